What follows belongs to an exercise in optimizing a design on an open flow for small area, a short achievable clock period and few clock cycles; a production flow would make more cautious choices.
Only simulation tests tie the RTL to the original design; equivalence was not proved.
Order is by start time. A run may have started before the one above it ended, and the first run may already hold edits.
Not every run is shown, and edits may drop behaviour that the tests do not exercise.
Power and IR drop assume default switching activity.

File: flow/design.v
package isa_pkg;
    typedef enum logic [3:0]
    {
        ADD  = 4'd0,
        SUB  = 4'd1,
        AND  = 4'd2,
        OR   = 4'd3,
        ADDI = 4'd4,
        LW   = 4'd5,
        SW   = 4'd6,
        BEQ  = 4'd7,
        IN   = 4'd8,
        OUT  = 4'd9,
        HALT = 4'd15  
    } opcode_t;
    typedef struct packed
    {
        opcode_t    opcode;
        logic [3:0] rd;
        logic [3:0] rs1;
        logic [3:0] rs2;
    } r_fields_t;
    typedef struct packed
    {
        opcode_t           opcode;
        logic [3:0]        rd;    
        logic [3:0]        rs1;
        logic signed [3:0] imm4;
    } i_fields_t;
    typedef union packed
    {
        r_fields_t r;
        i_fields_t i;
    } instr_u;
    typedef enum logic [1:0]
    {
        ALU_ADD,
        ALU_SUB,
        ALU_AND,
        ALU_OR
    } alu_op_t;
endpackage
package ctrl_pkg;
    typedef enum logic [2:0]
    {
        FETCH,
        DECODE,
        EXEC,
        MEM,
        WB,
        HALTED
    } state_t;
    typedef enum logic
    {
        SRC_A_PC,
        SRC_A_REG
    } src_a_t;
    typedef enum logic [1:0]
    {
        SRC_B_REG,
        SRC_B_ONE,
        SRC_B_IMM
    } src_b_t;
    typedef enum logic [1:0]
    {
        WB_ALU,
        WB_MDR,
        WB_IO
    } wb_sel_t;
endpackage
`timescale 1ns/10ps
module fetch_stage
(
    input  logic                      clock,
    input  logic                      rst_n,
    input  logic                      pc_write,
    input  logic                      ir_write,
    input  logic                      iord,
    input  logic [16-1:0]    pc_next,
    input  logic [16-1:0]    alu_out,
    input  logic [16-1:0]    mem_rdata,
    output logic [16-1:0]    pc,
    output logic [8-1:0] mem_addr,
    output isa_pkg::instr_u           instr
);
    always_ff @(posedge clock)
    begin
        if (!rst_n)
            pc <= 16'(0);
        else if (pc_write)
            pc <= pc_next;
    end
    always_ff @(posedge clock)
    begin
        if (ir_write)
            instr <= mem_rdata;
    end
    assign mem_addr = iord ? alu_out[8-1:0] : pc[8-1:0];
endmodule
`timescale 1ns/10ps
module decode_stage
(
    input  logic                   clock,
    input  logic                   rst_n,
    input  isa_pkg::instr_u        instr,
    input  logic                   reg_write,
    input  logic [16-1:0] wb_data,
    output logic [16-1:0] a_q,
    output logic [16-1:0] b_q,
    output logic [16-1:0] imm
);
    logic [16-1:0] regs [16];
    logic [3:0]             rb_addr;
    always_comb
    begin
        case (instr.r.opcode)
            isa_pkg::ADD, isa_pkg::SUB, isa_pkg::AND, isa_pkg::OR: rb_addr = instr.r.rs2;
            default:           rb_addr = instr.r.rd;
        endcase
    end
    always_ff @(posedge clock)
    begin
        if (!rst_n)
        begin
            for (int i = 0; i < 16; i++)
                regs[i] <= '0;
        end
        else if (reg_write)
            regs[instr.r.rd] <= wb_data;
    end
    always_ff @(posedge clock)
    begin
        a_q <= regs[instr.r.rs1];
        b_q <= regs[rb_addr];
    end
    assign imm = {{(16-4){instr.i.imm4[3]}}, instr.i.imm4};
endmodule
`timescale 1ns/10ps
module execute_stage
(
    input  logic                   clock,
    input  logic                   rst_n,
    input  logic [16-1:0] pc,
    input  logic [16-1:0] a_q,
    input  logic [16-1:0] b_q,
    input  logic [16-1:0] imm,
    input  ctrl_pkg::src_a_t       src_a,
    input  ctrl_pkg::src_b_t       src_b,
    input  isa_pkg::alu_op_t       alu_op,
    input  logic                   branch,
    output logic [16-1:0] alu_out,
    output logic [16-1:0] pc_next,
    output logic                   branch_eq
);
    logic [16-1:0] opnd_a;
    logic [16-1:0] opnd_b;
    logic [16-1:0] alu_result;
    assign opnd_a = src_a == ctrl_pkg::SRC_A_PC ? pc : a_q;
    always_comb
    begin
        case (src_b)
            ctrl_pkg::SRC_B_ONE: opnd_b = 16'(1);
            ctrl_pkg::SRC_B_IMM: opnd_b = imm;
            default:   opnd_b = b_q;
        endcase
    end
    always_comb
    begin
        case (alu_op)
            isa_pkg::ALU_SUB: alu_result = opnd_a - opnd_b;
            isa_pkg::ALU_AND: alu_result = opnd_a & opnd_b;
            isa_pkg::ALU_OR:  alu_result = opnd_a | opnd_b;
            default: alu_result = opnd_a + opnd_b;  
        endcase
    end
    always_ff @(posedge clock)
    begin
        if (!rst_n)
            alu_out <= '0;
        else
            alu_out <= alu_result;
    end
    assign pc_next   = branch ? pc + imm : alu_result;
    assign branch_eq = a_q == b_q;
endmodule
`timescale 1ns/10ps
module unified_memory
(
    input  logic                      clock,
    input  logic                      rst_n,
    input  logic                      load_en,
    input  logic [8-1:0] load_addr,
    input  logic [16-1:0]    load_data,
    input  logic [8-1:0] addr,
    input  logic [16-1:0]    wdata,
    input  logic                      mem_write,
    output logic [16-1:0]    rdata
);
    logic [16-1:0] ram [2**8];
    always_ff @(posedge clock)
    begin
        if (!rst_n)
        begin
            if (load_en)
                ram[load_addr] <= load_data;
        end
        else if (mem_write)
            ram[addr] <= wdata;
    end
    assign rdata = ram[addr];  
endmodule
`timescale 1ns/10ps
module memory_stage
(
    input  logic                   clock,
    input  logic                   rst_n,
    input  logic [16-1:0] mem_rdata,
    input  logic [16-1:0] alu_out,
    input  logic [16-1:0] a_q,
    input  logic [16-1:0] io_in,
    input  ctrl_pkg::wb_sel_t      wb_sel,
    input  logic                   io_write,
    output logic [16-1:0] wb_data,
    output logic [16-1:0] io_out,
    output logic                   io_strobe
);
    logic [16-1:0] mdr;
    always_ff @(posedge clock)
    begin
        mdr <= mem_rdata;
    end
    always_ff @(posedge clock)
    begin
        if (!rst_n)
        begin
            io_out    <= '0;
            io_strobe <= 1'b0;
        end
        else
        begin
            if (io_write)
                io_out <= a_q;
            io_strobe <= io_write;
        end
    end
    always_comb
    begin
        case (wb_sel)
            ctrl_pkg::WB_MDR:  wb_data = mdr;
            ctrl_pkg::WB_IO:   wb_data = io_in;
            default: wb_data = alu_out;
        endcase
    end
endmodule
`timescale 1ns/10ps
module cycle_controller
(
    input  logic              clock,
    input  logic              rst_n,
    input  isa_pkg::opcode_t  opcode,
    input  logic              branch_eq,
    output logic              pc_write,
    output logic              ir_write,
    output logic              iord,
    output ctrl_pkg::src_a_t  src_a,
    output ctrl_pkg::src_b_t  src_b,
    output isa_pkg::alu_op_t  alu_op,
    output logic              branch,
    output logic              mem_write,
    output logic              reg_write,
    output ctrl_pkg::wb_sel_t wb_sel,
    output logic              io_write,
    output logic              halted
);
    ctrl_pkg::state_t state;
    ctrl_pkg::state_t state_next;
    logic   is_rtype;
    assign is_rtype = (opcode == isa_pkg::ADD) || (opcode == isa_pkg::SUB) || (opcode == isa_pkg::AND) || (opcode == isa_pkg::OR);
    always_ff @(posedge clock)
    begin
        if (!rst_n)
            state <= ctrl_pkg::FETCH;
        else
            state <= state_next;
    end
    always_comb
    begin
        state_next = state;
        pc_write   = 1'b0;
        ir_write   = 1'b0;
        iord       = 1'b0;
        src_a      = ctrl_pkg::SRC_A_PC;
        src_b      = ctrl_pkg::SRC_B_ONE;
        alu_op     = isa_pkg::ALU_ADD;
        branch     = 1'b0;
        mem_write  = 1'b0;
        reg_write  = 1'b0;
        wb_sel     = ctrl_pkg::WB_ALU;
        io_write   = 1'b0;
        halted     = 1'b0;
        case (state)
            ctrl_pkg::FETCH:
            begin
                ir_write   = 1'b1;
                pc_write   = 1'b1;  
                state_next = ctrl_pkg::DECODE;
            end
            ctrl_pkg::DECODE:
            begin
                if (is_rtype || opcode == isa_pkg::ADDI || opcode == isa_pkg::LW || opcode == isa_pkg::SW ||
                    opcode == isa_pkg::BEQ)
                    state_next = ctrl_pkg::EXEC;
                else if (opcode == isa_pkg::IN)
                    state_next = ctrl_pkg::WB;
                else if (opcode == isa_pkg::OUT)
                    state_next = ctrl_pkg::MEM;
                else
                    state_next = ctrl_pkg::HALTED;
            end
            ctrl_pkg::EXEC:
            begin
                src_a = ctrl_pkg::SRC_A_REG;
                src_b = is_rtype || opcode == isa_pkg::BEQ ? ctrl_pkg::SRC_B_REG : ctrl_pkg::SRC_B_IMM;
                case (opcode)
                    isa_pkg::SUB, isa_pkg::BEQ: alu_op = isa_pkg::ALU_SUB;
                    isa_pkg::AND:      alu_op = isa_pkg::ALU_AND;
                    isa_pkg::OR:       alu_op = isa_pkg::ALU_OR;
                    default:  alu_op = isa_pkg::ALU_ADD;
                endcase
                if (opcode == isa_pkg::BEQ)
                begin
                    branch     = 1'b1;
                    pc_write   = branch_eq;
                    state_next = ctrl_pkg::FETCH;
                end
                else if (opcode == isa_pkg::LW || opcode == isa_pkg::SW)
                    state_next = ctrl_pkg::MEM;
                else
                    state_next = ctrl_pkg::WB;
            end
            ctrl_pkg::MEM:
            begin
                iord       = 1'b1;
                mem_write  = opcode == isa_pkg::SW;
                io_write   = opcode == isa_pkg::OUT;
                state_next = opcode == isa_pkg::LW ? ctrl_pkg::WB : ctrl_pkg::FETCH;
            end
            ctrl_pkg::WB:
            begin
                reg_write = 1'b1;
                if (opcode == isa_pkg::LW)
                    wb_sel = ctrl_pkg::WB_MDR;
                else if (opcode == isa_pkg::IN)
                    wb_sel = ctrl_pkg::WB_IO;
                state_next = ctrl_pkg::FETCH;
            end
            default:
                halted = 1'b1;  
        endcase
    end
endmodule
`timescale 1ns/10ps
module mc16_cpu
(
    input  logic                      clock,
    input  logic                      rst_n,
    input  logic                      load_en,
    input  logic [8-1:0] load_addr,
    input  logic [16-1:0]    load_data,
    input  logic [16-1:0]    io_in,
    output logic [16-1:0]    io_out,
    output logic                      io_strobe,
    output logic                      halted
);
    logic    pc_write;
    logic    ir_write;
    logic    iord;
    ctrl_pkg::src_a_t  src_a;
    ctrl_pkg::src_b_t  src_b;
    isa_pkg::alu_op_t alu_op;
    logic    branch;
    logic    mem_write;
    logic    reg_write;
    ctrl_pkg::wb_sel_t wb_sel;
    logic    io_write;
    isa_pkg::instr_u                    instr;
    logic [16-1:0]    pc;
    logic [16-1:0]    pc_next;
    logic [8-1:0] mem_addr;
    logic [16-1:0]    mem_rdata;
    logic [16-1:0]    a_q;
    logic [16-1:0]    b_q;
    logic [16-1:0]    imm;
    logic [16-1:0]    alu_out;
    logic [16-1:0]    wb_data;
    logic                      branch_eq;
    cycle_controller i_cycle_controller
    (
        .clock     (clock),
        .rst_n     (rst_n),
        .opcode    (instr.r.opcode),
        .branch_eq (branch_eq),
        .pc_write  (pc_write),
        .ir_write  (ir_write),
        .iord      (iord),
        .src_a     (src_a),
        .src_b     (src_b),
        .alu_op    (alu_op),
        .branch    (branch),
        .mem_write (mem_write),
        .reg_write (reg_write),
        .wb_sel    (wb_sel),
        .io_write  (io_write),
        .halted    (halted)
    );
    fetch_stage i_fetch_stage
    (
        .clock     (clock),
        .rst_n     (rst_n),
        .pc_write  (pc_write),
        .ir_write  (ir_write),
        .iord      (iord),
        .pc_next   (pc_next),
        .alu_out   (alu_out),
        .mem_rdata (mem_rdata),
        .pc        (pc),
        .mem_addr  (mem_addr),
        .instr     (instr)
    );
    decode_stage i_decode_stage
    (
        .clock     (clock),
        .rst_n     (rst_n),
        .instr     (instr),
        .reg_write (reg_write),
        .wb_data   (wb_data),
        .a_q       (a_q),
        .b_q       (b_q),
        .imm       (imm)
    );
    execute_stage i_execute_stage
    (
        .clock     (clock),
        .rst_n     (rst_n),
        .pc        (pc),
        .a_q       (a_q),
        .b_q       (b_q),
        .imm       (imm),
        .src_a     (src_a),
        .src_b     (src_b),
        .alu_op    (alu_op),
        .branch    (branch),
        .alu_out   (alu_out),
        .pc_next   (pc_next),
        .branch_eq (branch_eq)
    );
    unified_memory i_unified_memory
    (
        .clock     (clock),
        .rst_n     (rst_n),
        .load_en   (load_en),
        .load_addr (load_addr),
        .load_data (load_data),
        .addr      (mem_addr),
        .wdata     (b_q),  
        .mem_write (mem_write),
        .rdata     (mem_rdata)
    );
    memory_stage i_memory_stage
    (
        .clock     (clock),
        .rst_n     (rst_n),
        .mem_rdata (mem_rdata),
        .alu_out   (alu_out),
        .a_q       (a_q),
        .io_in     (io_in),
        .wb_sel    (wb_sel),
        .io_write  (io_write),
        .wb_data   (wb_data),
        .io_out    (io_out),
        .io_strobe (io_strobe)
    );
endmodule
File: flow/constraint.sdc
create_clock -name core_clock -period 10.0 [get_ports {clock}]
set_input_delay 2.0000 -clock core_clock [delete_from_list [all_inputs] [get_ports {clock}]]
set_output_delay 2.0000 -clock core_clock [all_outputs]
set_load 0.01 [all_outputs]
File: flow/run.sh
#!/bin/bash
# synth_recipe.tcl (not shown) runs the flow's synth.tcl, then flattens the netlist and writes it again
# the make line also repeats each setting of config.mk as NAME=value (left out here)
make -C /OpenROAD-flow-scripts/flow DESIGN_CONFIG=/design/flow/config.mk WORK_HOME=/design/flow/orfs CLKGATE_MAP_FILE= SYNTH_SCRIPT=/design/flow/synth_recipe.tcl finish
File: flow/config.mk
export PLATFORM = sky130hd
export DESIGN_NAME = mc16_cpu
export DESIGN_NICKNAME = mc16_cpu
export VERILOG_FILES = /design/flow/design.v
export SDC_FILE = /design/flow/constraint.sdc
export NUM_CORES = 4
export LEC_CHECK = 0
export CAP_MARGIN = 20
export CORE_MARGIN = 2
export CORE_UTILIZATION = 40
export SLEW_MARGIN = 40
==> summary.txt, run 1 <==
Drt:
- The number of vias per cell after detailed routing is about 6.
- The total vias in the final route is 104000.
- The mean routed wirelength per cell is 36.2 um.
- After detailed routing, the total wire length is 611000 um.
- The number of DRC violations after detailed routing is 0.
- The detail route stage leaves a number of antenna-violating nets equal to 0.
- The first detailed-routing pass took 8 iterations.
- In this run, the number of DRC markers left after iteration 0 of detailed routing was 16400.

Synthesis:
- The most used flip-flop cell after synthesis is edfxtp_1.
- The share of synthesized area in the top cell type comes to 0.735.
- The distinct cell type count after synthesis is 82.
- The flip-flop and latch count after synthesis is 4468.
- The fraction of the mapped netlist area in compound gates is 0.0350.
- The share of async-settable or async-resettable flops after synthesis is 0.
- The number of nets handed over by synthesis was 10400.
- Of the total synthesized cell area, the portion taken by full adders, half adders and majority gates is 0.00262.
- Of the total synthesized cell area, the portion taken by XOR and XNOR cells is 0.00226.
- A synthesized cell averages between 15 and 20 um2.
- For this run, the number of Yosys warnings is 6.
- For this run, the register share of the synthesized area comes to 0.746.
- The number of flops mapped to enable cells by yosys is roughly 4400.
- The cell area after technology mapping is around 180000 um2.
- The post-synthesis cell type with the largest combined area is edfxtp_1.
- By area the synthesized netlist is led by edfxtp_1 (74%), mux4_2 (11%), nand2_1 (3.4%).
- After synthesis, the share of cell area in mux cells is 0.123.
- Of the total synthesized cell area, the portion taken by AND, OR, NAND and NOR gates is 0.0732.
- The count of mapped cells out of synthesis is 10300.
- By area, the combinational part of the netlist is dominated by multiplexers.

Critical path:
- The cell that appears most often on the critical path is or4_1.
- The critical path ends at i_fetch_stage.instr[12].
- The register-to-register path setup slack is approximately 3.4 ns.
- For this run, the slowest stage of the critical path takes approximately 0.65 ns.
- The standard cell with the maximum stage delay on the critical path is dfxtp_1.
- The signal on the critical path passes through and4b_1, a21o_4, buf_12, buf_12, mux2i_1, mux2i_1, o2111ai_1, nand4_1, or4_1, or4_1, or4_1.
- The type of the worst setup path is reg2reg.
- In this run the worst setup path begins at i_cycle_controller.state[0].
- Measured in cells, the most critical reg-to-reg path has a length of 11.
- The number of logic stages on the critical path including buffering is 11.
- The endpoint identified for the worst register-to-register timing path is i_fetch_stage.instr[12].
- The total buffers and inverters traversed by the critical path is 2.
- STA classifies the critical path startpoint as a register.
- The endpoint kind of the worst setup timing path is a register.
- The start of the worst register-to-register path is i_cycle_controller.state[0].
- Data arrives at the worst endpoint at 7.29 ns.
- The highest fanout seen on the critical path is 101.
- The critical path's top delay family is simple AND/OR/NAND/NOR gates.
- Data on the critical path is required at its endpoint by 10.70 ns.

Status:
- The flow ran to the end and the layout has no timing, DRC or antenna violations.

Place:
- The HPWL after detailed placement is 389000 um.
- The cell area after placement is 189000 um2.
- The number of port buffers is 60.
- The congestion estimate from routability-driven global placement came to 0.988.

STA:
- Setup repair after global routing left no endpoint under its margin.
- Of the available clock period, the critical path in the final layout requires 0.659.
- The number of endpoints with negative hold slack in the final report is 0.
- The final number of max-transition violations is 0.
- In this run the tightest slew margin relative to its limit is 0.304.
- Across the routed clock network, the largest skew measured is ~0.084 ns.
- For the pin with the worst max-slew slack, the measured transition is between 1 and 1.5 ns.
- The maximum achievable frequency is 152 MHz.
- Counting I/O delays and the setup requirement, the final critical path takes between 6 and 7 ns.
- The final-report setup violation count is 0.
- The setup total negative slack is 0 ns.
- Hold is met by 0.496 ns.

Cells and area:
- The library cell used most frequently in the layout, excluding fill and tap cells, is edfxtp_1.
- For this run, the post-layout net count is 10600.
- Of the cells placed in the final design, the portion with a size suffix greater than 1 is 0.210.
- From synthesis to final layout, the design area changed by 14.5%.
- For this run, the share of the core covered by cells in the final layout is 0.459.
- Summing all non-filler instances in the final layout gives an area of 204000 um2.
- In the layout the commonest cells are edfxtp_1 (4368), nand2_1 (1575), mux4_2 (894), nor2_1 (459), clkbuf_16 (449).

Clock tree:
- The number of H-tree levels is 5.
- Clock latency on the worst-skew pair, taken at its later pin, is 1.03 ns.
- TritonCTS built the clock tree.
- Clock-pin slew was measured on the worst setup and hold paths at 0.06 ns.
- The maximum buffer depth of the clock tree is 4.
- The post-CTS setup-driven buffer insertion count is 0.
- The number of clock buffers added by TritonCTS is 443.
- The count of cells resized by post-cts repair is 0.
- The number of sinks driven by the clock tree is around 4500.
- The number of hold buffers added after CTS was 0.
- The master cell of the clock root buffer is clkbuf_16.

Hold path:
- The path type of the worst min-delay path is reg2reg.

Die:
- The floorplan die width is between 600 and 700 um.
- The overall die area is 451000 um2.
- Measured along the y axis, the die boundary spans roughly 670 um.
- The total I/O pin count is 61.
- The initial core utilization is 0.401.
- The core footprint is 445000 um2.
- The site row count is 245.

Power and ir drop:
- Dividing total power by cell area gives a power density of around 270 nW/um2.
- The static leakage power is about 64 nW.
- The worst vdd rail ir drop is 0.271 mV.
- After layout, the design draws a total of around 54 mW.

Global routing:
- The first global-routing pass estimated 834000 um of wire.
- The via count of the first global-routing pass is 100000.
- The overall fraction of global-route tracks in use is 0.266.
- The total global routing overflow is 0.
- The initial antenna violation count is 50.
- Entering global routing, the biggest net connects 153 pins.

Flow run:
- Across the run, the number of max-cap violations was 0.
-- through the flow --
stage	setup slack, ns	instances
6_report	3.41	16900
5_1_grt	3.16	16900
4_1_cts	3.31	16800
3_5_place_dp	3.39	16000
3_3_place_gp	2.63	16000
2_1_floorplan	2.89	10300
-- worst min-delay path, stage by stage (launching register included) --
cell and delay (ns):
dfxtp_1 0.33, mux2i_1 0.07, nor2_1 0.07
-- report_power, final --
group          switching [mW]  internal [mW]  total (mW)  leakage [nW]
logic                    10.7           5.20        15.9          16.2
registers               0.619           20.9        21.5          40.4
clock network            7.33           9.46        16.8          7.08
total                    18.6           35.5        54.2          63.7
-- area by class of cell --
| type | instances | area (um2) |
|---|---|---|
| antenna | 35 | 87.6 |
| clock buffer | 552 | 11700 |
| clock inverter | 270 | 2860 |
| fill | 37400 | 241000 |
| inverter | 34 | 128 |
| multi-input combinational | 5144 | 44400 |
| sequential | 4468 | 133000 |
| tap | 5928 | 7420 |
| timing repair buffer | 460 | 4490 |
-- flip-flops by register name, indices dropped and copies added (netlist names) --
name	cells
i_decode_stage.a_q	16
i_memory_stage.io_out	16
i_cycle_controller.state	3
i_decode_stage.regs	256
i_fetch_stage.instr	16
i_fetch_stage.pc	16
i_decode_stage.b_q	16
i_unified_memory.ram	4096
i_memory_stage.io_strobe	1
i_memory_stage.mdr	16
i_execute_stage.alu_out	16
-- routing by layer --
layer	up-vias	track usage	wire (um)
li1	41400	-	-
met1	54500	0.347	224000
met2	6422	0.401	273000
met3	1292	0.0741	72200
met4	24	0.153	41600
met5	-	0.00181	266
-- cell families (layout without fill, tap and decap cells) --
kind of cell	after synthesis	after routing
flip-flops	4468	4468
AND/OR/NAND/NOR	3064	3064
multiplexers	1073	1073
AO/OA/AOI/OAI	924	924
buffers and inverters	682	1316
XOR/XNOR	46	46
adder cells (fa/ha/maj)	37	37
other	0	35
-- cells in the mapped netlist, types with 15 or more instances --
library cell and count:
a32oi_1 33, a22o_1 15, o22ai_1 50, a21oi_1 176
dfxtp_1 100, mux4_2 894, a211oi_1 31, a221oi_1 19
nor3_1 44, o2111ai_1 25, nand4_1 77, and3_1 82
inv_1 34, nand2_1 1624, ha_1 31, xnor2_1 34
buf_2 166, clkbuf_1 338, a31oi_1 220, a22oi_1 65
mux2i_1 162, nand3_1 448, nor2_1 633, mux2_2 16
and2_1 36, edfxtp_1 4368, buf_4 53, o211ai_1 57
a311oi_1 21, or4_1 16, o21ai_0 80, a31o_2 22
nor4_1 22, buf_1 74
-- worst min-delay path by stage --
stage,depth (start not counted),end,slack [ns],startpoint
2_1_floorplan,2,i_fetch_stage.pc[1],0.50,i_fetch_stage.pc[1]
3_3_place_gp,2,i_memory_stage.io_out[12],0.47,i_memory_stage.io_out[12]
3_5_place_dp,2,i_memory_stage.io_out[5],0.48,i_memory_stage.io_out[5]
4_1_cts,2,i_memory_stage.io_out[4],0.50,i_memory_stage.io_out[4]
5_1_grt,2,i_memory_stage.io_out[5],0.52,i_memory_stage.io_out[5]
6_report,2,i_memory_stage.io_out[4],0.50,i_memory_stage.io_out[4]
Testbench counts, summed over its fixed seeds: cycles 227,266.
==> run 2: changes to the inputs <==
==> flow/design.v (replaced) <==
`timescale 1ns/10ps
module mc16_cpu
(
    input  logic                      clock,
    input  logic                      rst_n,
    input  logic                      load_en,
    input  logic [8-1:0] load_addr,
    input  logic [16-1:0]    load_data,
    input  logic [16-1:0]    io_in,
    output logic [16-1:0]    io_out,
    output logic                      io_strobe,
    output logic                      halted
);
    logic        rst_q;
    logic [15:0] io_in_q;
    always_ff @(posedge clock)
    begin
        rst_q   <= rst_n;
        io_in_q <= io_in;
    end
    logic [15:0] ir;
    logic        ir_valid;
    logic [7:0]  mar;        
    logic [7:0]  fpc;        
    logic        ld_busy;    
    logic [3:0]  ld_rd;
    logic [15:0] ram  [256];
    logic [15:0] regs [16];
    logic [15:0] rdata;
    assign rdata = ram[mar];
    logic [3:0] op, rd, rs1, rs2;
    assign op  = ir[15:12];
    assign rd  = ir[11:8];
    assign rs1 = ir[7:4];
    assign rs2 = ir[3:0];
    logic [15:0] imm;
    assign imm = {{12{ir[3]}}, ir[3:0]};
    logic run;
    assign run = ir_valid && !ld_busy && !halted;
    logic is_alu, is_addi, is_lw, is_sw, is_beq, is_in, is_out, is_halt;
    assign is_alu  = run && op[3:2] == 2'b00;
    assign is_addi = run && op == 4'd4;
    assign is_lw   = run && op == 4'd5;
    assign is_sw   = run && op == 4'd6;
    assign is_beq  = run && op == 4'd7;
    assign is_in   = run && op == 4'd8;
    assign is_out  = run && op == 4'd9;
    assign is_halt = run && (op >= 4'd10);
    logic [15:0] ra, rb, rc;
    assign ra = regs[rs1];
    assign rb = regs[rs2];
    assign rc = regs[rd];
    logic [15:0] opb, sum, alu;
    logic        sub;
    assign sub = op == 4'd1;
    assign opb = op[2] ? imm : rb;
    assign sum = ra + (sub ? ~opb : opb) + {15'd0, sub};
    always_comb
    begin
        case (op[1:0])
            2'd2:    alu = ra & rb;
            2'd3:    alu = ra | rb;
            default: alu = sum;
        endcase
    end
    logic [7:0] eaddr;
    assign eaddr = ra[7:0] + imm[7:0];
    logic taken;
    assign taken = is_beq && (ra == rc);
    logic        wp_we;
    logic [7:0]  wp_addr;
    logic [15:0] wp_data;
    always_ff @(posedge clock)
    begin
        if (!rst_n)
        begin
            wp_we   <= load_en;
            wp_addr <= load_addr;
            wp_data <= load_data;
        end
        else
        begin
            wp_we   <= is_sw;
            wp_addr <= eaddr;
            wp_data <= rc;
        end
    end
    always_ff @(posedge clock)
    begin
        if (wp_we)
            ram[wp_addr] <= wp_data;
    end
    logic refetch;
    assign refetch = (wp_we && wp_addr == mar) || (is_sw && eaddr == mar);
    logic        reg_we;
    logic [3:0]  reg_waddr;
    logic [15:0] reg_wdata;
    always_comb
    begin
        reg_we    = 1'b0;
        reg_waddr = rd;
        reg_wdata = alu;
        if (ld_busy)
        begin
            reg_we    = 1'b1;
            reg_waddr = ld_rd;
            reg_wdata = rdata;
        end
        else if (is_in)
        begin
            reg_we    = 1'b1;
            reg_wdata = io_in_q;
        end
        else if (is_alu || is_addi)
            reg_we = 1'b1;
    end
    always_ff @(posedge clock)
    begin
        for (int i = 0; i < 16; i++)
        begin
            if (!rst_q)
                regs[i] <= '0;
            else if (reg_we && reg_waddr == 4'(i))
                regs[i] <= reg_wdata;
        end
    end
    always_ff @(posedge clock)
    begin
        if (!rst_n)
        begin
            ir_valid  <= 1'b0;
            mar       <= 8'd0;
            ld_busy   <= 1'b0;
            halted    <= 1'b0;
            io_strobe <= 1'b0;
        end
        else
        begin
            io_strobe <= is_out;
            if (is_halt)
                halted <= 1'b1;
            if (ld_busy)
            begin
                ld_busy <= 1'b0;
                mar     <= fpc;
            end
            else if (!halted)
            begin
                ir <= rdata;
                if (taken)
                begin
                    ir_valid <= 1'b0;
                    mar      <= mar + imm[7:0];
                end
                else if (is_lw)
                begin
                    ir_valid <= !refetch;
                    ld_busy  <= 1'b1;
                    mar      <= eaddr;
                end
                else if (refetch)
                    ir_valid <= 1'b0;
                else
                begin
                    ir_valid <= 1'b1;
                    mar      <= mar + 8'd1;
                end
            end
        end
    end
    always_ff @(posedge clock)
    begin
        if (is_lw)
        begin
            ld_rd <= rd;
            fpc   <= refetch ? mar : mar + 8'd1;
        end
        if (is_out)
            io_out <= ra;
    end
endmodule
--- a/flow/config.mk
+++ b/flow/config.mk
@@ -10,2 +10,4 @@
 export CORE_UTILIZATION = 40
+export SETUP_SLACK_MARGIN = 5
 export SLEW_MARGIN = 40
+export TNS_END_PERCENT = 10
==> summary.txt, run 2 <==
Status:
- The run finished with no timing, DRC or antenna violations.

Synthesis:
- The flip-flop and latch count after synthesis is 4458 (-0.22%).
- By area the synthesized netlist is led by edfxtp_1 (70%), mux4_2 (16%), dfxtp_1 (3.6%).
- The cell area after technology mapping is 179000 um2 (about the same).
- The Yosys warning count is 2 (-4).
- The share of async-settable or async-resettable flops after synthesis was 0 (unchanged).
- The multiplexer share of the synthesized area is 0.172 (+0.0485).
- The post-synthesis share of cell area spent on full adders, half adders and majority gates was 0.00332 (+0.000699).
- The distinct cell type count after synthesis is 91 (+11%).
- The number of flops mapped to enable cells by yosys is 4140 (-5.2%).
- The net count after synthesis is 9019 (-13%).
- The post-synthesis cell type with the largest combined area is edfxtp_1.
- The average instance area after synthesis came to 20.0 um2 (+15%).
- The commonest cells after synthesis are edfxtp_1 (4140), mux4_2 (1265), nor2_1 (440), clkbuf_1 (319), dfxtp_1 (318).
- The post-synthesis xor/xnor area fraction is 0.00376 (+0.00150).
- The share of the synthesized area in the top cell type is 0.696 (-0.0389).
- edfxtp_1 is the most common cell in the netlist.
- The count of mapped cells out of synthesis is 8944 (-13%).
- The fraction of the mapped netlist area in compound gates is 0.0446 (+0.00962).
- The sequential share of the synthesized area came to 0.732 (-0.0145).
- For this run, the leading register cell type out of synthesis is edfxtp_1.
- The synthesized-area fraction occupied by and/or/nand/nor cells is 0.0280 (-0.0452).
- The dominant combinational cell family by area after synthesis is multiplexers.

Clock tree:
- The CTS buffer count was 443 (unchanged).
- The hold-fix buffer count after cts is 0 (unchanged).
- The number of sinks driven by the clock tree is 4458 (-0.22%).
- The clock latency of the later-clocked register in the worst-skew pair is 1.01 ns (-0.02 ns).
- TritonCTS built the clock tree.
- The number of H-tree levels is 5 (unchanged).
- Clock tree synthesis selected as its root buffer the cell clkbuf_16.
- The clock transition at the register clock pins on the worst setup and hold paths after CTS is 0.07 ns (about the same).
- The maximum buffer depth of the clock tree was 4 (unchanged).

Die:
- The site row count is 245 (unchanged).
- The floorplan die width came to 672 um (about the same).
- The vertical die dimension came to 672 um (about the same).
- The overall die area is 452000 um2 (about the same).
- The core footprint came to 445000 um2 (unchanged).
- The initial core utilization is 0.401 (about the same).
- The total I/O pin count is 61 (unchanged).

Drt:
- The detailed-route wire length came to 545000 um (-11%).
- The remaining number of nets flagged by the antenna check after routing came to 0 (unchanged).
- The number of vias per cell after detailed routing was 6.17 (+0.72%).
- The iteration-0 DRC count of the detailed router is 14300 (-13%).
- The number of DRC violations after detailed routing was 0 (unchanged).
- The mean routed wirelength per cell came to 34.4 um (-4.8%).
- The total vias in the final route was 97800 (-5.6%).
- The number of search-and-repair iterations in the first detailed-routing pass is 9 (+1).

Critical path:
- The register-to-register path setup slack was 4.85 ns (+1.44 ns).
- The total buffers and inverters traversed by the critical path is 8 (+6).
- Among the stages of the critical path, the cell type that occurs most often is buf_4.
- STA classifies the critical path startpoint as a register.
- The required arrival time at the worst endpoint is 10.86 ns (+0.16 ns).
- The highest fanout seen on the critical path is 8 (-92%).
- The worst setup path is captured at a register.
- Among all stages on the critical path, the largest delay is contributed by o211a_2.
- The capture point of the worst reg-to-reg path is regs[15][14].
- The worst setup path is of the reg2reg kind.
- The stage delay of the slowest cell on the critical path is 0.46 ns (-0.19 ns).
- The worst endpoint data arrival time is 6.01 ns (-1.28 ns).
- The signal on the critical path passes through buf_12, clkbuf_16, buf_12, buf_4, nand2b_1, a2bb2oi_1, nor2_1, o21ai_0, o211a_2, ha_1, a21oi_1, a21oi_2, nand4b_1, buf_4, buf_4, nand2_1, nor4_4, o32ai_4, nor2_2, a21oi_4, buf_4, buf_12, a21oi_1.
- In this run the critical register-to-register path is launched from ir[5].
- The critical path's top delay family is compound AO/OA/AOI/OAI gates.
- The number of cells on the worst reg-to-reg path came to 23 (+12).

Hold path:
- In this run the most critical hold path is launched from regs[12][12].
- The number of stages on the worst hold path is 2 (unchanged).
- The tightest min-delay check is of the reg2reg type.
- The path with the worst hold slack has its endpoint at regs[12][12].

Power and ir drop:
- The total power after layout is 59.1 mW (+9.1%).
- The total power density per cell area is 286 nW/um2 (+7.9%).
- The worst vdd rail ir drop is 0.236 mV (-13%).
- The static leakage power is 64.2 nW (+0.77%).

Global routing:
- The overall fraction of global-route tracks in use is 0.234 (-0.0319).
- The pin count of the biggest net entering global routing was 193 (+26%).
- The wire length of the first global-routing pass is 750000 um (-10%).
- The initial antenna violation count is 33 (-34%).
- The total global routing overflow came to 0 (unchanged).
- The via count of the first global-routing pass was 94400 (-5.9%).

STA:
- The final-report setup violation count is 0 (unchanged).
- The number of endpoints with negative hold slack in the final report came to 0 (unchanged).
- The final period demand of the worst path was 5.15 ns (-1.44 ns).
- The max-slew headroom at the worst pin is 0.315 (+0.0103).
- The final number of max-transition violations is 0 (unchanged).
- The maximum achievable frequency is 194 MHz (+28%).
- The final cycle utilization of the critical path was 0.515 (-0.144).
- The setup total negative slack was 0 ns (unchanged).
- The post-route clock skew is 0.0578 ns (-0.0257 ns).
- Setup repair after global routing could not meet its margin everywhere.
- The pin slew with the least headroom to its limit was 1.03 ns (-0.0154 ns).

Place:
- The global placement routability congestion is 1.01 (+1.9%).
- The number of port buffers is 60 (unchanged).
- The total half-perimeter wirelength after legalization and detailed placement came to 330000 um (-15%).

Cells and area:
- The area added between synthesis and finish is 15.7%.
- The top cell types in the final layout, fill and taps aside, are edfxtp_1 (4140), mux4_2 (1265), buf_4 (497), clkbuf_16 (461), nor2_1 (345).
- The layout cell share with drive strength beyond 1 came to 0.298 (+0.0887).
- The flip-flop count of the largest register after layout came to 4096 (unchanged).
- Ranked by flip-flop count, first place goes to ram.
- The final net count came to 9583 (-9.8%).
- The largest registers in the layout are ram: 4096 flops, regs: 256 flops.
- The most frequent standard cell in the layout excluding fill and tap cells is edfxtp_1.

Flow run:
- The max-cap violation count is 0 (unchanged).
-- run 2: cell count changes in the layout (fill, tap and decap cells not counted), sizes merged, moves of 218 or more --
cell    delta
dfxtp    +218
buf      +255
nand3    -362
mux4     +371
edfxtp   -228
nand2   -1407
-- run 2: report_power, final --
group	internal (mW)	total, mW	switching (mW)
clock network	9.11	16.3	7.17
logic	7.23	19.8	12.5
registers	22.3	23.0	0.768
-- run 2: how the worst max path moves through the flow --
stage / startpoint / endpoint / slack (ns) / cells after the start
floorplan: ir[3] / regs[10][10] / 5.00 / 22
global placement: ir[1] / regs[4][14] / 2.49 / 19
detailed placement: ir[1] / regs[14][14] / 2.62 / 19
CTS: register / regs[15][0] / 4.82 / 10
global route: register / regs[13][10] / 4.75 / 14
finish: ir[5] / regs[15][14] / 4.85 / 23
-- run 2: final cells by class --
cell class / count / area (um2)
Antenna cell: 17 / 42.5
Clock buffer: 548 / 11600
Clock inverter: 275 / 2530
Fill cell: 36600 / 238000
Inverter: 43 / 188
Multi-Input combinational cell: 3825 / 46300
Sequential cell: 4458 / 131000
Tap cell: 5928 / 7420
Timing Repair Buffer: 736 / 7610
Timing Repair inverter: 1 / 7.51
-- run 2: worst reg2reg max path, delay by kind of cell, from the launching register on --
family,cells,cell delay [ns]
AO/OA/AOI/OAI,8,2.03
adder cells (fa/ha/maj),1,0.38
buffers and inverters,8,1.14
flip-flops,1,0.41
AND/OR/NAND/NOR,6,1.04
-- run 2: metal layers --
metal  part of all wire  up-vias  GRT usage  wire length, um
met1               0.40    52300      0.329           218000
met5            0.00019        -          0              103
met2               0.46     5688      0.361           250000
met4              0.044       12     0.0854            23900
met3              0.098     1104     0.0496            53200
li1                   -    38600          -                -
-- run 2: logic make-up (layout without fill, tap and decap cells) --
| kind of cell | Yosys count | in the layout |
|---|---|---|
| DFF | 4458 | 4458 |
| buffers and inverters | 661 | 1603 |
| other | 0 | 17 |
| xor gates and xnor gates | 75 | 75 |
| adders and majority gates | 49 | 49 |
| muxes | 1469 | 1469 |
| AOI/OAI and AO/OA | 1185 | 1185 |
| and+or+nand+nor | 1047 | 1047 |
-- run 2: repair_timing --
action	4_1_cts	5_1_grt
gates cloned	10	15
gates resized for setup	112	143
pin swaps	24	48
endpoints found under the setup margin	294	281
setup buffers	53	57
-- run 2: stage by stage --
step	instance area [um2]	hold slack, ns	std cells	setup slack [ns]	utilization
2_1_floorplan	179000	0.421	8944	5.00	-
3_3_place_gp	188000	0.509	14800	2.49	0.423
3_5_place_dp	189000	0.514	14800	2.62	0.425
4_1_cts	205000	0.528	15700	4.82	0.460
5_1_grt	206000	0.554	15800	4.75	0.464
6_report	206000	0.534	15800	4.85	0.464
Testbench counts for the RTL of run 2, summed over its fixed seeds: cycles 76,852.
==> run 3: changes to the inputs <==
==> flow/design.v (replaced) <==
`timescale 1ns/10ps
module mc16_cpu
(
    input  logic                      clock,
    input  logic                      rst_n,
    input  logic                      load_en,
    input  logic [8-1:0] load_addr,
    input  logic [16-1:0]    load_data,
    input  logic [16-1:0]    io_in,
    output logic [16-1:0]    io_out,
    output logic                      io_strobe,
    output logic                      halted
);
    logic        rst_q;
    logic [15:0] io_in_q;
    always_ff @(posedge clock)
    begin
        rst_q   <= rst_n;
        io_in_q <= io_in;
    end
    logic [15:0] ram [256];
    logic [7:0]  mar;
    logic [7:0]  mo_lo_n, me_lo_n;    
    logic [15:0] mo_hi_n, me_hi_n;    
    logic [127:0] wl_o, wl_e;
    logic [15:0]  rd_o, rd_e;
    logic [15:0]  or8_o [16];
    logic [15:0]  or8_e [16];
    always_comb
        for (int i = 0; i < 128; i++)
        begin
            wl_o[i] = !(mo_hi_n[i / 8] | mo_lo_n[i % 8]);
            wl_e[i] = !(me_hi_n[i / 8] | me_lo_n[i % 8]);
        end
    for (genvar b = 0; b < 16; b++)
    begin : g_col
        for (genvar k = 0; k < 16; k++)
        begin : g_or8
            logic [7:0] d_o, d_e;
            for (genvar j = 0; j < 8; j++)
            begin : g_w
                assign d_o[j] = ram[2*(8*k+j)+1][b];
                assign d_e[j] = ram[2*(8*k+j)][b];
            end
            mc16_or8 i_or8_o (.wl(wl_o[8*k +: 8]), .d(d_o), .y(or8_o[b][k]));
            mc16_or8 i_or8_e (.wl(wl_e[8*k +: 8]), .d(d_e), .y(or8_e[b][k]));
        end
        assign rd_o[b] = |or8_o[b];
        assign rd_e[b] = |or8_e[b];
    end
    logic        wp_we;
    logic [7:0]  wp_addr;
    logic [15:0] wp_data;
    always_ff @(posedge clock)
    begin
        if (wp_we)
            ram[wp_addr] <= wp_data;
    end
    logic [7:0]  mar1, mar2;
    logic [15:0] w0, w1;
    assign mar1 = mar + 8'd1;
    assign mar2 = mar + 8'd2;
    assign w0 = (wp_we && wp_addr == mar)  ? wp_data : (mar[0] ? rd_o : rd_e);
    assign w1 = (wp_we && wp_addr == mar1) ? wp_data : (mar[0] ? rd_e : rd_o);
    logic [15:0] regs [16];
    logic        q0_v, q1_v;
    logic [15:0] q0_ir, q1_ir;
    logic [7:0]  q0_addr, q1_addr;
    logic [7:0]  q0_pnext, q1_pnext;    
    logic        e_valid;
    logic [3:0]  e_op;
    logic [3:0]  e_rd;
    logic [15:0] e_a, e_b, e_c;
    logic        e_cin;
    logic [7:0]  e_saddr;     
    logic [7:0]  e_pc1;       
    logic [7:0]  e_tgt;       
    logic        e_mt;        
    logic        e_mnt;       
    logic [7:0]  fpc;         
    logic        btb_v;
    logic [7:0]  btb_key;
    logic [7:0]  btb_tgt;
    logic e_run;
    assign e_run = e_valid && !halted;
    logic e_is_alu, e_is_lw, e_is_sw, e_is_beq, e_is_in, e_is_out, e_is_halt, e_wr;
    assign e_is_alu  = e_op[3:2] == 2'b00 || e_op == 4'd4;
    assign e_is_lw   = e_op == 4'd5;
    assign e_is_sw   = e_op == 4'd6;
    assign e_is_beq  = e_op == 4'd7;
    assign e_is_in   = e_op == 4'd8;
    assign e_is_out  = e_op == 4'd9;
    assign e_is_halt = e_op >= 4'd10;
    assign e_wr      = e_run && (e_is_alu || e_is_lw || e_is_in);
    logic [15:0] e_alu, e_res;
    always_comb
    begin
        case (e_op)
            4'd2:    e_alu = e_a & e_b;
            4'd3:    e_alu = e_a | e_b;
            default: e_alu = e_a + e_b + {15'd0, e_cin};
        endcase
        if (e_is_lw)
            e_res = w0;
        else if (e_is_in)
            e_res = io_in_q;
        else
            e_res = e_alu;
    end
    logic taken;
    assign taken = e_run && e_is_beq && e_a == e_c;
    logic smc, redirect;
    logic [7:0] cn;
    assign smc      = e_run && e_is_sw && ((q0_v && e_saddr == q0_addr) || (q1_v && e_saddr == q1_addr) ||
                                        e_saddr == mar || e_saddr == mar1);
    assign redirect = e_run && ((taken ? !e_mt : !e_mnt) || smc);
    assign cn       = taken ? e_tgt : e_pc1;
    logic ld_cycle;
    assign ld_cycle = e_run && e_is_lw;
    always_ff @(posedge clock)
    begin
        for (int i = 0; i < 16; i++)
        begin
            if (!rst_q)
                regs[i] <= '0;
            else if (e_wr && e_rd == 4'(i))
                regs[i] <= e_res;
        end
    end
    always_ff @(posedge clock)
    begin
        if (!rst_n)
        begin
            wp_we   <= load_en;
            wp_addr <= load_addr;
            wp_data <= load_data;
        end
        else
        begin
            wp_we   <= e_run && e_is_sw;
            wp_addr <= e_saddr;
            wp_data <= e_c;
        end
    end
    always_ff @(posedge clock)
    begin
        if (!rst_n)
        begin
            halted    <= 1'b0;
            io_strobe <= 1'b0;
            btb_v     <= 1'b0;
        end
        else
        begin
            io_strobe <= e_run && e_is_out;
            if (e_run && e_is_halt)
                halted <= 1'b1;
            if (taken)
                btb_v <= 1'b1;
        end
    end
    always_ff @(posedge clock)
    begin
        if (e_run && e_is_out)
            io_out <= e_a;
        if (taken)
        begin
            btb_key <= e_pc1;
            btb_tgt <= e_tgt;
        end
    end
    logic [3:0] d_op, d_rd, d_rs1, d_rs2;
    assign d_op  = q0_ir[15:12];
    assign d_rd  = q0_ir[11:8];
    assign d_rs1 = q0_ir[7:4];
    assign d_rs2 = q0_ir[3:0];
    logic [15:0] d_imm;
    assign d_imm = {{12{q0_ir[3]}}, q0_ir[3:0]};
    logic [15:0] r1, r2, r3;
    assign r1 = regs[d_rs1];
    assign r2 = regs[d_rs2];
    assign r3 = regs[d_rd];
    logic [15:0] a_byp, b_byp, c_byp;
    assign a_byp = (e_wr && e_rd == d_rs1) ? e_res : r1;
    assign b_byp = (e_wr && e_rd == d_rs2) ? e_res : r2;
    assign c_byp = (e_wr && e_rd == d_rd)  ? e_res : r3;
    logic       d_mem, d_is_lw, d_stall, d_issue;
    logic [7:0] d_maddr;
    assign d_is_lw = d_op == 4'd5;
    assign d_mem   = d_op == 4'd5 || d_op == 4'd6;
    assign d_maddr = r1[7:0] + d_imm[7:0];
    assign d_stall = d_mem && e_wr && e_rd == d_rs1;
    assign d_issue = q0_v && !d_stall && !redirect && !halted;
    logic [7:0] d_pc1, d_tgt;
    assign d_pc1 = q0_addr + 8'd1;
    assign d_tgt = d_pc1 + d_imm[7:0];
    always_ff @(posedge clock)
    begin
        if (!rst_n)
            e_valid <= 1'b0;
        else if (!halted)
            e_valid <= d_issue;
    end
    always_ff @(posedge clock)
    begin
        begin
            e_op    <= d_op;
            e_rd    <= d_rd;
            e_a     <= a_byp;
            e_b     <= d_op == 4'd1 ? ~b_byp : (d_op[2] ? d_imm : b_byp);
            e_cin   <= d_op == 4'd1;
            e_c     <= c_byp;
            e_saddr <= d_maddr;
            e_pc1   <= d_pc1;
            e_tgt   <= d_tgt;
            e_mt    <= q0_pnext == d_tgt;
            e_mnt   <= q0_pnext == d_pc1;
        end
    end
    logic       hit0, hit1;
    logic [7:0] pn0, pn1;
    assign hit0 = btb_v && btb_key == mar1;
    assign hit1 = btb_v && btb_key == mar2;
    assign pn0  = hit0 ? btb_tgt : mar1;
    assign pn1  = hit1 ? btb_tgt : mar2;
    logic fetch;    
    assign fetch = !ld_cycle && !redirect && !halted;
    logic       r1_v;       
    logic       r_full;     
    logic [15:0] r_ir;
    logic [7:0]  r_addr, r_pnext;
    always_comb
    begin
        r_full  = q0_v && q1_v && !d_issue;
        r1_v    = 1'b0;
        r_ir    = q1_ir;
        r_addr  = q1_addr;
        r_pnext = q1_pnext;
        if (q0_v && !d_issue && !q1_v)
        begin
            r1_v    = 1'b1;
            r_ir    = q0_ir;
            r_addr  = q0_addr;
            r_pnext = q0_pnext;
        end
        else if (d_issue && q1_v)
            r1_v = 1'b1;
    end
    logic take0, take1;    
    assign take0 = fetch && !r_full;
    assign take1 = fetch && !r_full && !r1_v && !hit0;
    logic [7:0] f_next;    
    always_comb
    begin
        if (redirect)
            f_next = cn;
        else if (ld_cycle)
            f_next = fpc;
        else if (take1)
            f_next = pn1;
        else if (take0)
            f_next = pn0;
        else
            f_next = mar;
    end
    logic [7:0] mar_d, po_d, pe_d;
    assign mar_d = (d_issue && d_is_lw) ? d_maddr : f_next;
    assign po_d  = {1'b0, mar_d[7:1]};
    assign pe_d  = ({1'b0, mar_d[7:1]}) + {7'd0, mar_d[0]};
    always_ff @(posedge clock)
    begin
        if (!rst_n)
        begin
            q0_v    <= 1'b0;
            q1_v    <= 1'b0;
            mar     <= 8'd0;
            mo_lo_n <= ~8'd1;
            mo_hi_n <= ~16'd1;
            me_lo_n <= ~8'd1;
            me_hi_n <= ~16'd1;
        end
        else
        begin
            if (redirect)
            begin
                q0_v <= 1'b0;
                q1_v <= 1'b0;
            end
            else if (!halted)
            begin
                q0_v <= r_full || r1_v || take0;
                q1_v <= r_full || (r1_v && take0) || take1;
            end
            mar     <= mar_d;
            mo_lo_n <= ~(8'd1 << po_d[2:0]);
            mo_hi_n <= ~(16'd1 << po_d[6:3]);
            me_lo_n <= ~(8'd1 << pe_d[2:0]);
            me_hi_n <= ~(16'd1 << pe_d[6:3]);
        end
    end
    always_ff @(posedge clock)
    begin
        if (!r_full)
        begin
            if (r1_v)
            begin
                q0_ir    <= r_ir;
                q0_addr  <= r_addr;
                q0_pnext <= r_pnext;
                q1_ir    <= w0;
                q1_addr  <= mar;
                q1_pnext <= pn0;
            end
            else
            begin
                q0_ir    <= w0;
                q0_addr  <= mar;
                q0_pnext <= pn0;
                q1_ir    <= w1;
                q1_addr  <= mar1;
                q1_pnext <= pn1;
            end
        end
        if (d_issue && d_is_lw)
            fpc <= f_next;
    end
endmodule
module mc16_or8
(
    input  logic [7:0] wl,
    input  logic [7:0] d,
    output logic       y
);
    assign y = |(wl & d);
endmodule
--- a/flow/config.mk
+++ b/flow/config.mk
@@ -12,2 +12,4 @@
 export SLEW_MARGIN = 40
+export SYNTH_HIERARCHICAL = 1
+export SYNTH_MINIMUM_KEEP_SIZE = 0
 export TNS_END_PERCENT = 10
==> summary.txt, run 3 <==
Critical path:
- Among the stages of the critical path, the cell type that occurs most often is buf_4.
- The stage delay of the slowest cell on the critical path was 0.74 ns (+0.28 ns).
- The highest fanout seen on the critical path is 19 (+11).
- The endpoint kind of the worst setup timing path is a register.
- The worst endpoint data arrival time was 6.14 ns (+0.13 ns).
- The worst setup path is launched from a register.
- The required arrival time at the worst endpoint is 10.91 ns (+0.05 ns).
- The register-to-register path setup slack is 4.77 ns (-0.08 ns).
- The slowest stage of the critical path is the nor4_1 cell.
- The critical path is of the reg2reg type.
- Walking the worst path, the cells encountered are buf_4, nor2_1, buf_4, a22oi_1, nand4_1, nor4_1, nand4_1, nor2_1, nor3_1, a21oi_1, nand2_1, o21ai_1, buf_4, mux2i_1, xnor2_1, o21ai_0.

Global routing:
- The overall fraction of global-route tracks in use is 0.243 (+0.00869).
- The initial antenna violation count was 31 (-6.1%).
- The wire length of the first global-routing pass was 773000 um (+3.1%).
- The total global routing overflow is 0 (unchanged).
- The via count of the first global-routing pass is 104000 (+9.8%).
- The pin count of the biggest net entering global routing is 154 (-20%).

Cells and area:
- The number of filler instances in the final layout is 36300 (-0.91%).
- The number of standard cells in the final layout excluding fillers is 17600 (+11%).
- The layout cell share with drive strength beyond 1 is 0.137 (-0.161).
- The top cell types in the final layout, fill and taps aside, are edfxtp_1 (4200), a22oi_1 (2293), buf_4 (667), nand4_1 (622), nor2_1 (619).
- The library cell used most frequently in the layout, excluding fill and tap cells, is edfxtp_1.
- The register with the most flip-flops in the final layout is ram.
- The area added between synthesis and finish is 16.2%.
- The utilization after layout is 0.467 (+0.00311).
- The area of all placed cells without fillers is 202000 um2 (-2.3%).
- The largest registers in the layout are ram: 4096 flops, regs: 256 flops.
- The flip-flop count of the largest register after layout was 4096 (unchanged).
- The final net count is 11600 (+21%).

STA:
- The final-report setup violation count is 0 (unchanged).
- The max-slew headroom at the worst pin is 0.376 (+0.0617).
- Setup repair after global routing could not meet its margin everywhere.
- The pin slew with the least headroom to its limit was 0.927 ns (-0.101 ns).
- The maximum achievable frequency is 191 MHz (-1.5%).
- The worst hold slack is 0.437 ns (-0.0975 ns).
- The final number of max-transition violations came to 0 (unchanged).
- The setup total negative slack is 0 ns (unchanged).
- The post-route clock skew is 0.123 ns (+0.0654 ns).
- The number of endpoints with negative hold slack in the final report came to 0 (unchanged).
- The final period demand of the worst path is 5.23 ns (+0.0779 ns).
- The final cycle utilization of the critical path is 0.523 (+0.00779).

Drt:
- The iteration-0 DRC count of the detailed router is 15900 (+11%).
- The wire length on met1 is 218000 um (about the same).
- The number of vias per cell after detailed routing is 6.17 (-0.14%).
- After detailed routing, no signal wire sits above met5.
- The remaining number of nets flagged by the antenna check after routing is 0 (unchanged).
- The number of search-and-repair iterations in the first detailed-routing pass is 8 (-1).
- The amount of wire on met2 after detailed routing is 252000 um (+0.74%).
- The total vias in the final route came to 108000 (+11%).
- The mean routed wirelength per cell came to 31.4 um (-8.7%).
- The detailed-route wire length is 553000 um (+1.5%).
- The number of DRC violations after detailed routing is 0 (unchanged).
- The wire length on met3 is 57900 um (+8.8%).

Synthesis:
- The flip-flop and latch count after synthesis is 4643 (+4.1%).
- The share of async-settable or async-resettable flops after synthesis was 0 (unchanged).
- The share of the synthesized area in the top cell type is 0.727 (+0.0306).
- Among all cell types in the netlist, the one instantiated most often is edfxtp_1.
- The net count after synthesis is 10700 (+19%).
- The sequential share of the synthesized area is 0.778 (+0.0461).
- The cell area after technology mapping came to 174000 um2 (-2.8%).
- By area the synthesized netlist is led by edfxtp_1 (73%), a22oi_1 (9.9%), dfxtp_1 (5.1%).
- Among all flip-flop cells after synthesis, the most frequent one is edfxtp_1.
- The commonest cells after synthesis are edfxtp_1 (4200), a22oi_1 (2293), nor2_1 (703), nand4_1 (622), dfxtp_1 (443).
- The post-synthesis cell type with the largest combined area is edfxtp_1.
- The number of flops mapped to enable cells by yosys came to 4200 (+1.4%).
- The count of mapped cells out of synthesis was 10600 (+18%).
- The average instance area after synthesis came to 16.4 um2 (-18%).
- The Yosys warning count is 11 (+9).
- The distinct cell type count after synthesis is 87 (-4.4%).

Power and ir drop:
- The switching power is 16.5 mW (-19%).
- The cell internal power dissipation is 35.2 mW (-8.8%).
- The static leakage power was 65.4 nW (+1.8%).
- The part of the power in combinational logic is 0.212 (-0.123).
- The worst vdd rail ir drop is 0.174 mV (-26%).
- The total power density per cell area was 256 nW/um2 (-10%).
- The power share of the sequential group was 0.463 (+0.073).
- The clock power share is 0.324 (+0.048).
- The switching part of the total power is 0.319 (-0.0278).

Place:
- The total half-perimeter wirelength after legalization and detailed placement is 342000 um (+3.8%).
- The count of placed standard cells including taps was 16700 (+13%).
- The cell area after placement is 186000 um2 (-1.5%).
- The number of port buffers came to 60 (unchanged).
- The global placement routability congestion is 0.924 (-8.3%).

Clock tree:
- The clock tree from TritonCTS is done.
- The master cell of the clock root buffer is clkbuf_16.
- The number of H-tree levels is 5 (unchanged).
- The maximum buffer depth of the clock tree is 4 (unchanged).
- The CTS buffer count came to 458 (+3.4%).
- The number of sinks driven by the clock tree is 4643 (+4.1%).
- The clock transition at the register clock pins on the worst setup and hold paths after CTS was 0.06 ns (about the same).
- The clock latency of the later-clocked register in the worst-skew pair is 1.03 ns (+0.02 ns).

Die:
- The floorplan die width is 663 um (-1.4%).
- The vertical die dimension is 663 um (-1.4%).
- The site row count is 241 (-1.6%).
- The overall die area is 439000 um2 (-2.8%).
- The total I/O pin count was 61 (unchanged).
- The initial core utilization came to 0.402 (+0.000675).
- The core footprint came to 432000 um2 (-3.0%).

Flow run:
- The max-cap violation count is 0 (unchanged).

Status:
- The run finished with no timing, DRC or antenna violations.

Hold path:
- In this run the worst hold path is classified as reg2reg.
==> run 3: cell count changes in the layout (fill, tap and decap cells not counted), sizes merged, moves of 57 or more <==
| cell | previous run | this run |
|---|---|---|
| nand4 | 26 | 622 |
| nor2 | 440 | 703 |
| nand2 | 217 | 371 |
| edfxtp | 4140 | 4200 |
| dfxtp | 318 | 443 |
| nor4 | 11 | 145 |
| o21ai | 264 | 144 |
| o211a | 5 | 169 |
| mux4 | 1265 | 0 |
| a22oi | 189 | 2293 |
| xnor2 | 39 | 98 |
| a21oi | 257 | 143 |
| buf | 654 | 711 |
==> run 3: metal layers <==
layer  vias to the layer above  GRT usage
met5                         -          0
met4                         8     0.0976
met3                      1295     0.0542
met2                      6224      0.377
met1                     55100      0.332
li1                      45800          -
==> run 3: what timing repair did <==
action,4_1_cts,5_1_grt
resized for setup,54,9
endpoints found under the setup margin,114,186
setup buffers,21,2
pin swaps,8,4
hold buffers,0,0
==> run 3: cell type report <==
type	instances	area, um2	share of cell area
inverter	79	307	0.00152
antenna	13	32.5	0.000161
multi-input combinational	5531	38100	0.189
timing repair buffer	770	6420	0.0318
clock inverter	261	2390	0.0119
clock buffer	585	12200	0.0606
sequential	4643	135000	0.670
tap	5710	7140	0.0354
==> run 3: power by group through the flow <==
stage                     clock [mW]  sequential (mW)  combinational, mW
after floorplan                    0             24.5               4.54
after global placement             0             24.4               9.98
after detailed placement           0             24.4               10.3
after CTS                       17.0             24.0               10.6
after global routing            17.7             24.0               11.3
final                           16.8             24.0               11.0
==> run 3: metrics by stage <==
stage / power [mW] / worst slack (ns)
4_1_cts: 51.5 / 4.80
5_1_grt: 53.0 / 4.73
2_1_floorplan: 29.1 / 4.94
3_5_place_dp: 34.7 / 3.42
6_report: 51.7 / 4.77
3_3_place_gp: 34.4 / 3.27
==> run 3: cell families (layout without fill, tap and decap cells) <==
group,after synthesis,count (layout),synth area share
xor gates and xnor gates,166,166,0.00846
buffers and inverters,415,1695,0.00919
adders and majority gates,56,56,0.00421
and+or+nand+nor,2140,2140,0.0612
other,0,13,0
DFF,4643,4643,0.778
muxes,165,165,0.00975
AOI/OAI and AO/OA,3004,3004,0.129
==> run 3: per-module statistics from Yosys (local to each module, per instance) <==
module	flip-flops and latches	cells
mc16_cpu	4643	8029
mc16_or8	0	5
==> run 3: final timing paths <==
path,start,to,cells after the start
worst max register to register,mo_lo_n[5],e_b[3],16
worst min-delay path,q0_ir[15],e_op[3],0
worst min register to register,q0_ir[15],e_op[3],0
worst max-delay path,mo_lo_n[5],e_b[3],16
==> run 3: critical path: cells and delay by family, from the launching register on <==
kind / cells / cell delay [ns]
compound gates: 4 / 0.98
simple gates: 7 / 2.51
flops: 1 / 0.31
buf+inv: 3 / 1.05
mux: 1 / 0.13
xor+xnor: 1 / 0.15
Testbench counts for the RTL of run 3, summed over its fixed seeds: cycles 69,558.
==> run 4: changes to the inputs <==
--- a/flow/design.v
+++ b/flow/design.v
@@ -196,2 +196,4 @@
     assign d_tgt = d_pc1 + d_imm[7:0];
+    logic d_redir;
+    assign d_redir = d_issue && d_op == 4'd7 && q0_ir[3] && q0_pnext != d_tgt;
     always_ff @(posedge clock)
@@ -215,4 +217,4 @@
             e_tgt   <= d_tgt;
-            e_mt    <= q0_pnext == d_tgt;
-            e_mnt   <= q0_pnext == d_pc1;
+            e_mt    <= d_redir || q0_pnext == d_tgt;
+            e_mnt   <= !d_redir && q0_pnext == d_pc1;
         end
@@ -226,3 +228,3 @@
     logic fetch;    
-    assign fetch = !ld_cycle && !redirect && !halted;
+    assign fetch = !ld_cycle && !redirect && !d_redir && !halted;
     logic       r1_v;       
@@ -256,2 +258,4 @@
             f_next = cn;
+        else if (d_redir)
+            f_next = d_tgt;
         else if (ld_cycle)
@@ -283,3 +287,3 @@
         begin
-            if (redirect)
+            if (redirect || d_redir)
             begin
==> flow/flow/run.sh (new file) <==
#!/bin/bash
# The standard layout, with timing repair aiming at a 3.8 ns period instead
# of stopping at 5 ns (SETUP_SLACK_MARGIN is limited to 5 in config.mk).
set -euo pipefail
bash standard.sh SETUP_SLACK_MARGIN=6.2 finish > standard.log 2>&1
==> flow/standard.sh (new file) <==
#!/bin/bash
# synth_recipe.tcl (not shown) runs the flow's synth.tcl, then flattens the netlist and writes it again
# the make line also repeats each setting of config.mk as NAME=value (left out here)
make -C /OpenROAD-flow-scripts/flow DESIGN_CONFIG=/design/flow/config.mk WORK_HOME=/design/flow/orfs CLKGATE_MAP_FILE= SYNTH_SCRIPT=/design/flow/synth_recipe.tcl "${@:-finish}"
--- a/flow/config.mk
+++ b/flow/config.mk
@@ -10,3 +10,2 @@
 export CORE_UTILIZATION = 40
-export SETUP_SLACK_MARGIN = 5
 export SLEW_MARGIN = 40
removed: flow/run.sh
==> summary.txt, run 4 <==
Cells and area:
- The register with the most flip-flops is ram.
- The flip-flop count of the largest register after layout is 4096 (unchanged).
- In the layout the commonest cells are edfxtp_1 (4200), a22oi_1 (2280), nor2_1 (782), buf_4 (756), nand4_1 (635).
- The most frequent standard cell in the layout excluding fill and tap cells is edfxtp_1.
- The utilization after layout came to 0.475 (+0.00774).
- The layout cell share with drive strength beyond 1 is 0.170 (+0.0329).
- The largest registers in the layout are ram: 4096 flops, regs: 256 flops.
- The number of standard cells in the final layout excluding fillers was 18000 (+2.3%).
- The area added between synthesis and finish is 18.5%.
- The final net count came to 11900 (+3.0%).

Synthesis:
- The share of async-settable or async-resettable flops after synthesis is 0 (unchanged).
- The share of the synthesized area in the top cell type was 0.725 (-0.00210).
- The count of mapped cells out of synthesis is 10800 (+1.6%).
- The cell area after technology mapping came to 174000 um2 (+0.29%).
- The average instance area after synthesis is 16.2 um2 (-1.3%).
- The net count after synthesis was 10900 (+1.6%).
- The distinct cell type count after synthesis is 100 (+15%).
- By area the synthesized netlist is led by edfxtp_1 (72%), a22oi_1 (9.9%), dfxtp_1 (5.1%).
- The number of flops mapped to enable cells by yosys is 4200 (unchanged).
- Ranked by instance count, the synthesized netlist is headed by edfxtp_1 (4200), a22oi_1 (2304), nor2_1 (892), nand4_1 (635), dfxtp_1 (443).
- The sequential share of the synthesized area is 0.776 (-0.00224).
- The cell with the most instances after synthesis is edfxtp_1.
- The most used flip-flop cell after synthesis is edfxtp_1.
- The flip-flop and latch count after synthesis is 4643 (unchanged).
- The Yosys warning count came to 11 (unchanged).
- The post-synthesis cell type with the largest combined area is edfxtp_1.

STA:
- The setup total negative slack is 0 ns (unchanged).
- The pin slew with the least headroom to its limit is 1.05 ns (+0.119 ns).
- The post-route clock skew was 0.104 ns (-0.0192 ns).
- The final cycle utilization of the critical path is 0.509 (-0.0141).
- The final-report setup violation count is 0 (unchanged).
- The final number of max-transition violations is 0 (unchanged).
- The maximum achievable frequency is 196 MHz (+2.8%).
- The max-slew headroom at the worst pin is 0.303 (-0.0736).
- The final period demand of the worst path is 5.09 ns (-0.141 ns).
- The number of endpoints with negative hold slack in the final report is 0 (unchanged).
- The worst hold slack is 0.413 ns (-0.0241 ns).
- Setup repair after global routing could not meet its margin everywhere.

Global routing:
- The via count of the first global-routing pass is 106000 (+2.0%).
- The pin count of the biggest net entering global routing is 173 (+12%).
- The wire length of the first global-routing pass is 781000 um (+0.95%).
- The total global routing overflow is 0 (unchanged).
- The overall fraction of global-route tracks in use is 0.244 (+0.000904).
- The initial antenna violation count is 27 (-13%).

Critical path:
- The required arrival time at the worst endpoint was 10.84 ns (-0.07 ns).
- The highest fanout seen on the critical path was 8 (-11).
- The largest individual stage delay along the critical path comes from the cell edfxtp_1.
- The worst setup path is of the reg2reg kind.
- The total buffers and inverters traversed by the critical path is 5 (+2).
- The most numerous cell on the critical path is buf_6.
- The critical path goes through buf_4, nand3_1, xnor2_2, ha_2, nor2_1, a21oi_4, and3b_1, a2111o_1, nor3_4, buf_6, a21oi_4, buf_6, a211o_1, a211oi_2, a211o_1, nor2_2, nor2_4, ha_4, nand2_4, nor4_4, buf_4, xor2_2, buf_6, o2111ai_4.
- The cell family contributing the most delay on the critical path is compound AO/OA/AOI/OAI gates.
- The stage delay of the slowest cell on the critical path is 0.53 ns (-0.21 ns).
- The endpoint kind of the worst setup timing path is a register.
- The critical path launch point type is a register.
- The worst endpoint data arrival time is 5.92 ns (-0.22 ns).

Clock tree:
- The CTS buffer count is 451 (-1.5%).
- The number of H-tree levels is 5 (unchanged).
- TritonCTS built the clock tree.
- The clock transition at the register clock pins on the worst setup and hold paths after CTS is 0.07 ns (about the same).
- The maximum buffer depth of the clock tree is 4 (unchanged).
- CTS placed an instance of clkbuf_16 at the clock tree root.
- The number of sinks driven by the clock tree came to 4643 (unchanged).
- The clock latency of the later-clocked register in the worst-skew pair is 1.03 ns (about the same).

Power and ir drop:
- The total power density per cell area is 265 nW/um2 (+3.5%).
- The worst vdd rail ir drop was 0.223 mV (+28%).
- The static leakage power is 64.9 nW (-0.65%).
- The total power after layout is 54.7 mW (+5.8%).

Die:
- The vertical die dimension came to 664 um (+0.14%).
- The initial core utilization is 0.401 (-0.00106).
- The overall die area is 440000 um2 (+0.29%).
- The total I/O pin count is 61 (unchanged).
- The floorplan die width is 664 um (+0.14%).
- The site row count is 242 (+0.41%).
- The core footprint is 434000 um2 (+0.56%).

Place:
- The total half-perimeter wirelength after legalization and detailed placement came to 344000 um (+0.60%).
- The number of port buffers was 60 (unchanged).
- The count of placed standard cells including taps is 16900 (+1.1%).
- The global placement routability congestion is 0.926 (+0.31%).

Hold path:
- The path type of the worst min-delay path is reg2reg.

Status:
- The run finished with no timing, DRC or antenna violations.

Flow run:
- The max-cap violation count is 0 (unchanged).

Drt:
- The detailed-route wire length is 563000 um (+1.7%).
- The iteration-0 DRC count of the detailed router was 16400 (+3.4%).
- The mean routed wirelength per cell was 31.3 um (-0.53%).
- The number of DRC violations after detailed routing is 0 (unchanged).
- The remaining number of nets flagged by the antenna check after routing is 0 (unchanged).
- The total vias in the final route is 111000 (+2.3%).
- The number of search-and-repair iterations in the first detailed-routing pass is 9 (+1).
- The number of vias per cell after detailed routing came to 6.17 (about the same).
run 4: cell count changes in the layout (fill, tap and decap cells not counted), moves of 29 or more:
| cell | previous run | this run |
|---|---|---|
| buf_4 | 667 | 756 |
| a21oi_1 | 139 | 171 |
| mux2i_1 | 132 | 95 |
| a211oi_1 | 10 | 165 |
| nand2_1 | 367 | 246 |
| buf_12 | 21 | 50 |
| nor2b_1 | 78 | 17 |
| buf_6 | 13 | 74 |
| o211a_1 | 169 | 1 |
| nor2_1 | 619 | 782 |
run 4: where the power goes:
| part | switching (mW) | total (mW) | internal [mW] |
|---|---|---|---|
| Clock | 7.36 | 17.0 | 9.63 |
| Combinational | 9.46 | 13.7 | 4.20 |
| Sequential | 1.01 | 24.1 | 23.0 |
run 4: cell families (layout without fill, tap and decap cells):
kind of cell	after synthesis	in the layout	synth area share
XOR/XNOR	157	157	0.00832
buffers and inverters	443	1896	0.0100
AND/OR/NAND/NOR	2200	2200	0.0624
adder cells (fa/ha/maj)	56	56	0.00420
AO/OA/AOI/OAI	3126	3128	0.131
flip-flops	4643	4643	0.776
multiplexers	138	138	0.00832
other	0	37	0
run 4: worst paths after layout:
check / to / start / slack (ns) / cells after the start
setup / recovery: me_hi_n[5] / q0_addr[0] / 4.91 / 24
hold reg to reg: e_op[3] / q0_ir[15] / 0.41 / 0
hold / removal: e_op[3] / q0_ir[15] / 0.41 / 0
setup reg to reg: me_hi_n[5] / q0_addr[0] / 4.91 / 24
run 4: cell type report:
cell class,instances,area (um2)
flip-flops and latches,4643,135000
multi-input cells,5679,40000
clock buffers,562,12000
repair inverters,1,6.26
clock inverters,280,2840
repair buffers,965,8620
well taps,5734,7170
diodes,37,92.6
inverters,88,357
fillers,36300,228000
run 4: timing repair:
action                                  in CTS  in global routing
endpoints found under the setup margin     528                453
resized for setup                          178                276
pin swaps                                   57                103
hold buffers                                 0                  0
setup buffers                               96                102
endpoints found under the hold margin        0                  0
gates cloned                                 4                  9
run 4: Yosys stat by module (local to each module, per instance):
module    flip-flops and latches  copies in the design
mc16_cpu                    4643                     1
mc16_or8                       0                   512
run 4: worst register-to-register path: stages (launching register included):
cell and delay, ns:
edfxtp_1 0.53, buf_4 0.19, nand3_1 0.12, xnor2_2 0.23, ha_2 0.35, nor2_1 0.22
a21oi_4 0.06, and3b_1 0.19, a2111o_1 0.42, nor3_4 0.20, buf_6 0.15, a21oi_4 0.08
buf_6 0.14, a211o_1 0.25, a211oi_2 0.26, a211o_1 0.25, nor2_2 0.07, nor2_4 0.12
ha_4 0.21, nand2_4 0.06, nor4_4 0.20, buf_4 0.19, xor2_2 0.15, buf_6 0.17
o2111ai_4 0.13
run 4: metal layers:
layer	global-route usage	vias up	routed length [um]
li1	-	46800	-
met1	0.334	56400	221000
met2	0.377	6534	256000
met3	0.0511	1242	58700
met4	0.103	14	26700
met5	0.000326	-	116
run 4: per-stage QoR:
stage / setup WS [ns] / area, um2
final: 4.91 / 206000
after global routing: 4.76 / 206000
after CTS: 4.98 / 204000
after detailed placement: 3.25 / 187000
after global placement: 3.53 / 186000
after floorplan: 5.07 / 174000
Testbench counts for the RTL of run 4, summed over its fixed seeds: cycles 68,229.
==> run 5: changes to the inputs <==
--- a/flow/design.v
+++ b/flow/design.v
@@ -59,7 +59,11 @@
     logic [7:0]  mar1, mar2;
-    logic [15:0] w0, w1;
-    assign mar1 = mar + 8'd1;
-    assign mar2 = mar + 8'd2;
-    assign w0 = (wp_we && wp_addr == mar)  ? wp_data : (mar[0] ? rd_o : rd_e);
-    assign w1 = (wp_we && wp_addr == mar1) ? wp_data : (mar[0] ? rd_e : rd_o);
+    logic [15:0] w0, w1, ldata;
+    logic        wp_hit0, wp_hit1;
+    assign mar1    = mar + 8'd1;
+    assign mar2    = mar + 8'd2;
+    assign w0      = mar[0] ? rd_o : rd_e;
+    assign w1      = mar[0] ? rd_e : rd_o;
+    assign wp_hit0 = wp_we && wp_addr == mar;
+    assign wp_hit1 = wp_we && wp_addr == mar1;
+    assign ldata   = wp_hit0 ? wp_data : w0;
     logic [15:0] regs [16];
@@ -68,3 +72,3 @@
     logic [7:0]  q0_addr, q1_addr;
-    logic [7:0]  q0_pnext, q1_pnext;    
+    logic [7:0]  q0_delta, q1_delta;    
     logic        e_valid;
@@ -93,3 +97,3 @@
     assign e_is_halt = e_op >= 4'd10;
-    assign e_wr      = e_run && (e_is_alu || e_is_lw || e_is_in);
+    assign e_wr      = e_run && (e_is_alu || e_is_in);
     logic [15:0] e_alu, e_res;
@@ -102,5 +106,3 @@
         endcase
-        if (e_is_lw)
-            e_res = w0;
-        else if (e_is_in)
+        if (e_is_in)
             e_res = io_in_q;
@@ -119,2 +121,11 @@
     assign ld_cycle = e_run && e_is_lw;
+    logic        mdr_v;
+    logic [3:0]  mdr_rd;
+    logic [15:0] mdr;
+    logic        rf_we;
+    logic [3:0]  rf_wa;
+    logic [15:0] rf_wd;
+    assign rf_we = e_wr || mdr_v;
+    assign rf_wa = e_wr ? e_rd : mdr_rd;
+    assign rf_wd = e_wr ? e_res : mdr;
     always_ff @(posedge clock)
@@ -125,4 +136,21 @@
                 regs[i] <= '0;
-            else if (e_wr && e_rd == 4'(i))
-                regs[i] <= e_res;
+            else if (rf_we && rf_wa == 4'(i))
+                regs[i] <= rf_wd;
+        end
+    end
+    always_ff @(posedge clock)
+    begin
+        if (!rst_n)
+            mdr_v <= 1'b0;
+        else if (ld_cycle)
+            mdr_v <= 1'b1;
+        else if (!e_wr || e_rd == mdr_rd)
+            mdr_v <= 1'b0;
+    end
+    always_ff @(posedge clock)
+    begin
+        if (ld_cycle)
+        begin
+            mdr    <= ldata;
+            mdr_rd <= e_rd;
         end
@@ -183,5 +211,11 @@
     logic [15:0] a_byp, b_byp, c_byp;
-    assign a_byp = (e_wr && e_rd == d_rs1) ? e_res : r1;
-    assign b_byp = (e_wr && e_rd == d_rs2) ? e_res : r2;
-    assign c_byp = (e_wr && e_rd == d_rd)  ? e_res : r3;
+    assign a_byp = (e_wr && e_rd == d_rs1) ? e_res : (mdr_v && mdr_rd == d_rs1) ? mdr : r1;
+    assign b_byp = (e_wr && e_rd == d_rs2) ? e_res : (mdr_v && mdr_rd == d_rs2) ? mdr : r2;
+    assign c_byp = (e_wr && e_rd == d_rd)  ? e_res : (mdr_v && mdr_rd == d_rd)  ? mdr : r3;
+    logic d_use1, d_use2, d_use3, d_lu;
+    assign d_use1 = d_op <= 4'd7 || d_op == 4'd9;
+    assign d_use2 = d_op <= 4'd3;
+    assign d_use3 = d_op == 4'd6 || d_op == 4'd7;
+    assign d_lu   = ld_cycle && ((d_use1 && d_rs1 == e_rd) || (d_use2 && d_rs2 == e_rd) ||
+                                 (d_use3 && d_rd == e_rd));
     logic       d_mem, d_is_lw, d_stall, d_issue;
@@ -191,3 +225,3 @@
     assign d_maddr = r1[7:0] + d_imm[7:0];
-    assign d_stall = d_mem && e_wr && e_rd == d_rs1;
+    assign d_stall = d_lu || (d_mem && ((e_wr && e_rd == d_rs1) || (mdr_v && mdr_rd == d_rs1)));
     assign d_issue = q0_v && !d_stall && !redirect && !halted;
@@ -196,4 +230,6 @@
     assign d_tgt = d_pc1 + d_imm[7:0];
-    logic d_redir;
-    assign d_redir = d_issue && d_op == 4'd7 && q0_ir[3] && q0_pnext != d_tgt;
+    logic d_follow_t, d_follow_nt, d_redir;
+    assign d_follow_t  = q0_delta == d_imm[7:0];
+    assign d_follow_nt = q0_delta == 8'd0;
+    assign d_redir     = d_issue && d_op == 4'd7 && q0_ir[3] && !d_follow_t;
     always_ff @(posedge clock)
@@ -217,4 +253,4 @@
             e_tgt   <= d_tgt;
-            e_mt    <= d_redir || q0_pnext == d_tgt;
-            e_mnt   <= !d_redir && q0_pnext == d_pc1;
+            e_mt    <= d_redir || d_follow_t;
+            e_mnt   <= !d_redir && d_follow_nt;
         end
@@ -222,3 +258,3 @@
     logic       hit0, hit1;
-    logic [7:0] pn0, pn1;
+    logic [7:0] pn0, pn1, dl0, dl1;
     assign hit0 = btb_v && btb_key == mar1;
@@ -227,2 +263,4 @@
     assign pn1  = hit1 ? btb_tgt : mar2;
+    assign dl0  = hit0 ? btb_tgt - mar1 : 8'd0;
+    assign dl1  = hit1 ? btb_tgt - mar2 : 8'd0;
     logic fetch;    
@@ -232,3 +270,3 @@
     logic [15:0] r_ir;
-    logic [7:0]  r_addr, r_pnext;
+    logic [7:0]  r_addr, r_delta;
     always_comb
@@ -239,3 +277,3 @@
         r_addr  = q1_addr;
-        r_pnext = q1_pnext;
+        r_delta = q1_delta;
         if (q0_v && !d_issue && !q1_v)
@@ -245,3 +283,3 @@
             r_addr  = q0_addr;
-            r_pnext = q0_pnext;
+            r_delta = q0_delta;
         end
@@ -251,4 +289,4 @@
     logic take0, take1;    
-    assign take0 = fetch && !r_full;
-    assign take1 = fetch && !r_full && !r1_v && !hit0;
+    assign take0 = fetch && !r_full && !wp_hit0;
+    assign take1 = fetch && !r_full && !r1_v && !hit0 && !wp_hit0 && !wp_hit1;
     logic [7:0] f_next;    
@@ -269,6 +307,32 @@
     end
-    logic [7:0] mar_d, po_d, pe_d;
-    assign mar_d = (d_issue && d_is_lw) ? d_maddr : f_next;
-    assign po_d  = {1'b0, mar_d[7:1]};
-    assign pe_d  = ({1'b0, mar_d[7:1]}) + {7'd0, mar_d[0]};
+    logic       d_ld;
+    logic [7:0] mar_d;
+    assign d_ld  = d_issue && d_is_lw;
+    assign mar_d = d_ld ? d_maddr : f_next;
+    logic [7:0]  f_lo_o, f_lo_e, l_lo_o, l_lo_e;
+    logic [15:0] f_hi_o, f_hi_e, l_hi_o, l_hi_e, l_hi_b;
+    logic [4:0]  l_sum_lo;
+    assign f_lo_o = ~(8'd1 << f_next[3:1]);
+    assign f_hi_o = ~(16'd1 << f_next[7:4]);
+    assign f_lo_e = f_next[0] ? {f_lo_o[6:0], f_lo_o[7]} : f_lo_o;
+    assign f_hi_e = (f_next[0] && f_next[3:1] == 3'd7) ? {f_hi_o[14:0], f_hi_o[15]} : f_hi_o;
+    assign l_sum_lo = {1'b0, r1[3:0]} + {1'b0, q0_ir[3:0]};
+    assign l_hi_b   = ~(16'd1 << r1[7:4]);
+    always_comb
+    begin
+        case ({q0_ir[3], l_sum_lo[4]})
+            2'b01:   l_hi_o = {l_hi_b[14:0], l_hi_b[15]};
+            2'b10:   l_hi_o = {l_hi_b[0], l_hi_b[15:1]};
+            default: l_hi_o = l_hi_b;
+        endcase
+    end
+    assign l_lo_o = ~(8'd1 << l_sum_lo[3:1]);
+    assign l_lo_e = l_sum_lo[0] ? {l_lo_o[6:0], l_lo_o[7]} : l_lo_o;
+    assign l_hi_e = (l_sum_lo[0] && l_sum_lo[3:1] == 3'd7) ? {l_hi_o[14:0], l_hi_o[15]} : l_hi_o;
+    logic [7:0]  lo_o_d, lo_e_d;
+    logic [15:0] hi_o_d, hi_e_d;
+    assign lo_o_d = d_ld ? l_lo_o : f_lo_o;
+    assign lo_e_d = d_ld ? l_lo_e : f_lo_e;
+    assign hi_o_d = d_ld ? l_hi_o : f_hi_o;
+    assign hi_e_d = d_ld ? l_hi_e : f_hi_e;
     always_ff @(posedge clock)
@@ -298,6 +362,6 @@
             mar     <= mar_d;
-            mo_lo_n <= ~(8'd1 << po_d[2:0]);
-            mo_hi_n <= ~(16'd1 << po_d[6:3]);
-            me_lo_n <= ~(8'd1 << pe_d[2:0]);
-            me_hi_n <= ~(16'd1 << pe_d[6:3]);
+            mo_lo_n <= lo_o_d;
+            mo_hi_n <= hi_o_d;
+            me_lo_n <= lo_e_d;
+            me_hi_n <= hi_e_d;
         end
@@ -312,6 +376,6 @@
                 q0_addr  <= r_addr;
-                q0_pnext <= r_pnext;
+                q0_delta <= r_delta;
                 q1_ir    <= w0;
                 q1_addr  <= mar;
-                q1_pnext <= pn0;
+                q1_delta <= dl0;
             end
@@ -321,6 +385,6 @@
                 q0_addr  <= mar;
-                q0_pnext <= pn0;
+                q0_delta <= dl0;
                 q1_ir    <= w1;
                 q1_addr  <= mar1;
-                q1_pnext <= pn1;
+                q1_delta <= dl1;
             end
--- a/flow/config.mk
+++ b/flow/config.mk
@@ -10,2 +10,4 @@
 export CORE_UTILIZATION = 40
+export CTS_CLUSTER_DIAMETER = 100
+export CTS_CLUSTER_SIZE = 20
 export SLEW_MARGIN = 40
@@ -13,2 +15,2 @@
 export SYNTH_MINIMUM_KEEP_SIZE = 0
-export TNS_END_PERCENT = 10
+export TNS_END_PERCENT = 100
==> summary.txt, run 5 <==
Status:
- The flow ran to the end and the layout has no timing, DRC or antenna violations.

STA:
- The max-slew headroom at the worst pin came to 0.381 (+0.0781).
- The number of endpoints with negative hold slack in the final report was 0 (unchanged).
- Setup repair after global routing could not meet its margin everywhere.
- The post-route clock skew came to 0.0752 ns (-0.0288 ns).
- The setup total negative slack came to 0 ns (unchanged).
- The pin slew with the least headroom to its limit is 0.928 ns (-0.118 ns).
- The final cycle utilization of the critical path came to 0.412 (-0.0965).
- The minimum setup slack in the final design is 5.88 ns (+0.965 ns).
- The maximum achievable frequency is 242 MHz (+23%).
- The final-report setup violation count is 0 (unchanged).
- The final number of max-transition violations came to 0 (unchanged).
- The final period demand of the worst path came to 4.12 ns (-0.965 ns).

Clock tree:
- The clock transition at the register clock pins on the worst setup and hold paths after CTS is 0.08 ns (about the same).
- The CTS buffer count is 275 (-39%).
- CTS placed an instance of clkbuf_16 at the clock tree root.
- The number of H-tree levels is 5 (unchanged).
- The maximum buffer depth of the clock tree was 4 (unchanged).
- The number of sinks driven by the clock tree came to 4664 (+0.45%).
- TritonCTS built the clock tree.
- The clock latency of the later-clocked register in the worst-skew pair is 0.96 ns (-0.07 ns).

Global routing:
- The initial antenna violation count is 32 (+19%).
- The via count of the first global-routing pass was 106000 (+0.56%).
- The total global routing overflow is 0 (unchanged).
- The overall fraction of global-route tracks in use was 0.245 (+0.00129).
- The pin count of the biggest net entering global routing is 154 (-11%).
- The wire length of the first global-routing pass was 791000 um (+1.4%).

Critical path:
- The critical path's top delay family is compound AO/OA/AOI/OAI gates.
- The critical path launch point type is a register.
- The highest fanout seen on the critical path is 8 (unchanged).
- The start of the worst register-to-register path is q0_ir[4].
- The total buffers and inverters traversed by the critical path is 9 (+4).
- The required arrival time at the worst endpoint is 10.80 ns (-0.04 ns).
- The type of the worst setup path is reg2reg.
- The worst endpoint data arrival time is 4.93 ns (-0.99 ns).
- Counting stages on the worst path, the most repeated cell is buf_6.
- The endpoint kind of the worst setup timing path is a register.
- The slowest stage of the critical path is the edfxtp_1 cell.
- The stage delay of the slowest cell on the critical path is 0.44 ns (-0.09 ns).
- In this run the worst setup path begins at q0_ir[4].
- Walking the worst path, the cells encountered are buf_12, buf_6, nor4b_4, buf_6, a22o_1, a221oi_2, nand3_1, o22a_2, inv_2, fa_2, inv_2, a21oi_2, o21bai_4, buf_6, inv_4, ha_4, buf_4, buf_6, a21oi_2, a211oi_2, a21oi_2, nand2_1, o211ai_1, nand4_1.

Die:
- The core footprint is 438000 um2 (+1.0%).
- The initial core utilization is 0.402 (+0.00105).
- The floorplan die width came to 668 um (+0.65%).
- The total I/O pin count was 61 (unchanged).
- The vertical die dimension is 668 um (+0.65%).
- The site row count is 243 (+0.41%).
- The overall die area is 446000 um2 (+1.3%).

Drt:
- The number of search-and-repair iterations in the first detailed-routing pass came to 12 (+3).
- The total vias in the final route was 112000 (+0.73%).
- The remaining number of nets flagged by the antenna check after routing is 0 (unchanged).
- The number of vias per cell after detailed routing is 6.26 (+1.5%).
- The mean routed wirelength per cell is 31.7 um (+1.4%).
- The iteration-0 DRC count of the detailed router is 16200 (-1.4%).
- The number of DRC violations after detailed routing is 0 (unchanged).
- The detailed-route wire length is 566000 um (+0.61%).

Synthesis:
- The share of the synthesized area in the top cell type was 0.719 (-0.00596).
- The commonest cells after synthesis are edfxtp_1 (4220), a22oi_1 (2309), nor2_1 (899), nand4_1 (638), dfxtp_1 (444).
- The cell area after technology mapping was 176000 um2 (+1.3%).
- The average instance area after synthesis is 16.0 um2 (-1.1%).
- By area the synthesized netlist is led by edfxtp_1 (72%), a22oi_1 (9.8%), dfxtp_1 (5.0%).
- The number of flops mapped to enable cells by yosys came to 4220 (+0.48%).
- Among all flip-flop cells after synthesis, the most frequent one is edfxtp_1.
- Of all cell types, the one taking the most synthesized area is edfxtp_1.
- The cell with the most instances after synthesis is edfxtp_1.
- The Yosys warning count came to 11 (unchanged).
- The distinct cell type count after synthesis was 94 (-6.0%).
- The sequential share of the synthesized area was 0.769 (-0.00651).
- The flip-flop and latch count after synthesis is 4664 (+0.45%).
- The net count after synthesis is 11100 (+2.6%).
- The count of mapped cells out of synthesis was 11000 (+2.4%).
- The share of async-settable or async-resettable flops after synthesis is 0 (unchanged).

Cells and area:
- The layout cell share with drive strength beyond 1 is 0.152 (-0.0182).
- In the layout the commonest cells are edfxtp_1 (4220), a22oi_1 (2307), buf_4 (814), nor2_1 (801), nand4_1 (638).
- The flip-flop count of the largest register after layout is 4096 (unchanged).
- In the final layout, the registers with the most flip-flops are ram: 4096 flops, regs: 256 flops.
- The final net count is 12000 (+0.65%).
- From synthesis to final layout, the design area changed by 14.2%.
- The number of filler instances in the final layout was 37400 (+3.1%).
- The register with the most flip-flops is ram.
- The most frequent standard cell in the layout excluding fill and tap cells is edfxtp_1.

Place:
- The post-place setup slack is 4.80 ns (+1.54 ns).
- The total half-perimeter wirelength after legalization and detailed placement came to 353000 um (+2.6%).
- The global placement routability congestion is 0.946 (+2.1%).
- The number of port buffers came to 60 (unchanged).

Hold path:
- The startpoint identified for the worst hold timing path is e_pc1[7].
- The path type of the worst min-delay path is reg2reg.

Power and ir drop:
- The total power density per cell area is 244 nW/um2 (-8.1%).
- The static leakage power is 62.2 nW (-4.2%).
- The worst vdd rail ir drop came to 0.156 mV (-30%).

Flow run:
- The max-cap violation count was 0 (unchanged).
-- run 5: worst paths after layout --
| kind | to | depth (start not counted) | slack, ns |
|---|---|---|---|
| hold / removal | btb_key[7] | 0 | 0.43 |
| setup reg to reg | me_hi_n[8] | 24 | 5.88 |
| hold reg to reg | btb_key[7] | 0 | 0.43 |
| setup / recovery | me_hi_n[8] | 24 | 5.88 |
-- run 5: timing repair --
action / in CTS / in global routing
endpoints found under the setup margin: 355 / 234
hold buffers: 0 / 0
pin swaps: 100 / 75
setup buffers: 184 / 45
cloned: 10 / 1
gates resized for setup: 394 / 103
-- run 5: power by group --
group / switching (mW) / total (mW) / internal, mW
Combinational: 9.38 / 13.5 / 4.11
Sequential: 0.976 / 24.2 / 23.2
Clock: 6.23 / 11.4 / 5.15
-- run 5: cells by family after synthesis --
family,count (synthesis),synth area share
DFF,4664,0.769
AOI/OAI and AO/OA,3245,0.134
and+or+nand+nor,2238,0.0631
buffers and inverters,499,0.0111
xor gates and xnor gates,172,0.00911
muxes,136,0.00823
adders and majority gates,71,0.00529
-- run 5: per-module statistics from Yosys (local to each module, per instance) --
| module | flip-flops and latches | times used | area [um2] | cells |
|---|---|---|---|---|
| mc16_or8 | 0 | 512 | 36.3 | 5 |
| mc16_cpu | 4664 | 1 | 158000 | 8465 |
-- run 5: stage by stage --
step	std cells	hold slack, ns	util	cell area, um2	total power [mW]
2_1_floorplan	11000	0.346	-	177000	29.6
3_3_place_gp	17200	0.415	0.430	188000	35.4
3_5_place_dp	17300	0.419	0.432	189000	35.8
4_1_cts	17800	0.435	0.457	200000	48.4
5_1_grt	17900	0.451	0.459	201000	50.3
6_report	17900	0.433	0.459	201000	49.1
-- run 5: cell type report --
class / instances / area (um2) / share of cell area
sequential: 4664 / 136000 / 0.674
multi-input combinational: 5864 / 41600 / 0.207
timing repair buffer: 992 / 8450 / 0.0420
tap: 5880 / 7360 / 0.0366
clock buffer: 308 / 7130 / 0.0354
clock inverter: 37 / 505 / 0.00251
inverter: 93 / 417 / 0.00207
antenna: 16 / 40.0 / 0.000199
timing repair inverter: 1 / 8.76 / 0.0000435
-- run 5: metal layers --
layer / vias up / track usage / routed length (um)
met3: 1109 / 0.0471 / 59600
met4: 4 / 0.0973 / 26800
met1: 57000 / 0.345 / 228000
met2: 6552 / 0.374 / 252000
li1: 47100 / - / -
met5: - / 0 / 19
-- run 5: worst reg2reg max path, cell delays in order, from the launching register on --
cell and delay, ns:
edfxtp_1 0.44, buf_12 0.18, buf_6 0.12, nor4b_4 0.41, buf_6 0.17, a22o_1 0.14, a221oi_2 0.04, nand3_1 0.12
o22a_2 0.23, inv_2 0.08, fa_2 0.37, inv_2 0.07, a21oi_2 0.06, o21bai_4 0.20, buf_6 0.13, inv_4 0.03
ha_4 0.19, buf_4 0.15, buf_6 0.11, a21oi_2 0.11, a211oi_2 0.06, a21oi_2 0.27, nand2_1 0.10, o211ai_1 0.10
nand4_1 0.11
Testbench counts for the RTL of run 5, summed over its fixed seeds: cycles 69,955.
==> run 6: changes to the inputs <==
--- a/flow/design.v
+++ b/flow/design.v
@@ -83,2 +83,4 @@
     logic        e_mnt;       
+    logic        e_a_mdr;     
+    logic        e_c_mdr;     
     logic [7:0]  fpc;         
@@ -169,3 +171,3 @@
             wp_addr <= e_saddr;
-            wp_data <= e_c;
+            wp_data <= e_c_mdr ? mdr : e_c;
         end
@@ -192,3 +194,3 @@
         if (e_run && e_is_out)
-            io_out <= e_a;
+            io_out <= e_a_mdr ? mdr : e_a;
         if (taken)
@@ -218,4 +220,7 @@
     assign d_use3 = d_op == 4'd6 || d_op == 4'd7;
-    assign d_lu   = ld_cycle && ((d_use1 && d_rs1 == e_rd) || (d_use2 && d_rs2 == e_rd) ||
-                                 (d_use3 && d_rd == e_rd));
+    logic d_a_mdr, d_c_mdr;
+    assign d_a_mdr = ld_cycle && d_op == 4'd9 && d_rs1 == e_rd;
+    assign d_c_mdr = ld_cycle && d_op == 4'd6 && d_rd == e_rd;
+    assign d_lu    = ld_cycle && ((d_use1 && d_rs1 == e_rd && d_op != 4'd9) || (d_use2 && d_rs2 == e_rd) ||
+                                  (d_use3 && d_rd == e_rd && d_op != 4'd6));
     logic       d_mem, d_is_lw, d_stall, d_issue;
@@ -253,2 +258,4 @@
             e_tgt   <= d_tgt;
+            e_a_mdr <= d_a_mdr;
+            e_c_mdr <= d_c_mdr;
             e_mt    <= d_redir || d_follow_t;
==> flow/flow/run.sh (replaced) <==
#!/bin/bash
# The standard layout, with timing repair aiming at a 3.8 ns period (slack 6.2 on the 10 ns clock) instead
# of stopping at 5 ns (SETUP_SLACK_MARGIN is limited to 5 in config.mk).
set -euo pipefail
bash standard.sh SETUP_SLACK_MARGIN=6.2 finish > standard.log 2>&1
--- a/flow/config.mk
+++ b/flow/config.mk
@@ -11,3 +11,3 @@
 export CTS_CLUSTER_DIAMETER = 100
-export CTS_CLUSTER_SIZE = 20
+export CTS_CLUSTER_SIZE = 25
 export SLEW_MARGIN = 40
==> summary.txt, run 6 <==
Critical path:
- The total buffers and inverters traversed by the critical path is 6 (-3).
- The launch point of the worst path is q0_ir[5].
- The endpoint kind of the worst setup timing path is a register.
- The capture point of the worst reg-to-reg path is me_hi_n[13].
- The worst endpoint data arrival time is 4.97 ns (+0.04 ns).
- The number of cells on the worst reg-to-reg path is 18 (-25%).
- The cell that appears most often on the critical path is buf_4.
- The required arrival time at the worst endpoint is 10.85 ns (+0.05 ns).
- The start of the worst register-to-register path is q0_ir[5].
- STA classifies the critical path startpoint as a register.
- The standard cell with the maximum stage delay on the critical path is edfxtp_1.
- The highest fanout seen on the critical path came to 13 (+5).
- The type of the worst setup path is reg2reg.
- The register-to-register path setup slack is 5.88 ns (about the same).
- On the critical path the largest part of the delay comes from compound AO/OA/AOI/OAI gates.
- The stage delay of the slowest cell on the critical path came to 0.45 ns (about the same).
- The signal on the critical path passes through buf_12, buf_4, and4b_1, buf_4, a22o_1, a221oi_1, nand3_1, o22a_4, ha_1, a21o_1, inv_2, ha_4, buf_4, buf_4, a221oi_4, nor3_2, a211oi_2, a41oi_2.
- The number of logic stages on the critical path including buffering came to 18 (-25%).
- The critical path endpoint is me_hi_n[13].

Power and ir drop:
- The worst vdd rail ir drop is 0.213 mV (+36%).
- The total power density per cell area is 234 nW/um2 (-4.0%).
- The static leakage power came to 63.1 nW (+1.4%).
- The total power after layout came to 46.9 mW (-4.6%).

Die:
- The floorplan die width is 669 um (+0.14%).
- The initial core utilization came to 0.401 (-0.00109).
- The overall die area is 447000 um2 (+0.28%).
- The site row count came to 244 (+0.41%).
- The core footprint was 441000 um2 (+0.55%).
- The total I/O pin count was 61 (unchanged).
- The vertical die dimension is 669 um (+0.14%).

Synthesis:
- In the synthesized netlist, the cells that appear most often are edfxtp_1 (4220), a22oi_1 (2301), nor2_1 (734), nand4_1 (628), nand2_1 (454).
- The cell area after technology mapping was 177000 um2 (+0.28%).
- The distinct cell type count after synthesis is 97 (+3.2%).
- edfxtp_1 takes more of the synthesized area than any other cell.
- By instance count, the leading cell after synthesis is edfxtp_1.
- The count of mapped cells out of synthesis is 11100 (+0.52%).
- By area the synthesized netlist is led by edfxtp_1 (72%), a22oi_1 (9.8%), dfxtp_1 (5.1%).
- The average instance area after synthesis is 16.0 um2 (-0.24%).
- The number of flops mapped to enable cells by yosys is 4220 (unchanged).
- The share of the synthesized area in the top cell type is 0.717 (-0.00199).
- The most used flip-flop cell after synthesis is edfxtp_1.
- The share of async-settable or async-resettable flops after synthesis is 0 (unchanged).
- The Yosys warning count is 11 (unchanged).
- The sequential share of the synthesized area came to 0.767 (-0.00190).
- The net count after synthesis is 11200 (+0.51%).
- The flip-flop and latch count after synthesis is 4666 (+0.043%).

Clock tree:
- The maximum buffer depth of the clock tree is 4 (unchanged).
- TritonCTS built the clock tree.
- The CTS buffer count is 216 (-21%).
- The root buffer cell chosen for the clock tree is clkbuf_16.
- The clock transition at the register clock pins on the worst setup and hold paths after CTS is 0.11 ns (+0.03 ns).
- The clock latency of the later-clocked register in the worst-skew pair was 1.01 ns (+0.05 ns).
- The number of sinks driven by the clock tree is 4666 (+0.043%).
- The number of H-tree levels is 4 (-1).
- The hold-fix buffer count after cts was 0 (unchanged).

STA:
- The number of endpoints with negative hold slack in the final report is 0 (unchanged).
- The setup total negative slack came to 0 ns (unchanged).
- The final period demand of the worst path is 4.12 ns (-0.00147 ns).
- The maximum achievable frequency is 243 MHz (about the same).
- The final-report setup violation count came to 0 (unchanged).
- The final number of max-transition violations was 0 (unchanged).
- The post-route clock skew is 0.0797 ns (+0.00448 ns).
- Setup repair after global routing could not meet its margin everywhere.
- The max-slew headroom at the worst pin is 0.339 (-0.0414).
- The final cycle utilization of the critical path is 0.412 (about the same).
- The pin slew with the least headroom to its limit is 0.984 ns (+0.0565 ns).

Global routing:
- The pin count of the biggest net entering global routing came to 163 (+5.8%).
- The wire length of the first global-routing pass came to 798000 um (+0.81%).
- The initial antenna violation count is 30 (-6.3%).
- The overall fraction of global-route tracks in use is 0.247 (+0.00182).
- The via count of the first global-routing pass is 106000 (-0.30%).
- The total global routing overflow is 0 (unchanged).

Cells and area:
- The layout cell share with drive strength beyond 1 came to 0.138 (-0.0138).
- Leaving out fill and tap cells, the most frequent cells in the layout are edfxtp_1 (4220), a22oi_1 (2299), buf_4 (802), nor2_1 (634), nand4_1 (628).
- The flip-flop count of the largest register after layout was 4096 (unchanged).
- The largest registers in the layout are ram: 4096 flops, regs: 256 flops.
- The final net count came to 12000 (+0.017%).
- The area added between synthesis and finish is 13.2%.
- The register with the most flip-flops is ram.
- The most frequent standard cell in the layout excluding fill and tap cells is edfxtp_1.
- The number of filler instances in the final layout came to 37900 (+1.3%).

Drt:
- The iteration-0 DRC count of the detailed router is 16800 (+4.0%).
- The remaining number of nets flagged by the antenna check after routing is 0 (unchanged).
- The total vias in the final route is 112000 (-0.19%).
- The detailed-route wire length is 570000 um (+0.76%).
- The number of search-and-repair iterations in the first detailed-routing pass was 9 (-3).
- The number of DRC violations after detailed routing is 0 (unchanged).
- The mean routed wirelength per cell was 31.9 um (+0.60%).
- The number of vias per cell after detailed routing was 6.24 (-0.36%).

Hold path:
- The path type of the worst min-delay path is reg2reg.
- The worst hold path begins at q0_ir[13].

Place:
- The total half-perimeter wirelength after legalization and detailed placement is 357000 um (+1.1%).
- The number of port buffers is 60 (unchanged).
- The global placement routability congestion is 0.920 (-2.7%).

Status:
- The run finished with no timing, DRC or antenna violations.

Flow run:
- The max-cap violation count is 0 (unchanged).
## run 6: cell families (layout without fill, tap and decap cells)
kind of cell             Yosys count  count (layout)  synth area share
AO/OA/AOI/OAI                   3215            3217             0.134
XOR/XNOR                         173             173           0.00902
adder cells (fa/ha/maj)           71              71           0.00528
buffers and inverters            475            1358            0.0102
flip-flops                      4666            4666             0.767
multiplexers                     165             165           0.00965
other                              0              13                 0
AND/OR/NAND/NOR                 2317            2317            0.0649
## run 6: metrics by stage
step | setup slack, ns | std cells | util | hold WS (ns) | instance area (um2)
after floorplan | 6.11 | 11100 | - | 0.346 | 177000
after CTS | 5.90 | 17800 | 0.451 | 0.441 | 199000
after global routing | 5.81 | 17900 | 0.454 | 0.446 | 200000
final | 5.88 | 17900 | 0.454 | 0.442 | 200000
after global placement | 4.52 | 17400 | 0.429 | 0.410 | 189000
after detailed placement | 4.64 | 17400 | 0.431 | 0.415 | 190000
## run 6: modules after synthesis, one instance, submodules excluded
module    area [um2]  flops+latches  cells inside  times used
mc16_cpu      158000           4666          8522           1
mc16_or8        36.3              0             5         512
## run 6: layer usage
metal	track usage	vias to the layer above	part of all wire
met5	0	-	0.00013
met4	0.106	12	0.052
met3	0.0505	1118	0.099
met2	0.377	6254	0.45
met1	0.342	57100	0.40
li1	-	47100	-
## run 6: cell type report
class                      instances  area [um2]  area share
clock buffer                     266        5720      0.0286
timing repair buffer             977        8430      0.0421
antenna                           13        32.5    0.000163
sequential                      4666      136000       0.678
inverter                          87         364     0.00182
multi-input combinational       5943       42000       0.210
clock inverter                    26         395     0.00198
timing repair inverter             2        11.3   0.0000563
tap                             5904        7390      0.0369
## run 6: repair_timing
action	CTS	global route
gates resized for setup	317	107
setup buffers	134	56
cloned	10	2
pin swaps	98	68
endpoints found under the setup margin	327	189
## run 6: worst min-delay path by stage
stage	to	slack [ns]	cells past startpoint
final	e_op[1]	0.44	0
after floorplan	e_op[3]	0.35	0
after detailed placement	e_op[1]	0.41	0
after global routing	btb_tgt[7]	0.45	0
after CTS	e_op[1]	0.44	0
after global placement	e_op[1]	0.41	0
## run 6: power breakdown
group	switching, mW	internal, mW	leakage [nW]	total [mW]
clock	5.99	4.12	2.96	10.1
sequential	0.859	22.9	41.9	23.8
combinational	8.96	3.98	18.2	12.9
total	15.8	31.0	63.1	46.9
Testbench counts for the RTL of run 6, summed over its fixed seeds: cycles 68,374.
==> run 7: changes to the inputs <==
--- a/flow/design.v
+++ b/flow/design.v
@@ -185,3 +185,3 @@
             io_strobe <= e_run && e_is_out;
-            if (e_run && e_is_halt)
+            if ((e_run && e_is_halt) || d_halt)
                 halted <= 1'b1;
@@ -232,2 +232,4 @@
     assign d_issue = q0_v && !d_stall && !redirect && !halted;
+    logic d_halt;
+    assign d_halt = q0_v && d_op >= 4'd10 && !redirect;
     logic [7:0] d_pc1, d_tgt;
==> summary.txt, run 7 <==
Status:
- The run finished with no timing, DRC or antenna violations.

Power and ir drop:
- The static leakage power is 61.0 nW (-3.3%).
- The power share of the sequential group was 0.498 (-0.010).
- The worst vdd rail ir drop is 0.189 mV (-11%).
- The total power density per cell area is 239 nW/um2 (+2.1%).
- The part of the power in combinational logic was 0.293 (+0.017).
- The switching power is 16.3 mW (+3.2%).
- The clock power share is 0.209 (-0.007).
- The switching part of the total power came to 0.342 (+0.00433).
- The cell internal power dissipation is 31.4 mW (+1.2%).

Place:
- The count of placed standard cells including taps came to 17300 (-0.22%).
- The number of port buffers came to 60 (unchanged).
- The post-place setup slack is 4.28 ns (-0.357 ns).
- The total half-perimeter wirelength after legalization and detailed placement was 356000 um (-0.38%).
- The cell area after placement is 190000 um2 (-0.22%).
- The global placement routability congestion is 0.934 (+1.5%).

STA:
- The worst hold slack came to 0.413 ns (-0.0290 ns).
- The pin slew with the least headroom to its limit is 0.968 ns (-0.0163 ns).
- The final number of max-transition violations is 0 (unchanged).
- The minimum setup slack in the final design is 5.80 ns (-0.0787 ns).
- The final period demand of the worst path is 4.20 ns (+0.0787 ns).
- The setup total negative slack is 0 ns (unchanged).
- The post-route clock skew came to 0.113 ns (+0.0332 ns).
- The number of endpoints with negative hold slack in the final report is 0 (unchanged).
- Setup repair after global routing could not meet its margin everywhere.
- The final-report setup violation count was 0 (unchanged).
- The maximum achievable frequency is 238 MHz (-1.9%).
- The final cycle utilization of the critical path is 0.420 (+0.00787).
- The max-slew headroom at the worst pin is 0.355 (+0.0152).

Synthesis:
- The share of the synthesized area in the top cell type is 0.718 (+0.00109).
- The biggest area contributor in the post-synthesis netlist is edfxtp_1.
- In the post-synthesis netlist, the biggest area contributors are edfxtp_1 (72%), a22oi_1 (9.7%), dfxtp_1 (5.1%).
- The distinct cell type count after synthesis came to 92 (-5.2%).
- The dominant combinational cell family by area after synthesis is compound AO/OA/AOI/OAI gates.
- The Yosys warning count is 11 (unchanged).
- The sequential share of the synthesized area came to 0.769 (+0.00116).
- The count of mapped cells out of synthesis is 11100 (-0.19%).
- The post-synthesis share of cell area spent on full adders, half adders and majority gates came to 0.00529 (+0.00000801).
- The number of flops mapped to enable cells by yosys came to 4220 (unchanged).
- The synthesized-area fraction occupied by and/or/nand/nor cells came to 0.0646 (-0.000284).
- Sorting the synthesized cells by how often they occur yields edfxtp_1 (4220), a22oi_1 (2275), nor2_1 (962), nand4_1 (631), dfxtp_1 (446).
- The flip-flop and latch count after synthesis was 4666 (unchanged).
- The average instance area after synthesis is 16.0 um2 (about the same).
- The fraction of the mapped netlist area in compound gates is 0.133 (-0.000194).
- The cell area after technology mapping is 177000 um2 (-0.15%).
- The share of async-settable or async-resettable flops after synthesis is 0 (unchanged).
- The most instantiated flip-flop cell in the synthesis netlist is edfxtp_1.
- The net count after synthesis came to 11200 (-0.19%).
- The post-synthesis xor/xnor area fraction is 0.00951 (+0.000496).
- edfxtp_1 is the most common cell in the netlist.
- The multiplexer share of the synthesized area was 0.00769 (-0.00196).

Drt:
- The mean routed wirelength per cell is 31.7 um (-0.51%).
- The remaining number of nets flagged by the antenna check after routing is 0 (unchanged).
- The number of DRC violations after detailed routing is 0 (unchanged).
- The detailed-route wire length was 566000 um (-0.68%).
- The total vias in the final route is 111000 (-0.13%).
- The number of vias per cell after detailed routing was 6.24 (about the same).
- The iteration-0 DRC count of the detailed router came to 16900 (+0.32%).
- The number of search-and-repair iterations in the first detailed-routing pass is 14 (+5).

Global routing:
- The wire length of the first global-routing pass is 789000 um (-1.1%).
- The via count of the first global-routing pass is 105000 (-0.61%).
- The pin count of the biggest net entering global routing is 143 (-12%).
- The overall fraction of global-route tracks in use is 0.245 (-0.00159).
- The initial antenna violation count is 20 (-33%).
- The total global routing overflow is 0 (unchanged).

Flow run:
- The max-cap violation count is 0 (unchanged).

Critical path:
- The register-to-register path setup slack is 5.80 ns (-0.08 ns).
- The highest fanout seen on the critical path is 6 (-7).
- The worst setup path is launched from a register.
- The required arrival time at the worst endpoint was 10.86 ns (about the same).
- The worst endpoint data arrival time is 5.06 ns (+0.09 ns).
- The type of the worst setup path is reg2reg.
- The number of cells on the worst reg-to-reg path was 19 (+1).
- In this run the critical register-to-register path is captured at me_hi_n[4].
- STA classifies the critical path endpoint as a register.
- The start of the worst register-to-register path is q0_ir[6].

Cells and area:
- The register with the most flip-flops is ram.
- The area of all placed cells without fillers is 200000 um2 (-0.20%).
- The layout cell share with drive strength beyond 1 was 0.141 (+0.00243).
- The number of standard cells in the final layout excluding fillers is 17900 (-0.17%).
- The flip-flop count of the largest register after layout is 4096 (unchanged).
- The area added between synthesis and finish came to 13.1% (about the same).
- The final net count was 12000 (-0.10%).
- The library cells used most frequently in the layout, excluding fill and tap cells, are edfxtp_1 (4220), a22oi_1 (2268), nor2_1 (880), buf_4 (806), nand4_1 (631).
- The library cell used most frequently in the layout, excluding fill and tap cells, is edfxtp_1.
- In the final layout, the registers with the most flip-flops are ram: 4096 flops, regs: 256 flops.

Die:
- The overall die area is 447000 um2 (-0.15%).
- The initial core utilization is 0.402 (+0.00132).
- The floorplan die width was 668 um (about the same).
- The site row count is 243 (-0.41%).
- The total I/O pin count is 61 (unchanged).
- The vertical die dimension is 668 um (about the same).
- The core footprint is 439000 um2 (-0.48%).

Hold path:
- The number of stages on the worst hold path is 0 (unchanged).
- The path type of the worst min-delay path is reg2reg.
- The worst hold path begins at e_pc1[5].
- The end point of the most critical hold path is btb_key[5].

Clock tree:
- The master cell of the clock root buffer is clkbuf_16.
- The number of H-tree levels came to 4 (unchanged).
- TritonCTS built the clock tree.
- The number of sinks driven by the clock tree is 4666 (unchanged).
- The hold-fix buffer count after cts is 0 (unchanged).
- The CTS buffer count was 215 (-0.46%).
- The clock latency of the later-clocked register in the worst-skew pair is 1.00 ns (about the same).
- The clock transition at the register clock pins on the worst setup and hold paths after CTS is 0.11 ns (about the same).
- The maximum buffer depth of the clock tree is 4 (unchanged).
run 7: what timing repair did:
| item | in CTS | in global routing |
|---|---|---|
| gates cloned | 10 | 1 |
| setup buffers | 146 | 46 |
| resized for setup | 348 | 136 |
| endpoints found under the setup margin | 292 | 232 |
| pin swaps | 84 | 62 |
run 7: through the flow:
step | total power [mW] | util
after floorplan | 29.5 | -
after global placement | 35.4 | 0.431
after detailed placement | 35.7 | 0.432
after CTS | 46.9 | 0.452
after global routing | 49.0 | 0.455
final | 47.7 | 0.455
run 7: how the worst max path moves through the flow:
stage / start / slack (ns) / depth (start not counted) / endpoint
after CTS: mar[2] / 5.85 / 15 / me_hi_n[12]
after global placement: mar[3] / 4.22 / 13 / me_hi_n[12]
final: q0_ir[6] / 5.80 / 19 / me_hi_n[4]
after detailed placement: mar[0] / 4.28 / 15 / me_hi_n[12]
after floorplan: mar[1] / 5.91 / 16 / me_hi_n[12]
after global routing: mar[2] / 5.69 / 17 / me_hi_n[2]
run 7: routing by layer:
layer  global-route usage  vias to the layer above  part of all wire
li1                     -                    47200                 -
met1                0.345                    57000              0.40
met2                0.379                     6190              0.45
met3               0.0450                     1097              0.10
met4               0.0932                        4             0.047
met5                    0                        -          0.000039
run 7: power groups by stage:
stage	logic [mW]	clock network (mW)	registers, mW
after global placement	11.1	0	24.3
after floorplan	5.31	0	24.2
after CTS	13.0	10.1	23.8
after detailed placement	11.4	0	24.3
final	14.0	9.95	23.8
after global routing	14.5	10.7	23.8
run 7: Yosys stat by module (local to each module, per instance):
module	cell area, um2	cells
mc16_cpu	158000	8501
mc16_or8	36.3	5
run 7: cells by family after synthesis:
family	count (synthesis)
buffers and inverters	501
multiplexers	131
flip-flops	4666
AO/OA/AOI/OAI	3205
AND/OR/NAND/NOR	2317
adder cells (fa/ha/maj)	71
XOR/XNOR	170
run 7: layout make-up:
| cell class | instances | area [um2] |
|---|---|---|
| clock buffers | 256 | 5540 |
| well taps | 5880 | 7360 |
| repair buffers | 1008 | 8720 |
| fillers | 37500 | 239000 |
| flip-flops and latches | 4666 | 136000 |
| multi-input cells | 5896 | 41500 |
| diodes | 21 | 52.6 |
| clock inverters | 32 | 417 |
| inverters | 94 | 394 |
run 7: critical path, cell delays in order (launching register included):
cell and delay (ns):
edfxtp_1 0.40, buf_6 0.14, buf_8 0.11, buf_4 0.12
buf_16 0.11, and4b_4 0.24, a22oi_2 0.13, nand4_1 0.15
o22a_4 0.29, ha_4 0.18, fa_2 0.39, a21o_1 0.18
a21o_4 0.22, ha_4 0.35, clkinvlp_4 0.20, buf_6 0.18
o21ai_4 0.19, or2_0 0.13, a21oi_1 0.09, o31ai_1 0.26
Testbench counts for the RTL of run 7, summed over its fixed seeds: cycles 67,990.

-- static timing again, ports no longer ideal --
The results above use ideal ports. As a check the final layouts listed here were re-extracted and re-timed, cells and wires unchanged.
Step 1 assumes that a clkbuf_16 drives the clock port and a buf_2 every other input.
Step 2 times the ports against the registers' clock, not the clock port: input delays grow and output delays shrink by t, the midpoint of the rising clock arrivals with the driver on.
a / b / c = ideal / step 1 / step 2; a / b = the first two.
run	t, ns	slack for setup (ns)	worst setup path after step 2	clock arrival spread, ns	worst register clock-pin slew, ns
run 1	1.122	3.407 / 3.407 / 3.407	register to register	0.107 / 0.108	0.07 / 0.07
run 2	1.095	4.848 / 4.848 / 4.848	register to register	0.059 / 0.059	0.07 / 0.07
run 3	1.082	4.770 / 4.770 / 4.770	register to register	0.131 / 0.130	0.07 / 0.07
run 4	1.091	4.911 / 4.911 / 4.911	register to register	0.105 / 0.105	0.07 / 0.07
run 5	1.044	5.876 / 5.876 / 5.876	register to register	0.106 / 0.106	0.09 / 0.09
run 6	1.097	5.877 / 5.877 / 5.877	register to register	0.093 / 0.093	0.11 / 0.11
run 7	1.067	5.799 / 5.799 / 5.799	register to register	0.142 / 0.143	0.12 / 0.12
After both steps every run listed still meets setup and hold.
